Source: an optimization exercise on an open RTL-to-GDS flow (aim: small area and a short achievable clock period). Production flows keep margins and buffers that such runs may drop. Function was checked by simulation only, so behaviour that the tests miss may differ from the original. Runs are listed by start time; runs that overlapped did not see each other's results, and the first one shown may already differ from the original design. The series may have gaps, and a smaller design here may also do less where the tests do not look. Power and IR drop assume default switching activity.

$ cat flow/run.sh
#!/bin/bash
# synth_recipe.tcl (not shown) runs the flow's synth.tcl, then flattens the netlist and writes it again
# the make line also repeats each setting of config.mk as NAME=value (left out here)
make -C /OpenROAD-flow-scripts/flow DESIGN_CONFIG=/design/flow/config.mk WORK_HOME=/design/flow/orfs CLKGATE_MAP_FILE= SYNTH_SCRIPT=/design/flow/synth_recipe.tcl finish
$ cat flow/config.mk
export PLATFORM = sky130hd
export DESIGN_NAME = ex_stage
export DESIGN_NICKNAME = ex_stage
export VERILOG_FILES = /design/flow/design.v
export SDC_FILE = /design/flow/constraint.sdc
export NUM_CORES = 4
export LEC_CHECK = 0
export CAP_MARGIN = 20
export CORE_MARGIN = 2
export CORE_UTILIZATION = 40
export SLEW_MARGIN = 20
$ cat flow/constraint.sdc
create_clock -name core_clock -period 5.0 [get_ports {i_clk}]
set_input_delay 1.0000 -clock core_clock [delete_from_list [all_inputs] [get_ports {i_clk}]]
set_output_delay 1.0000 -clock core_clock [all_outputs]
set_load 0.01 [all_outputs]
$ cat flow/design.v
package ex_pkg;
  localparam int XLEN = 32;                   
  typedef logic [XLEN-1:0] word_t;            
  typedef logic [3:0]      byte_en_t;         
  typedef logic [4:0]      reg_idx_t;         
  typedef enum logic [2:0]
  {
    OP_MEM    = 3'd0,                         
    OP_BRANCH = 3'd1,
    OP_REG    = 3'd2,
    OP_IMM    = 3'd3,
    OP_LUI    = 3'd4,
    OP_AUIPC  = 3'd5,
    OP_JAL    = 3'd6,
    OP_JALR   = 3'd7
  } alu_op_e;
  localparam logic [2:0] F3_BEQ  = 3'd0;
  localparam logic [2:0] F3_BNE  = 3'd1;
  localparam logic [2:0] F3_BLT  = 3'd4;
  localparam logic [2:0] F3_BGE  = 3'd5;
  localparam logic [2:0] F3_BLTU = 3'd6;
  localparam logic [2:0] F3_BGEU = 3'd7;
  localparam logic [2:0] F3_BYTE   = 3'd0;
  localparam logic [2:0] F3_HALF   = 3'd1;
  localparam logic [2:0] F3_WORD   = 3'd2;
  localparam logic [2:0] F3_BYTE_U = 3'd4;
  localparam logic [2:0] F3_HALF_U = 3'd5;
  localparam word_t PC_STEP = 32'd4;          
endpackage
`timescale 1ns/1ps
module alu_core
(
  input  ex_pkg::alu_op_e i_alu_op,           
  input  logic [2:0]      i_funct3,
  input  logic            i_funct7b,          
  input  ex_pkg::word_t   i_a,
  input  ex_pkg::word_t   i_b,
  input  ex_pkg::word_t   i_imm,              
  input  ex_pkg::word_t   i_pc,
  output ex_pkg::word_t   o_result
);
  ex_pkg::word_t op_b;                        
  ex_pkg::word_t add_sub;
  ex_pkg::word_t logic_res;                   
  logic [4:0]    shamt;
  logic          is_reg;
  logic          lt_s;
  logic          lt_u;
  assign is_reg = (i_alu_op == ex_pkg::OP_REG);
  assign op_b   = is_reg ? i_b : i_imm;
  assign shamt  = op_b[4:0];                  
  assign add_sub = (is_reg && i_funct7b) ? (i_a - op_b) : (i_a + op_b);
  assign lt_s = ($signed(i_a) < $signed(op_b));
  assign lt_u = (i_a < op_b);
  always_comb
  begin
    logic_res = '0;
    case (i_funct3)
      3'd0: logic_res = add_sub;              
      3'd1: logic_res = i_a << shamt;         
      3'd2: logic_res[0] = lt_s;              
      3'd3: logic_res[0] = lt_u;              
      3'd4: logic_res = i_a ^ op_b;           
      3'd5:
      begin
        if (i_funct7b)
        begin
          logic_res = $signed(i_a) >>> shamt;  
        end
        else
        begin
          logic_res = i_a >> shamt;           
        end
      end
      3'd6: logic_res = i_a | op_b;           
      3'd7: logic_res = i_a & op_b;           
      default: logic_res = '0;
    endcase
  end
  always_comb
  begin
    case (i_alu_op)
      ex_pkg::OP_REG,
      ex_pkg::OP_IMM:   o_result = logic_res;
      ex_pkg::OP_MEM:   o_result = i_a + i_imm;    
      ex_pkg::OP_LUI:   o_result = i_imm;          
      ex_pkg::OP_AUIPC: o_result = i_pc + i_imm;
      default:          o_result = '0;             
    endcase
  end
endmodule
`timescale 1ns/1ps
module branch_unit
(
  input  logic            i_valid,
  input  ex_pkg::alu_op_e i_alu_op,
  input  logic [2:0]      i_funct3,           
  input  ex_pkg::word_t   i_a,
  input  ex_pkg::word_t   i_b,
  input  ex_pkg::word_t   i_imm,
  input  ex_pkg::word_t   i_pc,
  output logic            o_redirect,         
  output ex_pkg::word_t   o_target,
  output ex_pkg::word_t   o_link,             
  output logic            o_link_sel          
);
  ex_pkg::word_t jalr_sum;
  logic          is_branch;
  logic          is_jal;
  logic          is_jalr;
  logic          taken;
  logic          eq;
  logic          lt_s;
  logic          lt_u;
  assign is_branch = (i_alu_op == ex_pkg::OP_BRANCH);
  assign is_jal    = (i_alu_op == ex_pkg::OP_JAL);
  assign is_jalr   = (i_alu_op == ex_pkg::OP_JALR);
  assign eq   = (i_a == i_b);
  assign lt_s = ($signed(i_a) < $signed(i_b));
  assign lt_u = (i_a < i_b);
  always_comb
  begin
    case (i_funct3)
      ex_pkg::F3_BEQ:  taken = eq;
      ex_pkg::F3_BNE:  taken = !eq;
      ex_pkg::F3_BLT:  taken = lt_s;
      ex_pkg::F3_BGE:  taken = !lt_s;
      ex_pkg::F3_BLTU: taken = lt_u;
      ex_pkg::F3_BGEU: taken = !lt_u;
      default:         taken = 1'b0;      
    endcase
  end
  assign jalr_sum = i_a + i_imm;
  assign o_target = is_jalr ? {jalr_sum[ex_pkg::XLEN-1:1], 1'b0} : (i_pc + i_imm);
  assign o_link     = i_pc + ex_pkg::PC_STEP;    
  assign o_link_sel = is_jal || is_jalr;
  assign o_redirect = i_valid && ((is_branch && taken) || is_jal || is_jalr);
endmodule
`timescale 1ns/1ps
module ex_mem_reg
(
  input  logic             i_clk,
  input  logic             i_reset,
  input  logic             i_valid,
  input  ex_pkg::word_t    i_alu_result,
  input  ex_pkg::word_t    i_link,
  input  logic             i_link_sel,
  input  logic             i_redirect,
  input  ex_pkg::word_t    i_target,
  input  ex_pkg::word_t    i_store_src,      
  input  logic [2:0]       i_funct3,         
  input  ex_pkg::reg_idx_t i_rd,
  input  logic             i_reg_write,
  input  logic             i_mem_read,
  input  logic             i_mem_write,
  input  logic             i_mem_to_reg,
  output logic             o_valid,
  output ex_pkg::word_t    o_result,
  output ex_pkg::word_t    o_store_data,
  output ex_pkg::byte_en_t o_byte_en,
  output ex_pkg::reg_idx_t o_rd,
  output logic             o_reg_write,
  output logic             o_mem_read,
  output logic             o_mem_write,
  output logic             o_mem_to_reg,
  output logic             o_redirect,
  output ex_pkg::word_t    o_redirect_pc
);
  ex_pkg::word_t    result;
  ex_pkg::word_t    store_lane;
  ex_pkg::byte_en_t width_mask;
  ex_pkg::byte_en_t byte_en;
  logic [1:0]       offset;                
  logic             mem_acc;
  assign result  = i_link_sel ? i_link : i_alu_result;
  assign offset  = result[1:0];
  assign mem_acc = i_valid && (i_mem_read || i_mem_write);
  always_comb
  begin
    case (i_funct3)
      ex_pkg::F3_BYTE,
      ex_pkg::F3_BYTE_U: width_mask = 4'b0001;
      ex_pkg::F3_HALF,
      ex_pkg::F3_HALF_U: width_mask = 4'b0011;
      ex_pkg::F3_WORD:   width_mask = 4'b1111;
      default:           width_mask = 4'b0000;
    endcase
  end
  assign byte_en    = mem_acc ? (width_mask << offset) : 4'b0000;
  assign store_lane = i_store_src << {offset, 3'b000};    
  always_ff @(posedge i_clk)
  begin
    if (i_reset)
    begin
      o_valid      <= 1'b0;
      o_reg_write  <= 1'b0;
      o_mem_read   <= 1'b0;
      o_mem_write  <= 1'b0;
      o_mem_to_reg <= 1'b0;
      o_redirect   <= 1'b0;
      o_byte_en    <= '0;
    end
    else
    begin
      o_valid      <= i_valid;
      o_reg_write  <= i_valid && i_reg_write;
      o_mem_read   <= i_valid && i_mem_read;
      o_mem_write  <= i_valid && i_mem_write;
      o_mem_to_reg <= i_valid && i_mem_to_reg;
      o_redirect   <= i_valid && i_redirect;
      o_byte_en    <= byte_en;
    end
  end
  always_ff @(posedge i_clk)
  begin
    o_result      <= result;
    o_store_data  <= store_lane;
    o_rd          <= i_rd;
    o_redirect_pc <= i_target;
  end
endmodule
`timescale 1ns/1ps
module ex_stage
(
  input  logic             i_clk,
  input  logic             i_reset,
  input  logic             i_valid,          
  input  ex_pkg::alu_op_e  i_alu_op,
  input  logic [2:0]       i_funct3,
  input  logic             i_funct7b,
  input  ex_pkg::word_t    i_a,
  input  ex_pkg::word_t    i_b,
  input  ex_pkg::word_t    i_imm,
  input  ex_pkg::word_t    i_pc,
  input  ex_pkg::reg_idx_t i_rd,
  input  logic             i_reg_write,
  input  logic             i_mem_read,
  input  logic             i_mem_write,
  input  logic             i_mem_to_reg,
  output logic             o_valid,
  output ex_pkg::word_t    o_result,
  output ex_pkg::word_t    o_store_data,
  output ex_pkg::byte_en_t o_byte_en,
  output ex_pkg::reg_idx_t o_rd,
  output logic             o_reg_write,
  output logic             o_mem_read,
  output logic             o_mem_write,
  output logic             o_mem_to_reg,
  output logic             o_redirect,
  output ex_pkg::word_t    o_redirect_pc
);
  ex_pkg::word_t a_result;                    
  ex_pkg::word_t br_target;
  ex_pkg::word_t br_link;
  logic          br_redirect;
  logic          br_link_sel;
  alu_core u_alu_core
  (
    .i_alu_op  (i_alu_op),
    .i_funct3  (i_funct3),
    .i_funct7b (i_funct7b),
    .i_a       (i_a),
    .i_b       (i_b),
    .i_imm     (i_imm),
    .i_pc      (i_pc),
    .o_result  (a_result)
  );
  branch_unit u_branch_unit
  (
    .i_valid    (i_valid),
    .i_alu_op   (i_alu_op),
    .i_funct3   (i_funct3),
    .i_a        (i_a),
    .i_b        (i_b),
    .i_imm      (i_imm),
    .i_pc       (i_pc),
    .o_redirect (br_redirect),
    .o_target   (br_target),
    .o_link     (br_link),
    .o_link_sel (br_link_sel)
  );
  ex_mem_reg u_ex_mem_reg
  (
    .i_clk         (i_clk),
    .i_reset       (i_reset),
    .i_valid       (i_valid),
    .i_alu_result  (a_result),
    .i_link        (br_link),
    .i_link_sel    (br_link_sel),
    .i_redirect    (br_redirect),
    .i_target      (br_target),
    .i_store_src   (i_b),                     
    .i_funct3      (i_funct3),
    .i_rd          (i_rd),
    .i_reg_write   (i_reg_write),
    .i_mem_read    (i_mem_read),
    .i_mem_write   (i_mem_write),
    .i_mem_to_reg  (i_mem_to_reg),
    .o_valid       (o_valid),
    .o_result      (o_result),
    .o_store_data  (o_store_data),
    .o_byte_en     (o_byte_en),
    .o_rd          (o_rd),
    .o_reg_write   (o_reg_write),
    .o_mem_read    (o_mem_read),
    .o_mem_write   (o_mem_write),
    .o_mem_to_reg  (o_mem_to_reg),
    .o_redirect    (o_redirect),
    .o_redirect_pc (o_redirect_pc)
  );
endmodule
==> impl_metrics.yaml, run 1 <==
status:
  status: "finished clean"
clock_network:
  cts.hold.buffers_added: 0
  htree_levels: 3
  cts_tree: "done"
  clkSlewWorstSetupHoldPaths_ns: 0.08
  clock-root-buffer: "clkbuf_16"
  clk_path_buf_depth: 2
  cts_sinks: 111
  numCtsBuffers: 9
sta:
  setup_tns_ns: 0
  setup_violations: 0
  grt_setup_unrepaired: "no"
  maxSlewViolCount: 0
  period_needed_ns: 4.88
  worst_pin_slew_ns: 0.986
  max_slew_margin: 0.341
  hold_viol_final: 0
  finalCritPeriodShare: 0.976
  fmax_mhz: 205
  whs_ns: 1.05
global_routing:
  grt_pass1_vias: 22600
  grt_max_degree: 64
  grt.total_usage: 0.417
  antenna_found_initial: 5
  overflow: 0
  grt_pass1_wl_um: 146000
placement:
  gp_congestion: 1.07
  placed_area_sq_um: 24700
  hpwl_um: 81600
  port_buffers: 257
route:
  vias: 23600
  wire_per_inst_um: 26.3
  wl_um: 100000
  drc: 0
  dr.pass1.iters: 6
  avgViaCountPerCell: 6.20
  ant_nets: 0
  initialDrtViolationCount: 2861
die:
  num_rows: 77
  core_sq_um: 44100
  io_pins: 258
  fp.dieW_um: 215
  die_y_um: 215
  dieArea_sq_um: 46200
  initial_utilization: 0.404
synthesis:
  syn-num-nets: 2858
  synth-async-reset-ratio: 0
  ys_types: 93
  ys_ff_latch: 111
  synth_edf_count: 0
  syn_inst: 2523
  yosysSeqAreaShare: 0.125
  synthFlopType: "dfxtp_1"
  synth.cell_area_sq_um: 17800
  yosys_warnings: 3
  synth_area_per_cell_sq_um: 7.06
power_and_ir_drop:
  power_per_cell_area_nw_per_um2: 210
  ir_drop_v: 0.000171
  power_frac_seq: 0.202
  p_int_mw: 2.99
  totalPowerFinal_mw: 5.38
  clkPwrFrac: 0.140
  combPwrFrac: 0.658
  leakagePower_nw: 11.5
  p_sw_frac: 0.444
  p_switching_mw: 2.39
critical_path:
  cp_slowest_cell: "o21ai_0"
  crit_path_end: "u_ex_mem_reg.o_store_data[25]"
  cp_top_family: "compound AO/OA/AOI/OAI gates"
  worst_ep_required_time_ns: 5.26
  crit_buf_inv: 8
  critPathKind: "in2reg"
  crit_cells: 18
  worstPathMaxFanout: 21
  worstSetupStartpointType: "primary input"
  arrival_ns: 5.14
  cpMostUsedCell: "buf_12"
  cp_cell_sequence: "dlymetal6s2s_1 -> or3b_4 -> clkbuf_16 -> buf_12 -> o21ai_0 -> inv_1 -> ha_1 -> inv_1 -> a221oi_2 -> nand3_1 -> o21bai_2 -> a21boi_4 -> buf_4 -> a2bb2oi_4 -> buf_12 -> buf_12 -> mux2i_1 -> mux2i_1"
  cpPeakStageDelay_ns: 0.59
  worstSetupStartpoint: "i_alu_op[2]"
  worstSetupEndpointType: "register"
cells_and_area:
  drive_gt1_frac: 0.224
  seq_area_sq_um: 2220
  stdcell_area_sq_um: 25600
  areaGrowthSynthToFinish_pct: 43.9
  multi_input_area_sq_um: 14800
  final_cell_mix: "552 x buf_4, 274 x nand2_1, 253 x clkdlybuf4s50_1"
  top_regs: "u_ex_mem_reg.o_redirect_pc x32, u_ex_mem_reg.o_result x32, u_ex_mem_reg.o_store_data x32"
  final_common_cell: "buf_4"
  fillCellCount: 4298
  nNetsFinal: 3540
worst_hold_path:
  hold_path_class: "in2reg"
flow_run:
  cap_violations: 0
## synth_stat cells, types with 15 or more instances
| library cell | number | area, sq um |
|---|---|---|
| a211oi_1 | 49 | 368 |
| a21o_1 | 47 | 353 |
| a21oi_1 | 230 | 1150 |
| a221o_1 | 15 | 150 |
| a221oi_1 | 22 | 193 |
| a22oi_1 | 19 | 143 |
| a31oi_1 | 30 | 188 |
| and2_1 | 19 | 119 |
| and3_1 | 26 | 163 |
| buf_2 | 31 | 155 |
| clkbuf_1 | 97 | 364 |
| dfxtp_1 | 111 | 2220 |
| ha_1 | 185 | 2310 |
| inv_1 | 139 | 522 |
| mux2i_1 | 111 | 1110 |
| mux4_2 | 17 | 383 |
| nand2_1 | 274 | 1030 |
| nand2b_1 | 25 | 156 |
| nand3_1 | 51 | 255 |
| nand4_1 | 24 | 150 |
| nor2_1 | 219 | 822 |
| nor2b_1 | 27 | 169 |
| nor3_1 | 52 | 260 |
| o211ai_1 | 46 | 345 |
| o21a_1 | 17 | 128 |
| o21ai_0 | 236 | 1180 |
| o21bai_1 | 25 | 188 |
| o221ai_1 | 20 | 175 |
| o31ai_1 | 18 | 135 |
| xnor2_1 | 67 | 587 |
| xor2_1 | 44 | 385 |
## final cells by class
cell class              instances  share of cell area
multi-input cells            2111               0.577
repair buffers                825               0.274
flip-flops and latches        111              0.0868
well taps                     592              0.0289
inverters                     147              0.0217
clock buffers                  10             0.00894
clock inverters                 6             0.00239
diodes                          1           0.0000977
## logic make-up (layout without fill, tap and decap cells)
kind of cell / count (synthesis) / after routing / synth area share
other: 0 / 1 / 0
flip-flops: 111 / 111 / 0.125
adder cells (fa/ha/maj): 188 / 188 / 0.133
multiplexers: 135 / 135 / 0.0883
AND/OR/NAND/NOR: 774 / 774 / 0.200
XOR/XNOR: 111 / 111 / 0.0546
buffers and inverters: 301 / 988 / 0.0701
AO/OA/AOI/OAI: 903 / 903 / 0.329
## routing by layer
layer	global-route usage	vias to the layer above	wire (um)
met5	0	-	25
met4	0.250	4	6970
met3	0.0948	297	10100
met2	0.644	1396	43100
met1	0.530	11200	40000
li1	-	10700	-
## worst min-delay path by stage
stage | from | to | cells after the start
floorplan | i_rd[0] | u_ex_mem_reg.o_rd[0] | 0
global placement | i_rd[1] | u_ex_mem_reg.o_rd[1] | 1
detailed placement | i_rd[0] | u_ex_mem_reg.o_rd[0] | 1
CTS | i_rd[0] | u_ex_mem_reg.o_rd[0] | 1
global route | i_rd[2] | u_ex_mem_reg.o_rd[2] | 1
finish | i_rd[4] | u_ex_mem_reg.o_rd[4] | 1
## power by group through the flow
stage                     combinational [mW]  clock, mW  sequential, mW
after floorplan                         1.57          0            1.16
after global placement                  3.30          0            1.10
after detailed placement                3.32          0            1.11
after CTS                               3.39      0.756            1.09
after global routing                    3.74      0.786            1.10
final                                   3.54      0.752            1.09
## metrics by stage
| step | setup slack [ns] | cells | utilization |
|---|---|---|---|
| 2_1_floorplan | -0.131 | 2523 | - |
| 3_3_place_gp | -0.898 | 3773 | 0.561 |
| 3_5_place_dp | -0.911 | 3773 | 0.561 |
| 4_1_cts | -0.0222 | 3793 | 0.573 |
| 5_1_grt | 0.0804 | 3802 | 0.580 |
| 6_report | 0.120 | 3803 | 0.581 |
## repair_timing
| action | in CTS | in global routing |
|---|---|---|
| setup buffers | 4 | 6 |
| endpoints found under the setup margin | 51 | 48 |
| pin swaps | 11 | 30 |
| resized for setup | 53 | 63 |
| endpoints found under the hold margin | 0 | 0 |
| gates cloned | 0 | 2 |
==> run 2: changes to the inputs <==
--- a/flow/design.v
+++ b/flow/design.v
@@ -39,31 +39,59 @@
   input  ex_pkg::word_t   i_pc,
-  output ex_pkg::word_t   o_result
+  input  logic            i_lt_s,             
+  input  logic            i_lt_u,             
+  output ex_pkg::word_t   o_result_base,      
+  output logic            o_slt,              
+  output ex_pkg::word_t   o_target            
 );
-  ex_pkg::word_t op_b;                        
-  ex_pkg::word_t add_sub;
-  ex_pkg::word_t logic_res;                   
-  logic [4:0]    shamt;
+  logic          is_ri;                       
   logic          is_reg;
-  logic          lt_s;
-  logic          lt_u;
-  assign is_reg = (i_alu_op == ex_pkg::OP_REG);
-  assign op_b   = is_reg ? i_b : i_imm;
-  assign shamt  = op_b[4:0];                  
-  assign add_sub = (is_reg && i_funct7b) ? (i_a - op_b) : (i_a + op_b);
-  assign lt_s = ($signed(i_a) < $signed(op_b));
-  assign lt_u = (i_a < op_b);
+  logic          use_pc;                      
+  logic          use_a;                       
+  logic          link_sel;                    
+  logic          is_jalr;
+  logic          sub;
+  ex_pkg::word_t op_x;
+  ex_pkg::word_t op_y;                        
+  ex_pkg::word_t op_yx;                       
+  ex_pkg::word_t sum;
+  logic          sel_sum;
+  logic          shl;
+  logic          sra;
+  ex_pkg::word_t sh_in;
+  ex_pkg::word_t sh_out;
+  ex_pkg::word_t sh_left;
+  ex_pkg::word_t alu;
+  ex_pkg::word_t link;
+  logic [4:0]    shamt;
+  assign is_ri    = (i_alu_op == ex_pkg::OP_REG) || (i_alu_op == ex_pkg::OP_IMM);
+  assign is_reg   = (i_alu_op == ex_pkg::OP_REG);
+  assign use_pc   = (i_alu_op == ex_pkg::OP_BRANCH) || (i_alu_op == ex_pkg::OP_AUIPC) ||
+                    (i_alu_op == ex_pkg::OP_JAL);
+  assign use_a    = (i_alu_op == ex_pkg::OP_MEM) || is_ri || (i_alu_op == ex_pkg::OP_JALR);
+  assign link_sel = (i_alu_op == ex_pkg::OP_JAL) || (i_alu_op == ex_pkg::OP_JALR);
+  assign is_jalr  = (i_alu_op == ex_pkg::OP_JALR);
+  assign sub = is_reg && (i_funct3 == 3'd0) && i_funct7b;
+  assign op_x  = ({32{use_pc}} & i_pc) | ({32{use_a}} & i_a);
+  assign op_y  = is_reg ? i_b : i_imm;
+  assign op_yx = op_y ^ {32{sub}};
+  logic [31:0] pg_p;
+  logic [31:0] pg_g;
+  logic [31:0] pp [0:5];
+  logic [31:0] gg [0:5];
+  logic [32:0] carry;
+  assign pg_p = op_x ^ op_yx;
+  assign pg_g = op_x & op_yx;
   always_comb
   begin
-    logic_res = '0;
-    case (i_funct3)
-      3'd0: logic_res = add_sub;              
-      3'd1: logic_res = i_a << shamt;         
-      3'd2: logic_res[0] = lt_s;              
-      3'd3: logic_res[0] = lt_u;              
-      3'd4: logic_res = i_a ^ op_b;           
-      3'd5:
+    pp[0] = pg_p;
+    gg[0] = pg_g;
+    gg[0][0] = pg_g[0] | (pg_p[0] & sub);
+    for (int l = 0; l < 5; l++)
+    begin
+      for (int i = 0; i < 32; i++)
       begin
-        if (i_funct7b)
+        if (((i >> l) & 1) == 1)
         begin
-          logic_res = $signed(i_a) >>> shamt;  
+          gg[l+1][i] = gg[l][i] | (pp[l][i] & gg[l][((i >> l) << l) - 1]);
+          pp[l+1][i] = pp[l][i] & pp[l][((i >> l) << l) - 1];
         end
@@ -71,21 +99,48 @@
         begin
-          logic_res = i_a >> shamt;           
+          gg[l+1][i] = gg[l][i];
+          pp[l+1][i] = pp[l][i];
         end
       end
-      3'd6: logic_res = i_a | op_b;           
-      3'd7: logic_res = i_a & op_b;           
-      default: logic_res = '0;
-    endcase
+    end
   end
+  assign carry = {gg[5], sub};
+  assign sum   = pg_p ^ carry[31:0];
+  assign shamt = op_y[4:0];
+  assign shl   = !i_funct3[2];
+  assign sra   = i_funct7b && !shl;
   always_comb
   begin
-    case (i_alu_op)
-      ex_pkg::OP_REG,
-      ex_pkg::OP_IMM:   o_result = logic_res;
-      ex_pkg::OP_MEM:   o_result = i_a + i_imm;    
-      ex_pkg::OP_LUI:   o_result = i_imm;          
-      ex_pkg::OP_AUIPC: o_result = i_pc + i_imm;
-      default:          o_result = '0;             
-    endcase
+    for (int i = 0; i < 32; i++)
+      sh_in[i] = shl ? i_a[31-i] : i_a[i];
+  end
+  assign sh_out = $signed({sra && i_a[31], sh_in}) >>> shamt;
+  always_comb
+  begin
+    for (int i = 0; i < 32; i++)
+      sh_left[i] = sh_out[31-i];
+  end
+  assign sel_sum = !is_ri || (i_funct3 == 3'd0);
+  always_comb
+  begin
+    alu = '0;
+    if (i_alu_op == ex_pkg::OP_BRANCH)
+      alu = '0;
+    else if (sel_sum)
+      alu = sum;
+    else
+    begin
+      case (i_funct3)
+        3'd1: alu = sh_left;
+        3'd4: alu = op_x ^ op_yx;
+        3'd5: alu = sh_out;
+        3'd6: alu = op_x | op_yx;
+        3'd7: alu = op_x & op_yx;
+        default: alu = '0;                    
+      endcase
+    end
   end
+  assign link          = {i_pc[31:2] + 30'd1, i_pc[1:0]};
+  assign o_result_base = link_sel ? link : alu;
+  assign o_slt         = is_ri && (i_funct3[2:1] == 2'b01) && (i_funct3[0] ? i_lt_u : i_lt_s);
+  assign o_target      = {sum[31:1], sum[0] && !is_jalr};
 endmodule
@@ -100,22 +155,34 @@
   input  ex_pkg::word_t   i_imm,
-  input  ex_pkg::word_t   i_pc,
-  output logic            o_redirect,         
-  output ex_pkg::word_t   o_target,
-  output ex_pkg::word_t   o_link,             
-  output logic            o_link_sel          
+  output logic            o_lt_s,             
+  output logic            o_lt_u,             
+  output logic            o_redirect          
 );
-  ex_pkg::word_t jalr_sum;
-  logic          is_branch;
-  logic          is_jal;
-  logic          is_jalr;
+  ex_pkg::word_t y;
+  logic [31:0]   lt [0:5];                    
+  logic [31:0]   eq [0:5];                    
+  logic          lt_rest;                     
+  logic          eq_rest;
   logic          taken;
-  logic          eq;
-  logic          lt_s;
-  logic          lt_u;
-  assign is_branch = (i_alu_op == ex_pkg::OP_BRANCH);
-  assign is_jal    = (i_alu_op == ex_pkg::OP_JAL);
-  assign is_jalr   = (i_alu_op == ex_pkg::OP_JALR);
-  assign eq   = (i_a == i_b);
-  assign lt_s = ($signed(i_a) < $signed(i_b));
-  assign lt_u = (i_a < i_b);
+  assign y = (i_alu_op == ex_pkg::OP_IMM) ? i_imm : i_b;
+  always_comb
+  begin
+    lt[0] = ~i_a & y;
+    eq[0] = ~(i_a ^ y);
+    lt[0][31] = 1'b0;
+    eq[0][31] = 1'b1;
+    for (int l = 0; l < 5; l++)
+    begin
+      lt[l+1] = '0;
+      eq[l+1] = '0;
+      for (int i = 0; i < (32 >> (l + 1)); i++)
+      begin
+        lt[l+1][i] = lt[l][2*i+1] | (eq[l][2*i+1] & lt[l][2*i]);
+        eq[l+1][i] = eq[l][2*i+1] & eq[l][2*i];
+      end
+    end
+  end
+  assign lt_rest = lt[5][0];
+  assign eq_rest = eq[5][0];
+  assign o_lt_u = (~i_a[31] & y[31]) | (~(i_a[31] ^ y[31]) & lt_rest);
+  assign o_lt_s = ( i_a[31] & ~y[31]) | (~(i_a[31] ^ y[31]) & lt_rest);
   always_comb
@@ -123,8 +190,8 @@
     case (i_funct3)
-      ex_pkg::F3_BEQ:  taken = eq;
-      ex_pkg::F3_BNE:  taken = !eq;
-      ex_pkg::F3_BLT:  taken = lt_s;
-      ex_pkg::F3_BGE:  taken = !lt_s;
-      ex_pkg::F3_BLTU: taken = lt_u;
-      ex_pkg::F3_BGEU: taken = !lt_u;
+      ex_pkg::F3_BEQ:  taken = eq_rest && (i_a[31] == y[31]);
+      ex_pkg::F3_BNE:  taken = !(eq_rest && (i_a[31] == y[31]));
+      ex_pkg::F3_BLT:  taken = o_lt_s;
+      ex_pkg::F3_BGE:  taken = !o_lt_s;
+      ex_pkg::F3_BLTU: taken = o_lt_u;
+      ex_pkg::F3_BGEU: taken = !o_lt_u;
       default:         taken = 1'b0;      
@@ -132,7 +199,4 @@
   end
-  assign jalr_sum = i_a + i_imm;
-  assign o_target = is_jalr ? {jalr_sum[ex_pkg::XLEN-1:1], 1'b0} : (i_pc + i_imm);
-  assign o_link     = i_pc + ex_pkg::PC_STEP;    
-  assign o_link_sel = is_jal || is_jalr;
-  assign o_redirect = i_valid && ((is_branch && taken) || is_jal || is_jalr);
+  assign o_redirect = i_valid && (((i_alu_op == ex_pkg::OP_BRANCH) && taken) ||
+                                  (i_alu_op == ex_pkg::OP_JAL) || (i_alu_op == ex_pkg::OP_JALR));
 endmodule
@@ -144,5 +208,4 @@
   input  logic             i_valid,
-  input  ex_pkg::word_t    i_alu_result,
-  input  ex_pkg::word_t    i_link,
-  input  logic             i_link_sel,
+  input  ex_pkg::word_t    i_result_base,    
+  input  logic             i_slt,            
   input  logic             i_redirect,
@@ -169,4 +232,6 @@
   ex_pkg::word_t    result;
+  ex_pkg::word_t    store_base;
   ex_pkg::word_t    store_lane;
   ex_pkg::byte_en_t width_mask;
+  ex_pkg::byte_en_t be_base;
   ex_pkg::byte_en_t byte_en;
@@ -174,4 +239,4 @@
   logic             mem_acc;
-  assign result  = i_link_sel ? i_link : i_alu_result;
-  assign offset  = result[1:0];
+  assign result  = {i_result_base[31:1], i_result_base[0] | i_slt};
+  assign offset  = i_result_base[1:0];
   assign mem_acc = i_valid && (i_mem_read || i_mem_write);
@@ -188,4 +253,6 @@
   end
-  assign byte_en    = mem_acc ? (width_mask << offset) : 4'b0000;
-  assign store_lane = i_store_src << {offset, 3'b000};    
+  assign be_base    = mem_acc ? (width_mask << offset) : 4'b0000;
+  assign byte_en    = i_slt ? {be_base[2:0], 1'b0} : be_base;
+  assign store_base = i_store_src << {offset, 3'b000};    
+  assign store_lane = i_slt ? {store_base[23:0], 8'h00} : store_base;
   always_ff @(posedge i_clk)
@@ -209,3 +276,3 @@
       o_mem_to_reg <= i_valid && i_mem_to_reg;
-      o_redirect   <= i_valid && i_redirect;
+      o_redirect   <= i_redirect;
       o_byte_en    <= byte_en;
@@ -251,7 +318,8 @@
 );
-  ex_pkg::word_t a_result;                    
-  ex_pkg::word_t br_target;
-  ex_pkg::word_t br_link;
-  logic          br_redirect;
-  logic          br_link_sel;
+  ex_pkg::word_t result_base;
+  ex_pkg::word_t target;
+  logic          slt;
+  logic          lt_s;
+  logic          lt_u;
+  logic          redirect;
   alu_core u_alu_core
@@ -265,3 +333,7 @@
     .i_pc      (i_pc),
-    .o_result  (a_result)
+    .i_lt_s    (lt_s),
+    .i_lt_u    (lt_u),
+    .o_result_base (result_base),
+    .o_slt     (slt),
+    .o_target  (target)
   );
@@ -275,7 +347,5 @@
     .i_imm      (i_imm),
-    .i_pc       (i_pc),
-    .o_redirect (br_redirect),
-    .o_target   (br_target),
-    .o_link     (br_link),
-    .o_link_sel (br_link_sel)
+    .o_lt_s     (lt_s),
+    .o_lt_u     (lt_u),
+    .o_redirect (redirect)
   );
@@ -286,7 +356,6 @@
     .i_valid       (i_valid),
-    .i_alu_result  (a_result),
-    .i_link        (br_link),
-    .i_link_sel    (br_link_sel),
-    .i_redirect    (br_redirect),
-    .i_target      (br_target),
+    .i_result_base (result_base),
+    .i_slt         (slt),
+    .i_redirect    (redirect),
+    .i_target      (target),
     .i_store_src   (i_b),                     
==> flow/flow/run.sh (new file) <==
#!/bin/bash
# The standard layout, with single-drive buffers on the ports instead of
# the resizer's default pick (a delay cell)
set -euo pipefail
export BUFFER_PORTS_ARGS="-buffer_cell sky130_fd_sc_hd__buf_1"
bash standard.sh > standard.log 2>&1
==> flow/standard.sh (new file) <==
#!/bin/bash
# synth_recipe.tcl (not shown) runs the flow's synth.tcl, then flattens the netlist and writes it again
# the make line also repeats each setting of config.mk as NAME=value (left out here)
make -C /OpenROAD-flow-scripts/flow DESIGN_CONFIG=/design/flow/config.mk WORK_HOME=/design/flow/orfs CLKGATE_MAP_FILE= SYNTH_SCRIPT=/design/flow/synth_recipe.tcl "${@:-finish}"
--- a/flow/config.mk
+++ b/flow/config.mk
@@ -10,2 +10,4 @@
 export CORE_UTILIZATION = 40
+export GPL_TIMING_DRIVEN = 0
+export SETUP_SLACK_MARGIN = 0.15
 export SLEW_MARGIN = 20
removed: flow/run.sh
==> impl_metrics.yaml, run 2 <==
route:
  ant_nets: 0
  wire_per_inst_um: 27.1
  vias: 13500
  avgViaCountPerCell: 6.23
  dr.pass1.iters: 6
  drc: 0
  initialDrtViolationCount: 1474
  wl_um: 58800
clock_network:
  cts.hold.buffers_added: 0
  numCtsBuffers: 9
  clk_path_buf_depth: 2
  cts_sinks: 111
  clock-root-buffer: "clkbuf_16"
  clkSlewWorstSetupHoldPaths_ns: 0.08
  cts_tree: "done"
  htree_levels: 3
synthesis:
  synth_edf_count: 0
  yosys.area.top_type_share: 0.190
  yosys.area.top_type: "dfxtp_1"
  syn-num-nets: 1746
  syn_inst: 1496
  synthFlopType: "dfxtp_1"
  ys_top_cells_by_count: "131 x a21oi_1, 131 x mux2i_1, 122 x nor2_1"
  synth.cell_area_sq_um: 11700
  synth-async-reset-ratio: 0
  ys_types: 86
  yosysSeqAreaShare: 0.190
  ys_ff_latch: 111
  synth_area_per_cell_sq_um: 7.81
  yosys_warnings: 7
  synth_area_leaders: "dfxtp_1 19%, mux2i_1 11%, ha_1 10%"
die:
  dieArea_sq_um: 30600
  num_rows: 62
  fp.dieW_um: 175
  initial_utilization: 0.407
  core_sq_um: 28700
  die_y_um: 175
  io_pins: 258
critical_path:
  worstSetupStartpointType: "primary input"
  cpPeakStageDelay_ns: 0.39
  cp_top_family: "compound AO/OA/AOI/OAI gates"
  worst_ep_required_time_ns: 5.25
  cp_slowest_cell: "o31a_1"
  crit_cells: 17
  cpMostUsedCell: "buf_4"
  arrival_ns: 5.10
  worstPathMaxFanout: 10
  critPathKind: "in2reg"
  crit_buf_inv: 4
  worstSetupEndpointType: "register"
  cp_cell_sequence: "buf_4 -> or3b_1 -> buf_6 -> buf_4 -> mux2_4 -> xnor2_2 -> ha_1 -> nor2b_1 -> o31a_1 -> o41ai_4 -> o211ai_1 -> buf_4 -> a21oi_4 -> o2111ai_4 -> xor2_1 -> nor2_1 -> o22ai_1"
global_routing:
  overflow: 0
  antenna_found_initial: 1
  grt_max_degree: 20
  grt_pass1_wl_um: 83900
  grt.total_usage: 0.373
  grt_pass1_vias: 12600
placement:
  placed_area_sq_um: 13100
  port_buffers: 252
  hpwl_um: 47200
  dp.cells: 2133
  gp_congestion: 1.02
  dp_slack_ns: -2.17
worst_hold_path:
  hold_path_class: "in2reg"
  hold_depth: 1
cells_and_area:
  areaGrowthSynthToFinish_pct: 19.0
  top_regs: "u_ex_mem_reg.o_redirect_pc x32, u_ex_mem_reg.o_result x32, u_ex_mem_reg.o_store_data x32"
  stdcell_area_sq_um: 13900
  fin_cells: 2168
  final_util: 0.485
  nNetsFinal: 2028
  drive_gt1_frac: 0.107
  final_cell_mix: "260 x buf_1, 130 x mux2i_1, 123 x a21oi_1"
  final_common_cell: "buf_1"
power_and_ir_drop:
  totalPowerFinal_mw: 4.01
  leakagePower_nw: 6.00
  ir_drop_v: 0.000196
  p_sw_frac: 0.432
  power_frac_seq: 0.287
  p_switching_mw: 1.73
  combPwrFrac: 0.505
  p_int_mw: 2.28
  power_per_cell_area_nw_per_um2: 288
  clkPwrFrac: 0.207
flow_run:
  cap_violations: 0
sta:
  worst_pin_slew_ns: 0.953
  hold_viol_final: 0
  setup_tns_ns: 0
  period_needed_ns: 4.85
  fmax_mhz: 206
  finalCritPeriodShare: 0.969
  worst_slack_ns: 0.154
  max_slew_margin: 0.363
  grt_setup_unrepaired: "yes"
  maxSlewViolCount: 0
  setup_violations: 0
  whs_ns: 0.705
status:
  status: "finished clean"
[run 2: logic make-up after synthesis]
family | synth area share
AOI/OAI and AO/OA | 0.242
and+or+nand+nor | 0.148
buffers and inverters | 0.0771
muxes | 0.165
DFF | 0.190
adders and majority gates | 0.113
xor gates and xnor gates | 0.0644
[run 2: timing repair]
item | CTS | global route
gates cloned | 0 | 0
pin swaps | 14 | 12
endpoints found under the setup margin | 89 | 55
setup buffers | 13 | 7
gates resized for setup | 50 | 40
[run 2: worst paths after layout]
| kind | startpoint | end | slack (ns) |
|---|---|---|---|
| setup / recovery | i_alu_op[0] | u_ex_mem_reg.o_result[30] | 0.15 |
| hold / removal | i_rd[2] | u_ex_mem_reg.o_rd[2] | 0.70 |
[run 2: power by group through the flow]
stage	registers, mW	logic (mW)	clock network [mW]
2_1_floorplan	1.29	1.04	0
3_3_place_gp	1.17	1.87	0
3_5_place_dp	1.17	1.87	0
4_1_cts	1.15	1.94	0.842
5_1_grt	1.17	2.13	0.878
6_report	1.15	2.03	0.832
[run 2: layer usage]
| metal | routed length, um | track usage |
|---|---|---|
| met1 | 24700 | 0.512 |
| met3 | 5820 | 0.0638 |
| met5 | 13 | 0 |
| met4 | 3590 | 0.201 |
| met2 | 24700 | 0.554 |
[run 2: layout make-up]
type / count / area (sq um)
Clock inverter: 6 / 98.8
Tap cell: 384 / 480
Timing Repair Buffer: 273 / 1110
Clock buffer: 10 / 239
Inverter: 116 / 440
Fill cell: 3053 / 14800
Antenna cell: 1 / 2.50
Sequential cell: 111 / 2220
Multi-Input combinational cell: 1175 / 8800
Buffer: 92 / 526
==> run 3: changes to the inputs <==
--- a/flow/design.v
+++ b/flow/design.v
@@ -52,2 +52,3 @@
   logic          sub;
+  logic          b_inv;                       
   ex_pkg::word_t op_x;
@@ -72,6 +73,7 @@
   assign is_jalr  = (i_alu_op == ex_pkg::OP_JALR);
-  assign sub = is_reg && (i_funct3 == 3'd0) && i_funct7b;
+  assign sub = is_reg && b_inv;
   assign op_x  = ({32{use_pc}} & i_pc) | ({32{use_a}} & i_a);
+  assign b_inv = (i_funct3 == 3'd0) && i_funct7b;
   assign op_y  = is_reg ? i_b : i_imm;
-  assign op_yx = op_y ^ {32{sub}};
+  assign op_yx = is_reg ? (i_b ^ {32{b_inv}}) : i_imm;
   logic [31:0] pg_p;
--- a/flow/config.mk
+++ b/flow/config.mk
@@ -11,3 +11,3 @@
 export GPL_TIMING_DRIVEN = 0
-export SETUP_SLACK_MARGIN = 0.15
+export SETUP_SLACK_MARGIN = 0.5
 export SLEW_MARGIN = 20
==> impl_metrics.yaml, run 3 <==
status:
  status: "finished clean"
power_and_ir_drop:
  p_sw_frac: 0.436
  ir_drop_v: 0.000179
  p_switching_mw: 1.79
  leakagePower_nw: 6.41
  power_per_cell_area_nw_per_um2: 277
  p_int_mw: 2.32
  power_frac_seq: 0.282
  clkPwrFrac: 0.190
  combPwrFrac: 0.527
cells_and_area:
  drive_gt1_frac: 0.158
  fillCellCount: 3007
  final_common_cell: "buf_1"
  nNetsFinal: 2042
  areaGrowthSynthToFinish_pct: 23.7
  top_regs: "u_ex_mem_reg.o_redirect_pc x32, u_ex_mem_reg.o_result x32, u_ex_mem_reg.o_store_data x32"
  final_cell_mix: "252 x buf_1, 132 x inv_1, 117 x nor2_1"
  final_util: 0.501
placement:
  port_buffers: 250
  hpwl_um: 47900
  gp_congestion: 1.04
sta:
  max_slew_margin: 0.295
  maxSlewViolCount: 0
  setup_tns_ns: 0
  finalCritPeriodShare: 0.899
  worst_pin_slew_ns: 1.05
  grt_setup_unrepaired: "yes"
  period_needed_ns: 4.49
  fmax_mhz: 223
  hold_viol_final: 0
  setup_violations: 0
synthesis:
  yosys.area.top_type: "dfxtp_1"
  synthMuxAreaShare: 0.192
  syn-num-nets: 1729
  synth_area_per_cell_sq_um: 8.10
  synth_compound_area_frac: 0.242
  synth_area_leaders: "dfxtp_1 19%, ha_1 10%, mux2i_1 9.4%"
  yosys.area_share.simple: 0.129
  synth_xor_area_frac: 0.0593
  yosysSeqAreaShare: 0.186
  synth-async-reset-ratio: 0
  yosys.area.top_type_share: 0.186
  ys_top_cells_by_count: "135 x inv_1, 119 x nor2_1, 113 x mux2i_1"
  ys_ff_latch: 111
  synth_most_common_cell: "inv_1"
  synth_comb_area_leader: "compound AO/OA/AOI/OAI gates"
  syn_inst: 1478
  synth_edf_count: 0
  synthAdderAreaFrac: 0.112
  synth.cell_area_sq_um: 12000
  synthFlopType: "dfxtp_1"
  ys_types: 74
  yosys_warnings: 7
global_routing:
  overflow: 0
  grt_max_degree: 21
  antenna_found_initial: 3
  grt.total_usage: 0.373
  grt_pass1_wl_um: 84500
  grt_pass1_vias: 12600
route:
  dr_wl_met2_um: 25000
  ant_nets: 0
  drc: 0
  avgViaCountPerCell: 6.25
  initialDrtViolationCount: 1833
  dr.pass1.iters: 6
  vias: 13700
  wl_um: 60400
  wl_met3_um: 6760
  top_layer: "met5"
  wire_per_inst_um: 27.6
  m1WireLength_um: 23700
clock_network:
  htree_levels: 3
  clk_path_buf_depth: 2
  cts.hold.buffers_added: 0
  cts_tree: "done"
  clkSlewWorstSetupHoldPaths_ns: 0.08
  clock-root-buffer: "clkbuf_16"
  numCtsBuffers: 9
  cts_sinks: 111
worst_hold_path:
  hold_depth: 1
  holdCritStartpoint: "i_rd[0]"
  hold_path_class: "in2reg"
critical_path:
  crit_cells: 18
  worstSetupStartpointType: "primary input"
  cp_slowest_cell: "fa_2"
  worstSetupStartpoint: "i_alu_op[2]"
  cpPeakStageDelay_ns: 0.59
  arrival_ns: 4.82
  cp_cell_sequence: "clkbuf_2 -> buf_6 -> nor2b_4 -> a21oi_4 -> buf_8 -> a22o_1 -> inv_1 -> fa_2 -> fa_2 -> inv_2 -> a222oi_1 -> o21ai_1 -> a221o_1 -> o21ai_4 -> buf_8 -> clkinv_8 -> nor2_4 -> and3_4"
  cp_top_family: "compound AO/OA/AOI/OAI gates"
  worstSetupEndpointType: "register"
  worst_ep_required_time_ns: 5.32
  worstPathMaxFanout: 10
  critPathKind: "in2reg"
  crit_buf_inv: 7
die:
  initial_utilization: 0.405
  io_pins: 258
  fp.dieW_um: 177
  core_sq_um: 29600
  dieArea_sq_um: 31300
  num_rows: 63
  die_y_um: 177
flow_run:
  cap_violations: 0
[run 3: layer usage]
layer  track usage  vias to the layer above
li1              -                     5980
met5             0                        -
met1         0.483                     6510
met2         0.551                      939
met4         0.249                        6
met3        0.0857                      231
[run 3: power groups by stage]
| stage | Sequential (mW) | Combinational [mW] | Clock [mW] |
|---|---|---|---|
| 4_1_cts | 1.16 | 1.99 | 0.798 |
| 3_5_place_dp | 1.18 | 1.93 | 0 |
| 5_1_grt | 1.18 | 2.29 | 0.826 |
| 6_report | 1.16 | 2.17 | 0.782 |
| 2_1_floorplan | 1.30 | 1.09 | 0 |
| 3_3_place_gp | 1.18 | 1.93 | 0 |
[run 3: worst paths after layout]
| path | to |
|---|---|
| worst max-delay path | u_ex_mem_reg.o_byte_en[0] |
| worst min-delay path | u_ex_mem_reg.o_rd[0] |
[run 3: cell families after synthesis]
family | Yosys count
compound gates | 422
simple gates | 336
buf+inv | 230
mux | 194
flops | 111
fa+ha+maj | 104
xor+xnor | 81
[run 3: timing repair]
item	in CTS	in global routing
pin swaps	11	27
setup endpoints to repair	90	66
resized for setup	56	100
setup buffers	5	42
cloned	1	3
[run 3: area by class of cell]
class / count / area [sq um] / share of cell area
multi-input combinational: 1138 / 9230 / 0.623
sequential: 111 / 2220 / 0.150
timing repair buffer: 301 / 1390 / 0.0937
buffer: 94 / 646 / 0.0436
inverter: 136 / 523 / 0.0353
tap: 390 / 488 / 0.0330
clock buffer: 9 / 225 / 0.0152
clock inverter: 7 / 86.3 / 0.00583
antenna: 1 / 2.50 / 0.000169
[run 3: metrics by stage]
| stage | hold slack [ns] | power [mW] | area (sq um) | setup WS, ns | cells |
|---|---|---|---|---|---|
| final | 0.712 | 4.11 | 14800 | 0.507 | 2187 |
| after global routing | 0.700 | 4.29 | 14800 | 0.413 | 2187 |
| after CTS | 0.697 | 3.95 | 14100 | 0.472 | 2141 |
| after detailed placement | 1.10 | 3.12 | 13500 | -0.860 | 2119 |
| after global placement | 1.10 | 3.11 | 13500 | -0.844 | 2118 |
| after floorplan | 1.03 | 2.39 | 12100 | 0.489 | 1478 |
==> run 4: changes to the inputs <==
--- a/flow/design.v
+++ b/flow/design.v
@@ -58,2 +58,7 @@
   logic          sel_sum;
+  logic          cy_en;                       
+  logic          use_p;
+  logic          use_g;
+  logic          use_sll;
+  logic          use_srl;
   logic          shl;
@@ -85,2 +90,3 @@
   assign pg_g = op_x & op_yx;
+  assign cy_en = !(is_ri && i_funct3[2]);
   always_comb
@@ -88,4 +94,4 @@
     pp[0] = pg_p;
-    gg[0] = pg_g;
-    gg[0][0] = pg_g[0] | (pg_p[0] & sub);
+    gg[0] = pg_g & {32{cy_en}};
+    gg[0][0] = (pg_g[0] && cy_en) || (pg_p[0] && sub);
     for (int l = 0; l < 5; l++)
@@ -117,28 +123,28 @@
   end
-  assign sh_out = $signed({sra && i_a[31], sh_in}) >>> shamt;
+  logic fill;
+  assign fill = sra && i_a[31];
   always_comb
   begin
-    for (int i = 0; i < 32; i++)
-      sh_left[i] = sh_out[31-i];
+    logic [31:0] v;
+    v = sh_in;
+    v = shamt[4] ? {{16{fill}}, v[31:16]} : v;
+    v = shamt[3] ? {{8{fill}}, v[31:8]} : v;
+    v = shamt[2] ? {{4{fill}}, v[31:4]} : v;
+    v = shamt[1] ? {{2{fill}}, v[31:2]} : v;
+    v = shamt[0] ? {{1{fill}}, v[31:1]} : v;
+    sh_out = v;
   end
-  assign sel_sum = !is_ri || (i_funct3 == 3'd0);
   always_comb
   begin
-    alu = '0;
-    if (i_alu_op == ex_pkg::OP_BRANCH)
-      alu = '0;
-    else if (sel_sum)
-      alu = sum;
-    else
-    begin
-      case (i_funct3)
-        3'd1: alu = sh_left;
-        3'd4: alu = op_x ^ op_yx;
-        3'd5: alu = sh_out;
-        3'd6: alu = op_x | op_yx;
-        3'd7: alu = op_x & op_yx;
-        default: alu = '0;                    
-      endcase
-    end
+    for (int i = 0; i < 32; i++)
+      sh_left[i] = sh_out[31-i];
   end
+  assign sel_sum = !is_ri || (i_funct3 == 3'd0);
+  assign use_p   = (i_alu_op != ex_pkg::OP_BRANCH) &&
+                   (sel_sum || (i_funct3 == 3'd4) || (i_funct3 == 3'd6));
+  assign use_g   = is_ri && (i_funct3[2:1] == 2'b11);
+  assign use_sll = is_ri && (i_funct3 == 3'd1);
+  assign use_srl = is_ri && (i_funct3 == 3'd5);
+  assign alu = ({32{use_p}} & sum) | ({32{use_g}} & pg_g) |
+               ({32{use_sll}} & sh_left) | ({32{use_srl}} & sh_out);
   assign link          = {i_pc[31:2] + 30'd1, i_pc[1:0]};
--- a/flow/config.mk
+++ b/flow/config.mk
@@ -9,4 +9,5 @@
 export CORE_MARGIN = 2
-export CORE_UTILIZATION = 40
+export CORE_UTILIZATION = 60
 export GPL_TIMING_DRIVEN = 0
+export PLACE_DENSITY = 0.75
 export SETUP_SLACK_MARGIN = 0.5
==> impl_metrics.yaml, run 4 <==
clock_network:
  cts_tree: "done"
  htree_levels: 3
  cts.hold.buffers_added: 0
  numCtsBuffers: 9
  clkSlewWorstSetupHoldPaths_ns: 0.08
  cts_sinks: 111
  clk_path_buf_depth: 2
  clock-root-buffer: "clkbuf_16"
synthesis:
  ys_ff_latch: 111
  synthAdderAreaFrac: 0.0853
  syn-num-nets: 1542
  synth_compound_area_frac: 0.280
  synth_area_per_cell_sq_um: 7.98
  synth_comb_area_leader: "compound AO/OA/AOI/OAI gates"
  ys_top_cells_by_count: "127 x nand2_1, 111 x dfxtp_1, 87 x o21ai_0"
  synth_xor_area_frac: 0.0664
  synth_edf_count: 0
  yosys.area_share.simple: 0.162
  synth_area_leaders: "dfxtp_1 21%, ha_1 8.5%, mux2i_1 8.2%"
  synth.cell_area_sq_um: 10600
  synth-async-reset-ratio: 0
  synthMuxAreaShare: 0.134
  synthFlopType: "dfxtp_1"
  yosys_warnings: 7
  synth_most_common_cell: "nand2_1"
  yosys.area.top_type_share: 0.211
  ys_types: 76
  yosys.area.top_type: "dfxtp_1"
  syn_inst: 1323
  yosysSeqAreaShare: 0.211
power_and_ir_drop:
  ir_drop_v: 0.000215
  totalPowerFinal_mw: 3.70
  power_per_cell_area_nw_per_um2: 289
  leakagePower_nw: 5.38
sta:
  setup_violations: 0
  max_slew_margin: 0.347
  fmax_mhz: 221
  worst_pin_slew_ns: 0.952
  maxSlewViolCount: 0
  setup_tns_ns: 0
  hold_viol_final: 0
  period_needed_ns: 4.53
  grt_setup_unrepaired: "yes"
  finalCritPeriodShare: 0.906
critical_path:
  cp_top_family: "buffers and inverters"
  crit_buf_inv: 6
  cp_cell_sequence: "clkbuf_2 -> buf_4 -> nand3b_1 -> clkbuf_2 -> clkbuf_4 -> clkbuf_4 -> a21o_1 -> ha_4 -> nand3_4 -> a31oi_4 -> a32o_2 -> buf_4 -> ha_2 -> a21oi_2 -> xnor2_2 -> a221o_1 -> a221oi_2 -> a21oi_1"
  cp_slowest_cell: "a221o_1"
  arrival_ns: 4.73
  worstSetupEndpointType: "register"
  worst_ep_required_time_ns: 5.21
  worstSetupStartpointType: "primary input"
  critPathKind: "in2reg"
  cpPeakStageDelay_ns: 0.34
  crit_cells: 18
  worstPathMaxFanout: 10
route:
  wl_um: 46500
  ant_nets: 0
  drc: 0
  avgViaCountPerCell: 6.95
  vias: 12800
  dr.pass1.iters: 10
  initialDrtViolationCount: 1901
  wire_per_inst_um: 25.2
die:
  initial_utilization: 0.612
  fp.dieW_um: 137
  dieArea_sq_um: 18700
  core_sq_um: 17200
  die_y_um: 137
  num_rows: 48
  io_pins: 258
cells_and_area:
  nNetsFinal: 1835
  areaGrowthSynthToFinish_pct: 21.3
  final_util: 0.743
  final_common_cell: "buf_1"
  fillCellCount: 1380
  antenna-diode-count: 0
  drive_gt1_frac: 0.130
  final_cell_mix: "250 x buf_1, 125 x nand2_1, 111 x dfxtp_1"
  top_regs: "u_ex_mem_reg.o_redirect_pc x32, u_ex_mem_reg.o_result x32, u_ex_mem_reg.o_store_data x32"
worst_hold_path:
  hold_depth: 1
  hold_path_class: "in2reg"
  hold_path_end: "u_ex_mem_reg.o_rd[2]"
  holdCritStartpoint: "i_rd[2]"
placement:
  gp_congestion: 1.08
  port_buffers: 253
  hpwl_um: 36300
global_routing:
  antenna_found_initial: 0
  grt_pass1_wl_um: 66900
  grt.total_usage: 0.480
  grt_max_degree: 19
  grt_pass1_vias: 11400
  overflow: 0
flow_run:
  cap_violations: 0
status:
  status: "finished clean"
-- run 4: changes by cell type after synthesis, moves of 26 or more --
| cell | before | now |
|---|---|---|
| nand2_1 | 83 | 127 |
| a211oi_1 | 15 | 41 |
| mux2i_1 | 113 | 86 |
| inv_1 | 135 | 54 |
| nor2_1 | 119 | 57 |
| a21oi_1 | 112 | 84 |
| ha_1 | 98 | 72 |
-- run 4: how the worst max path moves through the flow --
stage                                    to        start
3_5_place_dp   u_ex_mem_reg.o_store_data[8]  i_alu_op[2]
5_1_grt           u_ex_mem_reg.o_result[16]  i_alu_op[0]
4_1_cts           u_ex_mem_reg.o_result[16]  i_funct3[2]
3_3_place_gp   u_ex_mem_reg.o_store_data[8]  i_alu_op[2]
2_1_floorplan     u_ex_mem_reg.o_result[16]  i_funct3[2]
6_report           u_ex_mem_reg.o_result[9]  i_alu_op[2]
-- run 4: per-stage QoR --
stage | instances | cell area (sq um) | hold slack [ns] | setup WS [ns]
floorplan | 1323 | 10700 | 1.03 | 0.501
finish | 1845 | 12800 | 0.718 | 0.472
global placement | 1801 | 11900 | 1.09 | -0.636
detailed placement | 1801 | 11900 | 1.10 | -0.706
CTS | 1831 | 12500 | 0.721 | 0.491
global route | 1845 | 12800 | 0.719 | 0.403
-- run 4: repair_timing --
action,in CTS,in global routing
gates resized for setup,56,55
setup endpoints to repair,91,56
setup buffers,15,14
gates cloned,0,0
pin swaps,12,16
-- run 4: cell families (layout without fill, tap and decap cells) --
logic type,after synthesis,in the layout
AO/OA/AOI/OAI,430,430
adder cells (fa/ha/maj),72,72
flip-flops,111,111
multiplexers,132,132
AND/OR/NAND/NOR,349,349
buffers and inverters,149,446
XOR/XNOR,80,80
-- run 4: layout make-up --
cell class              instances  area, sq um  area share
multi-input cells            1063         7980       0.623
flip-flops and latches        111         2220       0.174
repair buffers                282         1180      0.0924
plain buffers                  94          628      0.0490
well taps                     225          282      0.0220
clock buffers                  10          239      0.0187
inverters                      55          206      0.0161
clock inverters                 5         66.3     0.00518
-- run 4: where the power goes --
group | total [mW] | switching (mW) | internal (mW)
Clock | 0.777 | 0.370 | 0.407
Combinational | 1.79 | 1.12 | 0.661
Sequential | 1.14 | 0.0516 | 1.09
Total | 3.70 | 1.55 | 2.16
-- run 4: routing by layer --
metal  part of all wire  GRT usage
met1               0.35      0.615
met2               0.41      0.692
met3               0.17      0.166
met4              0.076      0.284
met5                  0          0
==> run 5: changes to the inputs <==
==> flow/flow/run.sh (replaced) <==
#!/bin/bash
# The standard layout, with single-drive buffers on the ports instead of
# the resizer's default pick (a delay cell); timing repair aims for 0.5 ns of
# setup slack up to clock tree synthesis and only fixes violations after routing
set -euo pipefail
export BUFFER_PORTS_ARGS="-buffer_cell sky130_fd_sc_hd__buf_1"
SETUP_SLACK_MARGIN=0.5 bash standard.sh cts > standard_cts.log 2>&1
SETUP_SLACK_MARGIN=0 bash standard.sh > standard_finish.log 2>&1
--- a/flow/config.mk
+++ b/flow/config.mk
@@ -12,3 +12,2 @@
 export PLACE_DENSITY = 0.75
-export SETUP_SLACK_MARGIN = 0.5
 export SLEW_MARGIN = 20
==> impl_metrics.yaml, run 5 <==
status:
  status: "finished clean"
die:
  num_rows: 48
  io_pins: 258
  fp.dieW_um: 137
  initial_utilization: 0.612
  dieArea_sq_um: 18700
  die_y_um: 137
  core_sq_um: 17200
synthesis:
  synth_most_common_cell: "nand2_1"
  ys_types: 76
  ys_ff_latch: 111
  yosys.area.top_type_share: 0.211
  synth-async-reset-ratio: 0
  ys_top_cells_by_count: "127 x nand2_1, 111 x dfxtp_1, 87 x o21ai_0"
  synth_area_per_cell_sq_um: 7.98
  syn-num-nets: 1542
  yosys_warnings: 7
  synth_edf_count: 0
  synth_area_leaders: "dfxtp_1 21%, ha_1 8.5%, mux2i_1 8.2%"
  synth.cell_area_sq_um: 10600
  yosys.area.top_type: "dfxtp_1"
  syn_inst: 1323
  yosysSeqAreaShare: 0.211
  synthFlopType: "dfxtp_1"
global_routing:
  grtUsageMet3: 0.166
  grtUsageMet2: 0.692
  overflow: 0
  grt-busiest-layer: "met2"
  met1_usage: 0.615
  grt_pass1_wl_um: 66900
  grt.total_usage: 0.480
  grt_max_degree: 19
  antenna_found_initial: 0
  grt_pass1_vias: 11400
route:
  wire_per_inst_um: 25.2
  dr.pass1.iters: 6
  ant_nets: 0
  avgViaCountPerCell: 6.97
  wl_um: 46100
  drc: 0
  vias: 12800
  initialDrtViolationCount: 1870
placement:
  gp_congestion: 1.08
  hpwl_um: 36300
  dp.cells: 1801
  port_buffers: 253
sta:
  max_slew_margin: 0.328
  maxSlewViolCount: 0
  period_needed_ns: 4.72
  fmax_mhz: 212
  finalCritPeriodShare: 0.944
  hold_viol_final: 0
  worst_pin_slew_ns: 0.980
  setup_violations: 0
  grt_setup_unrepaired: "no"
cells_and_area:
  areaGrowthSynthToFinish_pct: 18.8
  antenna-diode-count: 0
  final_util: 0.728
  final_common_cell: "buf_1"
  drive_gt1_frac: 0.108
  top_regs: "u_ex_mem_reg.o_redirect_pc x32, u_ex_mem_reg.o_result x32, u_ex_mem_reg.o_store_data x32"
  nNetsFinal: 1821
  fin_cells: 1831
  final_cell_mix: "252 x buf_1, 125 x nand2_1, 111 x dfxtp_1"
clock_network:
  htree_levels: 3
  cts_tree: "done"
  clkSlewWorstSetupHoldPaths_ns: 0.08
  numCtsBuffers: 9
  clk_path_buf_depth: 2
  clock-root-buffer: "clkbuf_16"
  cts_sinks: 111
  cts.hold.buffers_added: 0
power_and_ir_drop:
  ir_drop_v: 0.000215
  power_per_cell_area_nw_per_um2: 291
  leakagePower_nw: 5.29
critical_path:
  worstSetupStartpointType: "primary input"
  cpMostUsedCell: "a21oi_1"
  worst_ep_required_time_ns: 5.26
  crit_buf_inv: 5
  worstSetupStartpoint: "i_alu_op[2]"
  worstSetupEndpointType: "register"
  cp_cell_sequence: "buf_1 -> or3b_4 -> buf_6 -> buf_6 -> clkbuf_4 -> clkbuf_8 -> nand2_1 -> o21ai_1 -> ha_1 -> a21oi_1 -> o21bai_1 -> a21oi_1 -> o21ai_1 -> a221oi_4 -> nor2_2 -> xor2_1 -> a221oi_1 -> a21oi_1"
  arrival_ns: 4.98
  cp_slowest_cell: "ha_1"
  worstPathMaxFanout: 10
  cpPeakStageDelay_ns: 0.46
  cp_top_family: "compound AO/OA/AOI/OAI gates"
  critPathKind: "in2reg"
worst_hold_path:
  hold_path_class: "in2reg"
  holdCritStartpoint: "i_rd[2]"
flow_run:
  cap_violations: 0
## run 5: cell count changes in the layout (fill, tap and decap cells not counted), sizes merged
| cell | previous run | this run |
|---|---|---|
| clkbuf | 66 | 72 |
| buf | 320 | 300 |
## run 5: where the power goes
| group | total [mW] | switching (mW) | internal [mW] | leakage, nW |
|---|---|---|---|---|
| combinational | 1.74 | 1.11 | 0.629 | 4.21 |
| sequential | 1.14 | 0.0512 | 1.09 | 0.931 |
| clock | 0.777 | 0.370 | 0.407 | 0.147 |
| total | 3.65 | 1.53 | 2.12 | 5.29 |
## run 5: cell families after synthesis
group                      after synthesis  synth area share
AOI/OAI and AO/OA                      430             0.280
adders and majority gates               72            0.0853
and+or+nand+nor                        349             0.162
DFF                                    111             0.211
muxes                                  132             0.134
buffers and inverters                  149            0.0610
xor gates and xnor gates                80            0.0664
## run 5: metal layers
layer | up-vias | share of wire
li1 | 5517 | -
met1 | 5794 | 0.35
met2 | 1168 | 0.40
met3 | 282 | 0.17
met4 | 0 | 0.078
met5 | - | 0
## run 5: final timing paths
check	end	slack (ns)	cells past startpoint
setup / recovery	u_ex_mem_reg.o_result[24]	0.28	18
hold / removal	u_ex_mem_reg.o_rd[2]	0.72	1
## run 5: cell type report
type,count,area [sq um]
fillers,1428,4700
multi-input cells,1063,7870
repair buffers,268,1060
inverters,55,206
well taps,225,282
plain buffers,94,597
flip-flops and latches,111,2220
clock buffers,10,239
clock inverters,5,66.3
## run 5: through the flow
step / setup slack [ns] / hold WS (ns) / setup TNS (ns) / power (mW) / instance area [sq um]
floorplan: 0.501 / 1.03 / 0 / 2.18 / 10700
global placement: -0.636 / 1.09 / -24.92 / 2.74 / 11900
detailed placement: -0.706 / 1.10 / -31.15 / 2.76 / 11900
CTS: 0.491 / 0.721 / 0 / 3.57 / 12500
global route: 0.108 / 0.719 / 0 / 3.79 / 12500
finish: 0.282 / 0.720 / 0 / 3.65 / 12500
## run 5: timing repair
action	in CTS	in global routing
gates resized for setup	56	0
endpoints found under the setup margin	91	0
setup buffers	15	0
==> run 6: changes to the inputs <==
==> flow/flow/run.sh (replaced) <==
#!/bin/bash
# The standard layout, with single-drive buffers on the ports instead of
# the resizer's default pick (a delay cell)
set -euo pipefail
export BUFFER_PORTS_ARGS="-buffer_cell sky130_fd_sc_hd__buf_1"
bash standard.sh > standard.log 2>&1
--- a/flow/config.mk
+++ b/flow/config.mk
@@ -10,4 +10,4 @@
 export CORE_UTILIZATION = 60
-export GPL_TIMING_DRIVEN = 0
 export PLACE_DENSITY = 0.75
+export SETUP_SLACK_MARGIN = 0.5
 export SLEW_MARGIN = 20
==> impl_metrics.yaml, run 6 <==
sta:
  grt_setup_unrepaired: "no"
  maxSlewViolCount: 0
  finalCritPeriodShare: 0.870
  setup_violations: 0
  hold_viol_final: 0
  period_needed_ns: 4.35
  setup_tns_ns: 0
  fmax_mhz: 230
  worst_slack_ns: 0.649
  max_slew_margin: 0.327
  worst_pin_slew_ns: 1.01
power_and_ir_drop:
  ir_drop_v: 0.000220
  leakagePower_nw: 5.18
  power_per_cell_area_nw_per_um2: 288
placement:
  dp.cells: 1765
  gp_congestion: 1.02
  dp_slack_ns: 0.225
  hpwl_um: 34100
  port_buffers: 257
status:
  status: "finished clean"
global_routing:
  grt_pass1_wl_um: 62800
  antenna_found_initial: 0
  overflow: 0
  grt.total_usage: 0.449
  grt_pass1_vias: 10900
  grt_max_degree: 52
clock_network:
  cts_tree: "done"
  clk_path_buf_depth: 2
  htree_levels: 3
  cts.hold.buffers_added: 0
  clock-root-buffer: "clkbuf_16"
  clkSlewWorstSetupHoldPaths_ns: 0.08
  cts_sinks: 111
  numCtsBuffers: 9
die:
  initial_utilization: 0.612
  fp.dieW_um: 137
  dieArea_sq_um: 18700
  die_y_um: 137
  io_pins: 258
  core_sq_um: 17200
  num_rows: 48
synthesis:
  ys_types: 76
  ys_top_cells_by_count: "127 x nand2_1, 111 x dfxtp_1, 87 x o21ai_0"
  synth_area_leaders: "dfxtp_1 21%, ha_1 8.5%, mux2i_1 8.2%"
  syn_inst: 1323
  synth-async-reset-ratio: 0
  synth_area_per_cell_sq_um: 7.98
  syn-num-nets: 1542
  synth_edf_count: 0
  yosys_warnings: 7
  synth_most_common_cell: "nand2_1"
  synthFlopType: "dfxtp_1"
  yosys.area.top_type_share: 0.211
  ys_ff_latch: 111
  yosys.area.top_type: "dfxtp_1"
  synth.cell_area_sq_um: 10600
  yosysSeqAreaShare: 0.211
flow_run:
  cap_violations: 0
route:
  wl_met3_um: 6370
  wire_per_inst_um: 24.5
  top_layer: "met4"
  dr_wl_met2_um: 18600
  m1WireLength_um: 16200
  initialDrtViolationCount: 1589
  wl_um: 43700
  drc: 0
  dr.pass1.iters: 8
  vias: 12200
  ant_nets: 0
  avgViaCountPerCell: 6.83
cells_and_area:
  fillCellCount: 1466
  nNetsFinal: 1773
  final_common_cell: "buf_1"
  top_regs: "u_ex_mem_reg.o_redirect_pc x32, u_ex_mem_reg.o_result x32, u_ex_mem_reg.o_store_data x32"
  fin_cells: 1785
  drive_gt1_frac: 0.101
  final_cell_mix: "255 x buf_1, 127 x nand2_1, 111 x dfxtp_1"
  areaGrowthSynthToFinish_pct: 16.3
critical_path:
  worstSetupStartpointType: "primary input"
  critPathKind: "in2reg"
  arrival_ns: 4.59
  worstPathMaxFanout: 49
  worstSetupEndpointType: "register"
  worst_ep_required_time_ns: 5.24
worst_hold_path:
  hold_path_class: "in2reg"
==> run 6: final cells by class <==
| type | count | area (sq um) | area share |
|---|---|---|---|
| antenna | 2 | 5.00 | 0.000408 |
| clock buffer | 10 | 239 | 0.0195 |
| clock inverter | 5 | 43.8 | 0.00357 |
| inverter | 55 | 206 | 0.0168 |
| multi-input combinational | 1063 | 7790 | 0.635 |
| sequential | 111 | 2220 | 0.181 |
| tap | 225 | 282 | 0.0229 |
| timing repair buffer | 314 | 1490 | 0.121 |
==> run 6: critical path, stage by stage <==
cell      delay [ns]
clkbuf_2        0.17
buf_4           0.58
inv_1           0.31
a21boi_0        0.58
a211oi_2        0.17
nor3_1          0.20
a211oi_1        0.10
o21ai_1         0.32
and3_1          0.26
buf_12          0.21
mux2i_1         0.49
a211oi_1        0.15
==> run 6: logic make-up (layout without fill, tap and decap cells) <==
family	after synthesis	after routing	synth area share
simple gates	349	349	0.162
fa+ha+maj	72	72	0.0853
compound gates	430	430	0.280
xor+xnor	80	80	0.0664
mux	132	132	0.134
flops	111	111	0.211
buf+inv	149	384	0.0610
other cells	0	2	0
==> run 6: power by group <==
part	leakage, nW	internal (mW)	switching (mW)	total [mW]
clock network	0.133	0.355	0.370	0.726
registers	0.931	1.09	0.0590	1.15
logic	4.12	0.613	1.05	1.66
total	5.18	2.06	1.48	3.54
==> run 6: per-stage QoR <==
| stage | hold WS (ns) | cell area [sq um] | utilization | power, mW |
|---|---|---|---|---|
| after detailed placement | 1.10 | 11900 | 0.693 | 2.76 |
| after global placement | 1.09 | 11900 | 0.693 | 2.73 |
| final | 0.718 | 12300 | 0.712 | 3.54 |
| after CTS | 0.720 | 12200 | 0.709 | 3.47 |
| after global routing | 0.723 | 12300 | 0.712 | 3.69 |
| after floorplan | 1.03 | 10700 | - | 2.18 |
==> run 6: final timing paths <==
path,endpoint,depth (start not counted),slack [ns],start
max,u_ex_mem_reg.o_store_data[27],12,0.65,i_funct3[2]
min,u_ex_mem_reg.o_rd[0],1,0.72,i_rd[0]
==> run 6: metal layers <==
layer,GRT usage,vias to the layer above
li1,-,5435
met1,0.582,5598
met2,0.674,968
met3,0.134,195
met4,0.228,0
met5,0,-
==> run 6: repair_timing <==
action,4_1_cts,5_1_grt
setup buffers,0,2
resized for setup,0,5
endpoints found under the setup margin,0,26
==> run 7: changes to the inputs <==
--- a/flow/config.mk
+++ b/flow/config.mk
@@ -11,3 +11,3 @@
 export PLACE_DENSITY = 0.75
-export SETUP_SLACK_MARGIN = 0.5
+export SETUP_SLACK_MARGIN = 0.7
 export SLEW_MARGIN = 20
==> impl_metrics.yaml, run 7 <==
synthesis:
  synth_area_leaders: "dfxtp_1 21%, ha_1 8.5%, mux2i_1 8.2%"
  syn_inst: 1323
  yosysSeqAreaShare: 0.211
  ys_top_cells_by_count: "127 x nand2_1, 111 x dfxtp_1, 87 x o21ai_0"
  synth-async-reset-ratio: 0
  yosys_warnings: 7
  syn-num-nets: 1542
  synth_edf_count: 0
  synthFlopType: "dfxtp_1"
  synth_most_common_cell: "nand2_1"
  synth_area_per_cell_sq_um: 7.98
  ys_ff_latch: 111
  synth.cell_area_sq_um: 10600
  yosys.area.top_type_share: 0.211
  yosys.area.top_type: "dfxtp_1"
  ys_types: 76
global_routing:
  grt_pass1_wl_um: 64100
  antenna_found_initial: 0
  grt_max_degree: 54
  overflow: 0
  grt_pass1_vias: 11000
  grt.total_usage: 0.457
sta:
  whs_ns: 0.708
  setup_violations: 0
  setup_tns_ns: 0
  max_slew_margin: 0.209
  period_needed_ns: 4.32
  hold_viol_final: 0
  fmax_mhz: 231
  grt_setup_unrepaired: "yes"
  maxSlewViolCount: 0
  worst_pin_slew_ns: 1.18
  finalCritPeriodShare: 0.864
critical_path:
  cp_top_family: "compound AO/OA/AOI/OAI gates"
  arrival_ns: 4.53
  cpPeakStageDelay_ns: 0.35
  cpMostUsedCell: "ha_2"
  crit_buf_inv: 3
  worstPathMaxFanout: 9
  worstSetupStartpointType: "primary input"
  cp_cell_sequence: "clkbuf_2 -> buf_6 -> nor3b_4 -> mux2i_4 -> mux2i_1 -> ha_1 -> ha_2 -> a21o_1 -> ha_2 -> nand3_4 -> a31oi_4 -> a32o_2 -> buf_4 -> ha_2 -> a21oi_2 -> xnor2_1 -> a221o_1 -> a221oi_2 -> a21oi_1"
  cp_slowest_cell: "a32o_2"
  worstSetupEndpointType: "register"
  worst_ep_required_time_ns: 5.21
  critPathKind: "in2reg"
clock_network:
  clkSlewWorstSetupHoldPaths_ns: 0.08
  htree_levels: 3
  clk_path_buf_depth: 2
  cts_tree: "done"
  clock-root-buffer: "clkbuf_16"
  cts.hold.buffers_added: 0
  numCtsBuffers: 9
  cts_sinks: 111
route:
  m1WireLength_um: 16800
  dr_wl_met2_um: 19200
  dr.pass1.iters: 8
  top_layer: "met4"
  initialDrtViolationCount: 1824
  wl_um: 45400
  drc: 0
  wl_met3_um: 6460
  ant_nets: 0
  vias: 12600
  avgViaCountPerCell: 7.01
  wire_per_inst_um: 25.2
cells_and_area:
  antenna-diode-count: 0
  stdcell_area_sq_um: 12600
  areaGrowthSynthToFinish_pct: 19.0
  final_cell_mix: "252 x buf_1, 127 x nand2_1, 111 x dfxtp_1"
  top_regs: "u_ex_mem_reg.o_redirect_pc x32, u_ex_mem_reg.o_result x32, u_ex_mem_reg.o_store_data x32"
  nNetsFinal: 1791
  drive_gt1_frac: 0.123
  final_util: 0.729
  final_common_cell: "buf_1"
die:
  io_pins: 258
  core_sq_um: 17200
  die_y_um: 137
  dieArea_sq_um: 18700
  fp.dieW_um: 137
  initial_utilization: 0.612
  num_rows: 48
power_and_ir_drop:
  power_per_cell_area_nw_per_um2: 286
  ir_drop_v: 0.000222
  leakagePower_nw: 5.31
worst_hold_path:
  hold_path_class: "in2reg"
placement:
  hpwl_um: 34600
  gp_congestion: 1.02
  port_buffers: 257
  placed_area_sq_um: 12000
status:
  status: "finished clean"
flow_run:
  cap_violations: 0
==> run 7: cell types whose count changed in the layout (fill, tap and decap cells not counted), moves of 3 or more <==
cell,change
a21oi_1,-3
o21ai_0,-5
ha_1,-4
o21ai_1,+4
ha_2,+3
buf_1,-3
buf_6,+3
buf_4,+14
==> run 7: through the flow <==
| stage | power [mW] | setup slack [ns] | cells |
|---|---|---|---|
| 4_1_cts | 3.49 | 0.749 | 1781 |
| 6_report | 3.60 | 0.679 | 1802 |
| 2_1_floorplan | 2.20 | 0.554 | 1323 |
| 3_5_place_dp | 2.78 | 0.383 | 1765 |
| 5_1_grt | 3.74 | 0.645 | 1802 |
| 3_3_place_gp | 2.75 | 0.444 | 1765 |
==> run 7: cells by family after synthesis <==
| kind of cell | after synthesis | synth area share |
|---|---|---|
| AOI/OAI and AO/OA | 430 | 0.280 |
| and+or+nand+nor | 349 | 0.162 |
| buffers and inverters | 149 | 0.0610 |
| muxes | 132 | 0.134 |
| DFF | 111 | 0.211 |
| xor gates and xnor gates | 80 | 0.0664 |
| adders and majority gates | 72 | 0.0853 |
==> run 7: worst paths after layout <==
check / startpoint / slack, ns / to / cells after the start
worst max-delay path: i_alu_op[0] / 0.68 / u_ex_mem_reg.o_result[9] / 19
worst min-delay path: i_rd[1] / 0.71 / u_ex_mem_reg.o_rd[1] / 1
==> run 7: cell type report <==
type                       count  area (sq um)
clock inverter                 6          50.0
tap                          225           282
sequential                   111          2220
inverter                      55           209
multi-input combinational   1064          7930
timing repair buffer         331          1630
clock buffer                  10           239
fill                        1388          4670
==> run 7: repair_timing <==
item | in CTS | in global routing
setup buffers | 0 | 19
resized for setup | 0 | 25
endpoints found under the setup margin | 0 | 55
==> run 7: power breakdown <==
part / switching, mW / total (mW) / internal (mW)
registers: 0.0597 / 1.15 / 1.09
logic: 1.09 / 1.72 / 0.637
clock network: 0.367 / 0.726 / 0.360
==> run 7: metal layers <==
metal / vias up / global-route usage
met3: 216 / 0.101
met1: 5842 / 0.610
met5: - / 0
met2: 1103 / 0.679
li1: 5465 / -
met4: 0 / 0.251
==> run 8: changes to the inputs <==
==> flow/flow/run.sh (replaced) <==
#!/bin/bash
# The standard layout, with single-drive buffers on the ports instead of
# the resizer's default pick (a delay cell), and timing repair free to resize
# a cell to any drive strength, not only to one with the same footprint
set -euo pipefail
export BUFFER_PORTS_ARGS="-buffer_cell sky130_fd_sc_hd__buf_1"
bash standard.sh MATCH_CELL_FOOTPRINT=0 finish > standard.log 2>&1
==> impl_metrics.yaml, run 8 <==
route:
  ant_nets: 0
  vias: 12600
  wl_um: 45100
  drc: 0
  avgViaCountPerCell: 6.96
  initialDrtViolationCount: 1637
  wire_per_inst_um: 25.0
  dr.pass1.iters: 6
cells_and_area:
  final_common_cell: "buf_1"
  seq_area_sq_um: 2220
  areaGrowthSynthToFinish_pct: 18.7
  nNetsFinal: 1795
  final_cell_mix: "253 x buf_1, 127 x nand2_1, 111 x dfxtp_1"
  drive_gt1_frac: 0.123
  multi_input_area_sq_um: 7880
  top_regs: "u_ex_mem_reg.o_redirect_pc x32, u_ex_mem_reg.o_result x32, u_ex_mem_reg.o_store_data x32"
  fillCellCount: 1424
clock_network:
  cts_tree: "done"
  cts_sinks: 111
  htree_levels: 3
  numCtsBuffers: 9
  cts.hold.buffers_added: 0
  clkSlewWorstSetupHoldPaths_ns: 0.08
  clock-root-buffer: "clkbuf_16"
  clk_path_buf_depth: 2
synthesis:
  synth_most_common_cell: "nand2_1"
  synth_area_per_cell_sq_um: 7.98
  synth_compound_area_frac: 0.280
  syn_inst: 1323
  synth_edf_count: 0
  yosys.area.top_type_share: 0.211
  ys_top_cells_by_count: "127 x nand2_1, 111 x dfxtp_1, 87 x o21ai_0"
  ys_types: 76
  synth_xor_area_frac: 0.0664
  synth_area_leaders: "dfxtp_1 21%, ha_1 8.5%, mux2i_1 8.2%"
  ys_ff_latch: 111
  syn-num-nets: 1542
  yosys.area.top_type: "dfxtp_1"
  synthMuxAreaShare: 0.134
  yosys_warnings: 7
  yosysSeqAreaShare: 0.211
  synthAdderAreaFrac: 0.0853
  synth-async-reset-ratio: 0
  synth.cell_area_sq_um: 10600
  yosys.area_share.simple: 0.162
  synthFlopType: "dfxtp_1"
  synth_comb_area_leader: "compound AO/OA/AOI/OAI gates"
critical_path:
  worst_ep_required_time_ns: 5.25
  worstSetupEndpointType: "register"
  critPathKind: "in2reg"
  worstSetupStartpointType: "primary input"
  worstPathMaxFanout: 33
  arrival_ns: 4.53
global_routing:
  grt_pass1_wl_um: 64200
  antenna_found_initial: 1
  overflow: 0
  grt_pass1_vias: 11100
  grt.total_usage: 0.457
  grt_max_degree: 52
sta:
  setup_violations: 0
  finalCritPeriodShare: 0.857
  setup_tns_ns: 0
  grt_setup_unrepaired: "yes"
  max_slew_margin: 0.339
  whs_ns: 0.719
  worst_pin_slew_ns: 0.986
  maxSlewViolCount: 0
  hold_viol_final: 0
  fmax_mhz: 233
  period_needed_ns: 4.28
die:
  fp.dieW_um: 137
  die_y_um: 137
  core_sq_um: 17200
  io_pins: 258
  initial_utilization: 0.612
  dieArea_sq_um: 18700
  num_rows: 48
placement:
  gp_congestion: 1.12
  hpwl_um: 34300
  port_buffers: 257
status:
  status: "finished clean"
power_and_ir_drop:
  power_per_cell_area_nw_per_um2: 286
  leakagePower_nw: 5.30
  ir_drop_v: 0.000216
flow_run:
  cap_violations: 0
worst_hold_path:
  hold_path_class: "in2reg"
run 8: power by group:
group / switching (mW) / total [mW] / internal [mW] / leakage [nW]
combinational: 1.08 / 1.71 / 0.630 / 4.23
sequential: 0.0589 / 1.15 / 1.09 / 0.931
clock: 0.361 / 0.731 / 0.370 / 0.143
run 8: path summary, 6_finish.rpt:
| kind | from | endpoint | slack [ns] | cells past startpoint |
|---|---|---|---|---|
| setup / recovery | i_alu_op[2] | u_ex_mem_reg.o_store_data[16] | 0.72 | 15 |
| hold / removal | i_rd[2] | u_ex_mem_reg.o_rd[2] | 0.72 | 1 |
run 8: cells by family after synthesis:
group,after synthesis
AOI/OAI and AO/OA,430
and+or+nand+nor,349
buffers and inverters,149
muxes,132
DFF,111
xor gates and xnor gates,80
adders and majority gates,72
run 8: layer usage:
layer  GRT usage  wire length [um]  part of all wire
met1       0.594             16400              0.36
met2       0.671             19000              0.42
met3       0.136              6650              0.15
met4       0.258              3070             0.068
met5           0                 0                 0
run 8: metrics by stage:
stage                     cell area (sq um)  worst slack [ns]  power (mW)  utilization  std cells
final                                 12500             0.715        3.58        0.727       1808
after global routing                  12500             0.581        3.73        0.726       1806
after CTS                             12300             0.787        3.50        0.714       1785
after detailed placement              12000             0.413        2.77        0.697       1769
after global placement                12000             0.499        2.76        0.697       1769
after floorplan                       10800             0.556        2.20            -       1323
run 8: worst max-delay path, stage by stage:
cell	delay, ns
clkbuf_2	0.18
nand3b_1	0.19
buf_12	0.23
mux2_2	0.39
ha_4	0.22
a21o_1	0.19
a21o_1	0.19
a21o_1	0.19
a211oi_2	0.23
o221a_1	0.31
o22ai_2	0.15
o211ai_1	0.28
buf_6	0.24
nand2_4	0.15
a311o_1	0.38
run 8: final cells by class:
class                      count  share of cell area
antenna                        2            0.000400
clock buffer                  11              0.0202
clock inverter                 5             0.00310
inverter                      55              0.0165
multi-input combinational   1064               0.629
sequential                   111               0.177
tap                          225              0.0225
timing repair buffer         335               0.131
run 8: what timing repair did:
item	CTS	global route
endpoints found under the setup margin	0	36
setup buffers	0	18
resized for setup	0	11
==> run 9: changes to the inputs <==
==> flow/flow/run.sh (replaced) <==
#!/bin/bash
# The standard layout, with single-drive buffers on the ports instead of
# the resizer's default pick (a delay cell)
set -euo pipefail
export BUFFER_PORTS_ARGS="-buffer_cell sky130_fd_sc_hd__buf_1"
bash standard.sh > standard.log 2>&1
--- a/flow/config.mk
+++ b/flow/config.mk
@@ -11,3 +11,3 @@
 export PLACE_DENSITY = 0.75
-export SETUP_SLACK_MARGIN = 0.7
+export SETUP_SLACK_MARGIN = 0.6
 export SLEW_MARGIN = 20
==> impl_metrics.yaml, run 9 <==
clock_network:
  clock-root-buffer: "clkbuf_16"
  htree_levels: 3
  cts.hold.buffers_added: 0
  cts_tree: "done"
  cts_sinks: 111
  clkSlewWorstSetupHoldPaths_ns: 0.07
  numCtsBuffers: 9
  clk_path_buf_depth: 2
synthesis:
  synth_edf_count: 0
  synth.cell_area_sq_um: 10600
  syn_inst: 1323
  yosys.area_share.simple: 0.162
  synth_comb_area_leader: "compound AO/OA/AOI/OAI gates"
  yosysSeqAreaShare: 0.211
  yosys_warnings: 7
  ys_top_cells_by_count: "127 x nand2_1, 111 x dfxtp_1, 87 x o21ai_0"
  yosys.area.top_type_share: 0.211
  syn-num-nets: 1542
  synth_area_leaders: "dfxtp_1 21%, ha_1 8.5%, mux2i_1 8.2%"
  synthMuxAreaShare: 0.134
  synth_most_common_cell: "nand2_1"
  synthAdderAreaFrac: 0.0853
  ys_types: 76
  synth_xor_area_frac: 0.0664
  yosys.area.top_type: "dfxtp_1"
  synth-async-reset-ratio: 0
  synth_area_per_cell_sq_um: 7.98
  synth_compound_area_frac: 0.280
  synthFlopType: "dfxtp_1"
  ys_ff_latch: 111
sta:
  setup_tns_ns: 0
  grt_setup_unrepaired: "yes"
  max_slew_margin: 0.386
  worst_slack_ns: 0.626
  fmax_mhz: 229
  hold_viol_final: 0
  period_needed_ns: 4.37
  worst_pin_slew_ns: 0.915
  setup_violations: 0
  finalCritPeriodShare: 0.875
  maxSlewViolCount: 0
power_and_ir_drop:
  power_per_cell_area_nw_per_um2: 287
  leakagePower_nw: 5.23
  totalPowerFinal_mw: 3.56
  ir_drop_v: 0.000193
placement:
  dp_slack_ns: 0.220
  gp_congestion: 1.04
  hpwl_um: 33900
  port_buffers: 257
  placed_area_sq_um: 12000
cells_and_area:
  drive_gt1_frac: 0.114
  nNetsFinal: 1778
  stdcell_area_sq_um: 12400
  top_regs: "u_ex_mem_reg.o_redirect_pc x32, u_ex_mem_reg.o_result x32, u_ex_mem_reg.o_store_data x32"
  final_common_cell: "buf_1"
  areaGrowthSynthToFinish_pct: 17.5
  final_cell_mix: "253 x buf_1, 127 x nand2_1, 111 x dfxtp_1"
  fillCellCount: 1470
global_routing:
  grt.total_usage: 0.449
  overflow: 0
  antenna_found_initial: 3
  grt_max_degree: 69
  grt_pass1_wl_um: 62900
  grt_pass1_vias: 10900
die:
  die_y_um: 137
  initial_utilization: 0.612
  io_pins: 258
  fp.dieW_um: 137
  dieArea_sq_um: 18700
  core_sq_um: 17200
  num_rows: 48
worst_hold_path:
  hold_path_class: "in2reg"
  holdCritStartpoint: "i_rd[3]"
  hold_depth: 1
  hold_path_end: "u_ex_mem_reg.o_rd[3]"
status:
  status: "finished clean"
route:
  avgViaCountPerCell: 6.85
  wire_per_inst_um: 24.7
  initialDrtViolationCount: 1573
  drc: 0
  vias: 12300
  ant_nets: 0
  dr.pass1.iters: 7
  wl_um: 44200
critical_path:
  worstSetupStartpointType: "primary input"
  critPathKind: "in2reg"
  worstPathMaxFanout: 11
  worstSetupEndpointType: "register"
  arrival_ns: 4.59
  worst_ep_required_time_ns: 5.21
flow_run:
  cap_violations: 0
-- run 9: cell families after synthesis --
logic type,Yosys count
multiplexers,132
AND/OR/NAND/NOR,349
AO/OA/AOI/OAI,430
XOR/XNOR,80
adder cells (fa/ha/maj),72
flip-flops,111
buffers and inverters,149
-- run 9: cell type report --
cell class              instances  area (sq um)  share of cell area
clock inverters                 5          41.3             0.00333
repair buffers                318          1520               0.122
diodes                          1          2.50            0.000202
inverters                      55           209              0.0168
well taps                     225           282              0.0227
multi-input cells            1064          7890               0.636
flip-flops and latches        111          2220               0.179
clock buffers                  11           243              0.0196
-- run 9: metal layers --
| layer | up-vias | GRT usage | part of all wire |
|---|---|---|---|
| met5 | - | 0 | 0.00029 |
| met4 | 2 | 0.205 | 0.053 |
| met3 | 200 | 0.136 | 0.15 |
| met2 | 1017 | 0.683 | 0.43 |
| met1 | 5601 | 0.581 | 0.37 |
| li1 | 5436 | - | - |
-- run 9: where the power goes --
group / internal [mW] / switching, mW / total, mW / leakage, nW
registers: 1.09 / 0.0596 / 1.15 / 0.931
clock network: 0.358 / 0.355 / 0.713 / 0.138
logic: 0.631 / 1.07 / 1.70 / 4.16
-- run 9: how the worst max path moves through the flow --
stage	from	to	slack [ns]
floorplan	i_alu_op[0]	u_ex_mem_reg.o_result[16]	0.54
global placement	i_alu_op[0]	u_ex_mem_reg.o_result[16]	0.34
detailed placement	i_alu_op[0]	u_ex_mem_reg.o_result[16]	0.22
CTS	i_alu_op[0]	u_ex_mem_reg.o_result[16]	0.60
global route	i_alu_op[2]	u_ex_mem_reg.o_result[26]	0.56
finish	i_funct7b	u_ex_mem_reg.o_result[9]	0.63
-- run 9: worst max-delay path: stages --
cell	delay [ns]
buf_1	0.26
nor4b_4	0.34
buf_12	0.20
nand2_1	0.12
mux2i_2	0.20
ha_1	0.33
ha_2	0.17
a21o_1	0.15
ha_2	0.18
nand3_2	0.07
a31oi_1	0.12
a32o_2	0.35
ha_1	0.21
a21oi_2	0.15
xnor2_2	0.12
a221o_1	0.33
a221oi_2	0.21
a21oi_1	0.07
-- run 9: repair_timing --
action	4_1_cts	5_1_grt
pin swaps	0	8
setup buffers	0	5
cloned	0	2
setup endpoints to repair	1	65
gates resized for setup	0	22
-- run 9: through the flow --
| step | hold slack (ns) | std cells | utilization |
|---|---|---|---|
| 6_report | 0.727 | 1790 | 0.720 |
| 5_1_grt | 0.723 | 1789 | 0.720 |
| 4_1_cts | 0.723 | 1782 | 0.711 |
| 3_5_place_dp | 1.10 | 1766 | 0.694 |
| 3_3_place_gp | 1.10 | 1766 | 0.694 |
| 2_1_floorplan | 1.03 | 1323 | - |
==> run 10: changes to the inputs <==
==> flow/flow/run.sh (replaced) <==
#!/bin/bash
# The standard layout, with single-drive buffers on the ports instead of
# the resizer's default pick (a delay cell), and timing repair free to resize
# a cell to any drive strength, not only to one with the same footprint
set -euo pipefail
export BUFFER_PORTS_ARGS="-buffer_cell sky130_fd_sc_hd__buf_1"
bash standard.sh MATCH_CELL_FOOTPRINT=0 finish > standard.log 2>&1
--- a/flow/config.mk
+++ b/flow/config.mk
@@ -10,4 +10,5 @@
 export CORE_UTILIZATION = 60
-export PLACE_DENSITY = 0.75
-export SETUP_SLACK_MARGIN = 0.6
+export GPL_ROUTABILITY_DRIVEN = 0
+export PLACE_DENSITY = 0.85
+export SETUP_SLACK_MARGIN = 0.5
 export SLEW_MARGIN = 20
==> impl_metrics.yaml, run 10 <==
power_and_ir_drop:
  power_per_cell_area_nw_per_um2: 288
  leakagePower_nw: 5.13
  ir_drop_v: 0.000207
global_routing:
  grt_max_degree: 53
  grt_pass1_wl_um: 61500
  grt-busiest-layer: "met2"
  grt.total_usage: 0.431
  grtUsageMet2: 0.627
  grtUsageMet3: 0.157
  met1_usage: 0.541
  antenna_found_initial: 3
  grt_pass1_vias: 11100
  overflow: 0
critical_path:
  crit_buf_inv: 2
  crit_path_end: "u_ex_mem_reg.o_result[16]"
  cp_top_family: "compound AO/OA/AOI/OAI gates"
  worstSetupStartpointType: "primary input"
  cpMostUsedCell: "ha_1"
  critPathKind: "in2reg"
  worstPathMaxFanout: 10
  worstSetupEndpointType: "register"
  cp_slowest_cell: "nor3b_4"
  arrival_ns: 4.63
  crit_cells: 18
  cp_cell_sequence: "buf_1 -> buf_4 -> nor3b_4 -> mux2i_4 -> mux2i_1 -> ha_1 -> ha_1 -> a21o_1 -> ha_2 -> nand3_2 -> a31oi_1 -> a32o_2 -> a22o_1 -> ha_1 -> a221oi_2 -> o21ai_1 -> a21oi_1 -> a21oi_1"
  cpPeakStageDelay_ns: 0.34
  worstSetupStartpoint: "i_alu_op[1]"
  worst_ep_required_time_ns: 5.22
cells_and_area:
  final_cell_mix: "256 x buf_1, 127 x nand2_1, 111 x dfxtp_1"
  fillCellCount: 1410
  stdcell_area_sq_um: 12200
  final_common_cell: "buf_1"
  areaGrowthSynthToFinish_pct: 15.5
  nNetsFinal: 1770
  top_regs: "u_ex_mem_reg.o_redirect_pc x32, u_ex_mem_reg.o_result x32, u_ex_mem_reg.o_store_data x32"
  drive_gt1_frac: 0.0990
sta:
  finalCritPeriodShare: 0.882
  grt_setup_unrepaired: "yes"
  period_needed_ns: 4.41
  fmax_mhz: 227
  maxSlewViolCount: 0
  hold_viol_final: 0
  max_slew_margin: 0.303
  worst_pin_slew_ns: 1.04
  setup_tns_ns: 0
  worst_slack_ns: 0.590
  setup_violations: 0
synthesis:
  syn-num-nets: 1542
  synth.cell_area_sq_um: 10600
  synth-async-reset-ratio: 0
  ys_ff_latch: 111
  syn_inst: 1323
  ys_types: 76
  yosys.area.top_type: "dfxtp_1"
  synth_most_common_cell: "nand2_1"
  yosys_warnings: 7
  synthFlopType: "dfxtp_1"
  synth_edf_count: 0
  synth_area_leaders: "dfxtp_1 21%, ha_1 8.5%, mux2i_1 8.2%"
  synth_area_per_cell_sq_um: 7.98
  ys_top_cells_by_count: "127 x nand2_1, 111 x dfxtp_1, 87 x o21ai_0"
  yosysSeqAreaShare: 0.211
  yosys.area.top_type_share: 0.211
route:
  dr.pass1.iters: 10
  wire_per_inst_um: 23.6
  wl_um: 42100
  drc: 0
  initialDrtViolationCount: 2059
  avgViaCountPerCell: 7.06
  ant_nets: 0
  vias: 12600
status:
  status: "finished clean"
clock_network:
  clk_path_buf_depth: 2
  htree_levels: 3
  cts_tree: "done"
  numCtsBuffers: 9
  clock-root-buffer: "clkbuf_16"
  clkSlewWorstSetupHoldPaths_ns: 0.09
  cts_sinks: 111
  cts.hold.buffers_added: 0
die:
  die_y_um: 137
  initial_utilization: 0.612
  num_rows: 48
  dieArea_sq_um: 18700
  core_sq_um: 17200
  io_pins: 258
  fp.dieW_um: 137
placement:
  port_buffers: 257
  dp_slack_ns: 0.302
  placed_area_sq_um: 11900
  hpwl_um: 32300
flow_run:
  cap_violations: 0
worst_hold_path:
  hold_path_class: "in2reg"
[run 10: area by class of cell]
| cell class | count | area [sq um] | area share |
|---|---|---|---|
| clock buffers | 9 | 225 | 0.0185 |
| flip-flops and latches | 111 | 2220 | 0.182 |
| diodes | 1 | 2.50 | 0.000205 |
| repair buffers | 311 | 1410 | 0.116 |
| well taps | 225 | 282 | 0.0231 |
| inverters | 55 | 206 | 0.0169 |
| clock inverters | 7 | 48.8 | 0.00400 |
| multi-input cells | 1063 | 7800 | 0.639 |
[run 10: worst min path at each step]
stage | depth (start not counted) | slack (ns) | startpoint | to
final | 1 | 0.71 | i_rd[0] | u_ex_mem_reg.o_rd[0]
after detailed placement | 1 | 1.10 | i_rd[1] | u_ex_mem_reg.o_rd[1]
after global routing | 1 | 0.72 | i_rd[0] | u_ex_mem_reg.o_rd[0]
after global placement | 1 | 1.09 | i_rd[0] | u_ex_mem_reg.o_rd[0]
after floorplan | 0 | 1.03 | i_rd[0] | u_ex_mem_reg.o_rd[0]
after CTS | 1 | 0.72 | i_rd[0] | u_ex_mem_reg.o_rd[0]
[run 10: layer usage]
layer | wire length, um | vias to the layer above
met2 | 17200 | 1226
met5 | 13 | -
met4 | 3380 | 2
met1 | 14700 | 5573
met3 | 6860 | 343
li1 | - | 5441
[run 10: stage by stage]
| step | power [mW] | hold slack [ns] | std cells | util |
|---|---|---|---|---|
| after global placement | 2.69 | 1.09 | 1763 | 0.690 |
| after CTS | 3.42 | 0.718 | 1779 | 0.706 |
| final | 3.51 | 0.709 | 1782 | 0.707 |
| after floorplan | 2.18 | 1.03 | 1323 | - |
| after global routing | 3.63 | 0.722 | 1781 | 0.707 |
| after detailed placement | 2.73 | 1.10 | 1763 | 0.690 |
[run 10: where the power goes]
part	switching [mW]	leakage (nW)	internal, mW
logic	1.06	4.08	0.602
clock network	0.364	0.124	0.339
registers	0.0617	0.931	1.09
total	1.48	5.13	2.03
[run 10: logic make-up (layout without fill, tap and decap cells)]
family / Yosys count / count (layout) / synth area share
DFF: 111 / 111 / 0.211
other: 0 / 1 / 0
adders and majority gates: 72 / 72 / 0.0853
buffers and inverters: 149 / 382 / 0.0610
muxes: 132 / 132 / 0.134
AOI/OAI and AO/OA: 430 / 430 / 0.280
and+or+nand+nor: 349 / 349 / 0.162
xor gates and xnor gates: 80 / 80 / 0.0664
[run 10: timing repair]
item                                    4_1_cts  5_1_grt
hold endpoints to repair                      0        0
gates resized for setup                       0        2
setup buffers                                 0        2
endpoints found under the setup margin        0       13
==> run 11: changes to the inputs <==
--- a/flow/config.mk
+++ b/flow/config.mk
@@ -12,3 +12,3 @@
 export PLACE_DENSITY = 0.85
-export SETUP_SLACK_MARGIN = 0.5
+export SETUP_SLACK_MARGIN = 0.7
 export SLEW_MARGIN = 20
==> impl_metrics.yaml, run 11 <==
status:
  status: "finished clean"
synthesis:
  yosysSeqAreaShare: 0.211
  synth.cell_area_sq_um: 10600
  synthFlopType: "dfxtp_1"
  synth_most_common_cell: "nand2_1"
  yosys.area.top_type_share: 0.211
  ys_ff_latch: 111
  yosys_warnings: 7
  yosys.area.top_type: "dfxtp_1"
  ys_top_cells_by_count: "127 x nand2_1, 111 x dfxtp_1, 87 x o21ai_0"
  syn-num-nets: 1542
  synth_area_per_cell_sq_um: 7.98
  ys_types: 76
  synth_area_leaders: "dfxtp_1 21%, ha_1 8.5%, mux2i_1 8.2%"
  synth-async-reset-ratio: 0
  syn_inst: 1323
  synth_edf_count: 0
global_routing:
  overflow: 0
  grt.total_usage: 0.444
  grt_pass1_vias: 11400
  grt_pass1_wl_um: 63300
  grt_max_degree: 54
  antenna_found_initial: 1
sta:
  worst_pin_slew_ns: 0.745
  worst_slack_ns: 0.676
  finalCritPeriodShare: 0.865
  period_needed_ns: 4.32
  fmax_mhz: 231
  maxSlewViolCount: 0
  setup_tns_ns: 0
  setup_violations: 0
  grt_setup_unrepaired: "yes"
  hold_viol_final: 0
  whs_ns: 0.724
  max_slew_margin: 0.489
power_and_ir_drop:
  p_int_mw: 2.17
  power_per_cell_area_nw_per_um2: 292
  combPwrFrac: 0.472
  clkPwrFrac: 0.215
  totalPowerFinal_mw: 3.68
  p_sw_frac: 0.410
  p_switching_mw: 1.51
  ir_drop_v: 0.000263
  power_frac_seq: 0.313
  leakagePower_nw: 5.33
clock_network:
  clk_path_buf_depth: 2
  clkSlewWorstSetupHoldPaths_ns: 0.08
  htree_levels: 3
  clock-root-buffer: "clkbuf_16"
  cts_sinks: 111
  cts_tree: "done"
  numCtsBuffers: 9
cells_and_area:
  final_common_cell: "buf_1"
  areaGrowthSynthToFinish_pct: 19.4
  final_cell_mix: "253 x buf_1, 127 x nand2_1, 111 x dfxtp_1"
  top_regs: "u_ex_mem_reg.o_redirect_pc x32, u_ex_mem_reg.o_result x32, u_ex_mem_reg.o_store_data x32"
  antenna-diode-count: 0
  drive_gt1_frac: 0.125
  nNetsFinal: 1794
  fin_cells: 1805
route:
  avgViaCountPerCell: 7.07
  dr.pass1.iters: 13
  ant_nets: 0
  drc: 0
  vias: 12800
  initialDrtViolationCount: 2426
  wl_um: 43800
  wire_per_inst_um: 24.3
critical_path:
  arrival_ns: 4.57
  worstSetupEndpointType: "register"
  cpPeakStageDelay_ns: 0.38
  worst_ep_required_time_ns: 5.25
  worstPathMaxFanout: 6
  cp_slowest_cell: "nor4b_4"
  critPathKind: "in2reg"
  cp_cell_sequence: "buf_2 -> nor4b_4 -> buf_12 -> clkbuf_4 -> buf_4 -> xnor2_1 -> o21ai_1 -> ha_1 -> a21o_1 -> a21o_1 -> a21o_1 -> a32o_2 -> a221oi_4 -> nor2_4 -> a32oi_2 -> xnor2_1 -> a311o_1"
  worstSetupStartpointType: "primary input"
  cp_top_family: "compound AO/OA/AOI/OAI gates"
  cpMostUsedCell: "a21o_1"
  crit_buf_inv: 4
placement:
  dp.cells: 1763
  dp_slack_ns: 0.368
  hpwl_um: 32700
  port_buffers: 257
die:
  dieArea_sq_um: 18700
  fp.dieW_um: 137
  io_pins: 258
  initial_utilization: 0.612
  die_y_um: 137
  core_sq_um: 17200
  num_rows: 48
worst_hold_path:
  hold_path_class: "in2reg"
  hold_depth: 1
  hold_path_end: "u_ex_mem_reg.o_rd[1]"
  holdCritStartpoint: "i_rd[1]"
flow_run:
  cap_violations: 0
==> run 11: cell counts after synthesis <==
Identical to the previous run, type by type.
==> run 11: layer usage <==
metal  track usage  routed length (um)
met1         0.560               14700
met2         0.649               18300
met3         0.166                7720
met4         0.251                3090
met5             0                   0
==> run 11: how the worst max path moves through the flow <==
| stage | start | end | slack, ns | cells past startpoint |
|---|---|---|---|---|
| 3_5_place_dp | i_alu_op[1] | u_ex_mem_reg.o_result[26] | 0.37 | 17 |
| 5_1_grt | i_funct3[2] | u_ex_mem_reg.o_result[26] | 0.61 | 17 |
| 6_report | i_funct3[2] | u_ex_mem_reg.o_result[26] | 0.68 | 17 |
| 3_3_place_gp | i_alu_op[1] | u_ex_mem_reg.o_result[26] | 0.55 | 17 |
| 4_1_cts | i_alu_op[1] | u_ex_mem_reg.o_result[26] | 0.74 | 17 |
| 2_1_floorplan | i_alu_op[0] | u_ex_mem_reg.o_result[26] | 0.56 | 18 |
==> run 11: logic make-up (layout without fill, tap and decap cells) <==
| family | count (synthesis) | after routing | synth area share |
|---|---|---|---|
| muxes | 132 | 132 | 0.134 |
| and+or+nand+nor | 349 | 349 | 0.162 |
| AOI/OAI and AO/OA | 430 | 430 | 0.280 |
| DFF | 111 | 111 | 0.211 |
| buffers and inverters | 149 | 406 | 0.0610 |
| adders and majority gates | 72 | 72 | 0.0853 |
| xor gates and xnor gates | 80 | 80 | 0.0664 |
==> run 11: power by group through the flow <==
stage / logic, mW / clock network [mW] / registers, mW
finish: 1.74 / 0.790 / 1.15
global route: 1.83 / 0.820 / 1.17
detailed placement: 1.59 / 0 / 1.17
floorplan: 0.932 / 0 / 1.27
global placement: 1.55 / 0 / 1.17
CTS: 1.60 / 0.788 / 1.15
==> run 11: per-stage QoR <==
step                 util  area (sq um)
floorplan               -         10800
global placement    0.694         12000
detailed placement  0.694         12000
CTS                 0.712         12300
global route        0.731         12600
finish              0.731         12600
==> run 11: cell type report <==
cell class                      count  area (sq um)
Multi-Input combinational cell   1063          7920
Sequential cell                   111          2220
Clock inverter                      7          95.1
Tap cell                          225           282
Clock buffer                        9           225
Inverter                           55           209
Fill cell                        1282          4630
Timing Repair Buffer              335          1650
==> run 11: repair_timing <==
action / in CTS / in global routing
hold buffers: 0 / 0
resized for setup: 0 / 37
setup endpoints to repair: 0 / 39
setup buffers: 0 / 25

[re-timing with driven ports]
Ports are ideal in the flow. The routed layouts listed here were re-timed in OpenROAD.
Step 1, drivers: a clkbuf_16 drives i_clk and a buf_2 each remaining input, both assumed.
Step 2 adds t to the input delays and takes it off the output delays; t is the mean of the earliest and latest rising clock arrival at the registers after step 1. Input paths then give back, and output paths get back, about the clock's delay inside the block.
Slacks: no drivers / after step 1 / after step 2; pairs: no drivers / after step 1.
run	t (ns)	setup WS [ns]	latest minus earliest clock arrival (ns)	slew at the worst register clock pin (ns)	worst data-port slew with drivers (ns)
run 1	0.442	0.120 / 0.147 / -0.295	0.017 / 0.016	0.09 / 0.09	0.09
run 2	0.423	0.154 / 0.178 / -0.245	0.025 / 0.025	0.09 / 0.09	0.07
run 3	0.422	0.507 / 0.494 / 0.072	0.018 / 0.019	0.09 / 0.09	0.08
run 4	0.410	0.472 / 0.493 / 0.083	0.020 / 0.020	0.09 / 0.09	0.06
run 5	0.413	0.282 / 0.308 / -0.106	0.022 / 0.023	0.09 / 0.09	0.06
run 6	0.414	0.649 / 0.651 / 0.237	0.016 / 0.016	0.09 / 0.09	0.06
run 7	0.412	0.679 / 0.693 / 0.281	0.014 / 0.014	0.08 / 0.08	0.06
run 8	0.404	0.715 / 0.738 / 0.334	0.012 / 0.012	0.08 / 0.08	0.06
run 9	0.406	0.626 / 0.646 / 0.240	0.011 / 0.012	0.08 / 0.08	0.05
run 10	0.409	0.590 / 0.612 / 0.203	0.016 / 0.016	0.09 / 0.09	0.07
run 11	0.401	0.676 / 0.696 / 0.295	0.016 / 0.015	0.08 / 0.08	0.06
With both steps, setup timing fails in run 1, run 2 and run 5, where it was met with ideal ports. The setup slack of run 3, which loses most, moves by -0.013 ns with the drivers and by -0.435 ns with both steps.
